Context: an optimization exercise on an open-source flow, tuned for small area. The choices shown serve that exercise and are no tape-out recipe. Where RTL was checked, it was by simulation tests only, not by an equivalence proof against the original. The runs stand in the order in which they began. Some may have run side by side, so a run need not build on the results above it, and the first need not be the original design. The series may have gaps, and a smaller design here may also do less where the tests do not look. Only the layout flow was run in run 1; the RTL was not checked for function there. Power is estimated from default activity; no workload was simulated.

### flow/constraint.sdc
create_clock -name core_clock -period 8.0 [get_ports {clk}]
set_input_delay 1.6000 -clock core_clock [delete_from_list [all_inputs] [get_ports {clk}]]
set_output_delay 1.6000 -clock core_clock [all_outputs]
set_load 0.01 [all_outputs]
### flow/design.v
package mips_pkg;
  localparam int DATA_W = 32;
  localparam int ADDR_W = 5;
  localparam int CNT_W  = 16;
  localparam logic [CNT_W-1:0] CNT_MAX = 16'hFFFF;
  localparam logic [4:0] REG_ZERO = 5'd0;
  localparam logic [4:0] REG_SP   = 5'd29;
  localparam logic [4:0] REG_RA   = 5'd31;
endpackage
module regfile_rd_port #(
  parameter int DATA_W = mips_pkg::DATA_W,
  parameter int ADDR_W = mips_pkg::ADDR_W,
  parameter int BYPASS = 1
) (
  input  logic [ADDR_W-1:0] addr,
  input  logic [DATA_W-1:0] stored,
  input  logic              wr_en,
  input  logic [ADDR_W-1:0] wr_addr,
  input  logic [DATA_W-1:0] wr_data,
  output logic [DATA_W-1:0] data
);
  logic hit;
  assign hit = (BYPASS != 0) && wr_en
            && (addr == wr_addr);
  always_comb begin
    data = stored;
    if (hit)
      data = wr_data;
    if (addr == '0)
      data = '0;
  end
endmodule
module mips_regfile_wr #(
  parameter int DATA_W = mips_pkg::DATA_W,
  parameter int ADDR_W = mips_pkg::ADDR_W,
  parameter int BYPASS = 1
) (
  input  logic              clk,
  input  logic              rst_n,
  input  logic              wr,
  input  logic [ADDR_W-1:0] wr_addr,
  input  logic [DATA_W-1:0] wr_data,
  input  logic [ADDR_W-1:0] rd1_addr,
  output logic [DATA_W-1:0] rd1_data,
  input  logic [ADDR_W-1:0] rd2_addr,
  output logic [DATA_W-1:0] rd2_data,
  output logic              wr_ack,
  output logic [ADDR_W-1:0] wr_ack_addr,
  output logic [15:0]       wr_cnt
);
  localparam int NREG = 2 ** ADDR_W;
  logic [DATA_W-1:0] regs [NREG];
  logic              commit;
  assign commit = wr && (wr_addr != '0);
  always_ff @(posedge clk or negedge rst_n) begin
    if (!rst_n) begin
      for (int i = 0; i < NREG; i++)
        regs[i] <= '0;
    end else if (commit) begin
      regs[wr_addr] <= wr_data;
    end
  end
  always_ff @(posedge clk or negedge rst_n) begin
    if (!rst_n) begin
      wr_ack      <= 1'b0;
      wr_ack_addr <= '0;
      wr_cnt      <= '0;
    end else begin
      wr_ack <= commit;
      if (commit) begin
        wr_ack_addr <= wr_addr;
        if (wr_cnt != mips_pkg::CNT_MAX)
          wr_cnt <= wr_cnt + 16'd1;
      end
    end
  end
  regfile_rd_port #(
    .DATA_W(DATA_W),
    .ADDR_W(ADDR_W),
    .BYPASS(BYPASS)
  ) u_rd1 (
    .addr    (rd1_addr),
    .stored  (regs[rd1_addr]),
    .wr_en   (commit),
    .wr_addr (wr_addr),
    .wr_data (wr_data),
    .data    (rd1_data)
  );
  regfile_rd_port #(
    .DATA_W(DATA_W),
    .ADDR_W(ADDR_W),
    .BYPASS(BYPASS)
  ) u_rd2 (
    .addr    (rd2_addr),
    .stored  (regs[rd2_addr]),
    .wr_en   (commit),
    .wr_addr (wr_addr),
    .wr_data (wr_data),
    .data    (rd2_data)
  );
endmodule
### flow/run.sh
#!/bin/bash
# synth_recipe.tcl (not shown) runs the flow's synth.tcl, then flattens the netlist and writes it again
# the make line also repeats each setting of config.mk as NAME=value (left out here)
make -C /OpenROAD-flow-scripts/flow DESIGN_CONFIG=/design/flow/config.mk WORK_HOME=/design/flow/orfs CLKGATE_MAP_FILE= SYNTH_SCRIPT=/design/flow/synth_recipe.tcl finish
### flow/config.mk
export PLATFORM = sky130hd
export DESIGN_NAME = mips_regfile_wr
export DESIGN_NICKNAME = mips_regfile_wr
export VERILOG_FILES = /design/flow/design.v
export SDC_FILE = /design/flow/constraint.sdc
export NUM_CORES = 4
export LEC_CHECK = 0
export CAP_MARGIN = 20
export CORE_MARGIN = 2
export CORE_UTILIZATION = 30
export SLEW_MARGIN = 20
==> metrics.yaml, run 1 <==
status:
  status: "complete, no violations"
sta:
  tns_ns: 0
  rsz0062_at_grt: "false"
  clock_skew_ns: 0.00624
  final-setup-viol-count: 0
  hold_viol: 0
  slew_headroom_pct: 9.53
  tightestPinTransition_ns: 1.35
  slew_viol_final: 0
  holdWs_ns: 0.477
  min_period_over_period_pct: 97.3
  finalCriticalPeriod_ns: 7.78
  max_freq_mhz: 128
drt:
  drt-initial-drc-count: 9589
  vias: 48948
  wl_per_cell_um: 40.8
  postRouteAntennaNets: 0
  wirelength_um: 290000
  first_pass_iters: 9
  via_per_inst: 6.88
  drc_errors: 0
finish:
  finalNonFillerCells: 7114
  drive_gt1_share_pct: 34.5
  nNetsFinal: 4717
  area_delta_synth_final_pct: 18.3
  final_area_um2: 61800
synthesis:
  ys.flop_type: "dfrtp_1"
  synth-seq-cells: 1014
  synth_edf_count: 0
  synth_cell_type_count: 69
  synth_top_area_share_pct: 48.5
  synthCells: 4600
  synthTopCellsByArea: "dfrtp_1 49%, mux2_2 21%, a22oi_1 8.2%"
  yosysWarnings: 4
  synth_common_cells: "1014 x dfrtp_1, 985 x mux2_2, 573 x a22oi_1"
  yosysMostFrequentCell: "dfrtp_1"
  async_flop_share_pct: 100
  seq_area_frac_synth_pct: 48.5
  syn-cell-area_um2: 52300
  synth_area_leader_cell: "dfrtp_1"
  syn_area_per_cell_um2: 11.4
  syn-num-nets: 4651
cts:
  cts_resized: 0
  cts_root_buf: "clkbuf_16"
  htree_num_levels: 3
  cts_buffers: 110
  path_clk_slew_ns: 0.06
  hold_buffers: 0
  cts_tree: "built"
  cts_setup_buffers: 0
  cts.path.max_buffers: 3
  numClockSinks: 1014
  insertion_delay_ns: 0.76
worst_hold_path:
  hold_path.class: "reg2reg"
power:
  leakagePower_nw: 27.4
  vdd_ir_drop_max_uv: 196
  power_mw: 15.3
  p_per_area_nw_per_um2: 247
floorplanning:
  io_pins: 136
  die_h_um: 421
  die_x_um: 421
  start_util_pct: 30.1
  core-area_um2: 173000
  rows: 153
  fp.dieArea_um2: 178000
setup_path:
  crit_path_end_kind: "output port"
  crit_type: "in2out"
  worstPathArrival_ns: 6.18
  r2r_setup_slack_ns: 5.78
  critPathLaunchType: "input port"
  cp_max_fo: 23
  cp.required_ns: 6.40
grt:
  gr-total-overflow: 0
  grt_pass1_vias: 46527
  grt_use_total_pct: 31.5
  antenna_found_initial: 28
  grt_pass1_wl_um: 394000
  grt_max_degree: 170
place:
  dp.cells: 6876
  hpwl_um: 176000
  post_dp_cell_area_um2: 57800
  portBuffers: 135
  routabilityCongestion: 1.01
job:
  maxCapViolCount: 0
[logic make-up (layout without fill, tap and decap cells)]
family | after synthesis | in the layout | synth area share (%)
XOR/XNOR | 23 | 23 | 0.385
AND/OR/NAND/NOR | 1116 | 1116 | 11.9
adder cells (fa/ha/maj) | 1 | 1 | 0.0239
buffers and inverters | 479 | 639 | 3.75
flip-flops | 1014 | 1014 | 48.5
multiplexers | 1001 | 1001 | 21.6
other | 0 | 29 | 0
AO/OA/AOI/OAI | 966 | 966 | 13.8
[stage by stage]
stage	worst slack, ns	utilization, %
final	0.215	35.7
after floorplan	2.96	-
after detailed placement	0.587	33.3
after global routing	0.286	35.6
after global placement	0.584	33.3
after CTS	0.576	35.6
[per-layer routing]
metal / part of all wire [%] / global-route usage, %
met5: 0.068 / 0
met4: 9.6 / 23.9
met3: 14 / 12.8
met2: 40 / 43.5
met1: 36 / 39.1
[registers in the layout, summed over array words and instances, names as in the netlist]
name / cells
regs: 992
wr_ack: 1
wr_ack_addr: 5
wr_cnt: 16
[critical path, stage by stage]
cell	delay (ns)
clkdlybuf4s50_1	0.61
buf_4	0.30
and3_1	0.26
buf_4	0.35
and3_1	0.29
a2111oi_0	0.63
nand4_1	0.16
nor4_1	1.11
buf_4	0.27
o21ai_1	0.07
clkdlybuf4s50_1	0.48
[final timing paths]
check	from	end	depth (start not counted)
setup / recovery	rd2_addr[2]	rd2_data[12]	11
hold / removal	wr_ack_addr[2]$_DFFE_PN0P_	wr_ack_addr[2]$_DFFE_PN0P_	2
setup reg to reg	wr_cnt[4]$_DFFE_PN0P_	wr_cnt[7]$_DFFE_PN0P_	6
hold reg to reg	wr_ack_addr[2]$_DFFE_PN0P_	wr_ack_addr[2]$_DFFE_PN0P_	2
max in group asynchronous	rst_n	regs[15][22]$_DFFE_PN0P_	2
min in group asynchronous	rst_n	wr_ack$_DFF_PN0_	1
[placed cells by master, fill, tap and decap left out, types with 8 or more instances in the layout]
master           instances
dfrtp_1               1014
mux2_2                 985
a22oi_1                573
and3_1                 394
buf_4                  259
nand2_1                192
a2111oi_0              128
nand4_1                127
clkbuf_16              111
clkdlybuf4s50_1        111
nand3_1                107
o21ai_0                 90
nor2_4                  67
nor4_1                  59
a21oi_1                 39
a221oi_1                36
nor2_1                  34
buf_12                  31
diode_2                 29
clkinv_2                23
buf_2                   23
clkbuf_8                22
o31ai_1                 20
xnor2_1                 18
bufinv_16               18
a31o_2                  17
nand3b_1                15
clkbuf_1                14
nor3_1                  10
nand2b_1                 9
a32oi_1                  9
mux2_1                   9
clkinvlp_4               9
or3b_2                   8
a31oi_1                  8
nand2_2                  8
[power breakdown]
group / internal [mW] / leakage [nW] / switching (mW)
Sequential: 6.13 / 13.0 / 1.03
Combinational: 1.18 / 12.5 / 1.21
Clock: 3.34 / 1.95 / 2.38
[layout make-up]
cell class              count  area, µm²
repair buffers            428       3880
fillers                 17226     112000
clock inverters            59        847
multi-input cells        3107      25600
flip-flops and latches   1014      25400
well taps                2325       2910
clock buffers             147       3130
inverters                   5       18.8
diodes                     29       72.6
==> inputs of run 2 (changes only) <==
--- a/flow/design.v
+++ b/flow/design.v
@@ -13,22 +13,76 @@
   parameter int BYPASS = 1
 ) (
   input  logic [ADDR_W-1:0] addr,
-  input  logic [DATA_W-1:0] stored,
+  input  logic [(2**ADDR_W)*DATA_W-1:0] regs,
+  input  logic [2**ADDR_W-1:0] valid,
   input  logic              wr_en,
   input  logic [ADDR_W-1:0] wr_addr,
   input  logic [DATA_W-1:0] wr_data,
   output logic [DATA_W-1:0] data
 );
+  localparam int NREG = 2 ** ADDR_W;
   logic hit;
-  assign hit = (BYPASS != 0) && wr_en
-            && (addr == wr_addr);
+  logic [NREG-1:0] sel;
+  assign hit = (BYPASS != 0) && wr_en && (addr == wr_addr);
   always_comb begin
-    data = stored;
-    if (hit)
-      data = wr_data;
-    if (addr == '0)
-      data = '0;
+    sel[0] = hit;
+    for (int i = 1; i < NREG; i++)
+      sel[i] = (addr == i) && valid[i] && !hit;
   end
+  for (genvar b = 0; b < DATA_W; b++) begin : g_bit
+    logic [NREG-1:0] col;
+    assign col[0] = wr_data[b];
+    for (genvar i = 1; i < NREG; i++) begin : g_col
+      assign col[i] = regs[i*DATA_W + b];
+    end
+    regfile_rd_bit u_bit (.d(col), .sel(sel), .q(data[b]));
+  end
+endmodule
+module regfile_rd_bit (
+  input  logic [31:0] d,
+  input  logic [31:0] sel,
+  output logic        q
+);
+  logic [9:0] t_n;
+  for (genvar k = 0; k < 10; k++) begin : g_aoi
+    regfile_aoi222 u_aoi (
+      .a  (d[3*k +: 3]),
+      .b  (sel[3*k +: 3]),
+      .y_n(t_n[k])
+    );
+  end
+  logic [2:0] g;
+  regfile_nand4 u_g0 (.a(t_n[3:0]), .y(g[0]));
+  regfile_nand4 u_g1 (.a(t_n[7:4]), .y(g[1]));
+  regfile_g2    u_g2 (.t_n(t_n[9:8]), .a(d[31:30]), .b(sel[31:30]), .y(g[2]));
+  regfile_or3   u_q  (.a(g), .y(q));
+endmodule
+module regfile_aoi222 (
+  input  logic [2:0] a,
+  input  logic [2:0] b,
+  output logic       y_n
+);
+  assign y_n = ~|(a & b);
+endmodule
+module regfile_g2 (
+  input  logic [1:0] t_n,
+  input  logic [1:0] a,
+  input  logic [1:0] b,
+  output logic       y
+);
+  assign y = ~&t_n | (|(a & b));
+endmodule
+module regfile_nand4 (
+  input  logic [3:0] a,
+  output logic       y
+);
+  assign y = ~&a;
+endmodule
+module regfile_or3 (
+  input  logic [2:0] a,
+  output logic       y
+);
+  assign y = |a;
 endmodule
 module mips_regfile_wr #(
   parameter int DATA_W = mips_pkg::DATA_W,
@@ -49,16 +103,40 @@
   output logic [15:0]       wr_cnt
 );
   localparam int NREG = 2 ** ADDR_W;
-  logic [DATA_W-1:0] regs [NREG];
-  logic              commit;
+  wire  [NREG*DATA_W-1:0] regs;
+  wire  [NREG-1:0]        valid;
+  logic                   commit;
   assign commit = wr && (wr_addr != '0);
-  always_ff @(posedge clk or negedge rst_n) begin
-    if (!rst_n) begin
-      for (int i = 0; i < NREG; i++)
-        regs[i] <= '0;
-    end else if (commit) begin
-      regs[wr_addr] <= wr_data;
+  assign regs[DATA_W-1:0] = '0;
+  assign valid[0]         = 1'b0;
+  for (genvar i = 1; i < NREG; i++) begin : g_row
+    logic              we;
+    logic [DATA_W-1:0] q;
+    logic              v;
+    assign we = wr && (wr_addr == i);
+    logic              we_n;
+    logic [DATA_W-1:0] q_nxt;
+    assign we_n = ~we;
+    for (genvar b = 0; b < DATA_W; b++) begin : g_bit
+      regfile_hold u_hold (
+        .we  (we),
+        .we_n(we_n),
+        .d   (wr_data[b]),
+        .q   (q[b]),
+        .nxt (q_nxt[b])
+      );
     end
+    always_ff @(posedge clk) begin
+      q <= q_nxt;
+    end
+    always_ff @(posedge clk or negedge rst_n) begin
+      if (!rst_n)
+        v <= 1'b0;
+      else if (we)
+        v <= 1'b1;
+    end
+    assign regs[i*DATA_W +: DATA_W] = q;
+    assign valid[i]                 = v;
   end
   always_ff @(posedge clk or negedge rst_n) begin
     if (!rst_n) begin
@@ -80,7 +158,8 @@
     .BYPASS(BYPASS)
   ) u_rd1 (
     .addr    (rd1_addr),
-    .stored  (regs[rd1_addr]),
+    .regs    (regs),
+    .valid   (valid),
     .wr_en   (commit),
     .wr_addr (wr_addr),
     .wr_data (wr_data),
@@ -92,10 +171,20 @@
     .BYPASS(BYPASS)
   ) u_rd2 (
     .addr    (rd2_addr),
-    .stored  (regs[rd2_addr]),
+    .regs    (regs),
+    .valid   (valid),
     .wr_en   (commit),
     .wr_addr (wr_addr),
     .wr_data (wr_data),
     .data    (rd2_data)
   );
 endmodule
+module regfile_hold (
+  input  logic we,
+  input  logic we_n,
+  input  logic d,
+  input  logic q,
+  output logic nxt
+);
+  assign nxt = (we & d) | (we_n & q);
+endmodule
--- a/flow/config.mk
+++ b/flow/config.mk
@@ -7,5 +7,8 @@
 export LEC_CHECK = 0
 export CAP_MARGIN = 20
 export CORE_MARGIN = 2
-export CORE_UTILIZATION = 30
+export CORE_UTILIZATION = 50
+export GPL_TIMING_DRIVEN = 0
 export SLEW_MARGIN = 20
+export SYNTH_HIERARCHICAL = 1
+export SYNTH_MINIMUM_KEEP_SIZE = 0
==> metrics.yaml, run 2 <==
drt:
  wl_per_cell_um: 41.9
  first_pass_iters: 17
  postRouteAntennaNets: 0
  via_per_inst: 8.72
  drc_errors: 0
  wirelength_um: 207000
  drt-initial-drc-count: 11202
  vias: 43185
floorplanning:
  fp.dieArea_um2: 83600
  die_h_um: 289
  die_x_um: 289
  rows: 104
  start_util_pct: 50.5
  core-area_um2: 80500
  io_pins: 136
sta:
  finalCriticalPeriod_ns: 8.11
  tns_ns: -0.370
  slew_headroom_pct: 28.2
  max_freq_mhz: 123
  slew_viol_final: 0
  clock_skew_ns: 0.00294
  hold_viol: 0
  min_period_over_period_pct: 101
  tightestPinTransition_ns: 1.08
  final-setup-viol-count: 8
  fin_ws_ns: -0.108
setup_path:
  critPathLaunch: "wr_addr[2]"
  worst_r2r_endpoint: "wr_cnt[14]$_DFFE_PN0P_"
  crit_buf_inv: 7
  reg2reg_from: "wr_cnt[0]$_DFFE_PN0P_"
  critPathLaunchType: "input port"
  cp_common_cell: "clkdlybuf4s50_1"
  crit_type: "in2out"
  path_delay_family: "buffers and inverters"
  r2r_setup_slack_ns: 5.95
  cp_slowest_cell: "clkdlybuf4s50_1"
  critPathMaxStageDelay_ns: 0.70
  crit_path_end_kind: "output port"
  path_cells: "clkdlybuf4s50_1 -> or2_2 -> o21ai_4 -> inv_2 -> and2_1 -> clkbuf_1 -> buf_4 -> a21oi_4 -> buf_16 -> buf_8 -> a222oi_1 -> nand4_1 -> or3_1 -> clkdlybuf4s50_1"
  rr_worst_depth: 6
  cp.required_ns: 6.40
  cp_max_fo: 15
  worstPathArrival_ns: 6.51
finish:
  layout_commonest_cell: "a22o_1"
  nNetsFinal: 3840
  largest-register: "g_row.q"
  area_delta_synth_final_pct: 27.2
  fill_cells: 5941
  final_cell_mix: "993 x a22o_1, 992 x dfxtp_1, 640 x a222oi_1"
  finalNonFillerCells: 4950
  largest_reg_flops: 992
  top_regs: "g_row.q (992), g_row.v (31), wr_cnt (16)"
  fin_util_pct: 64.2
  drive_gt1_share_pct: 14.4
power:
  power_mw: 14.2
  swShare_pct: 27.9
  leakagePower_nw: 20.7
  seqPwrFrac_pct: 50.1
  p_per_area_nw_per_um2: 275
  p_clk_share_pct: 37.3
  p_switching_mw: 3.96
  vdd_ir_drop_max_uv: 208
  power_frac_comb_pct: 12.7
  p_int_mw: 10.3
place:
  routabilityCongestion: 0.973
  dp.cells: 4738
  portBuffers: 129
  hpwl_um: 132000
grt:
  gr-total-overflow: 0
  grt_use_total_pct: 47.5
  grt_max_degree: 54
  antenna_found_initial: 21
  grt_pass1_wl_um: 290000
  grt_pass1_vias: 41581
cts:
  path_clk_slew_ns: 0.07
  cts_tree: "built"
  cts_buffers: 110
  insertion_delay_ns: 0.70
  cts.path.max_buffers: 3
  hold_buffers: 0
  numClockSinks: 1045
  cts_root_buf: "clkbuf_16"
  htree_num_levels: 3
worst_hold_path:
  min_delay_path_depth: 2
  min-delay-start: "wr_ack_addr[3]$_DFFE_PN0P_"
  holdPathEnd: "wr_ack_addr[3]$_DFFE_PN0P_"
  hold_path.class: "reg2reg"
synthesis:
  yosysWarnings: 8
  syn_area_per_cell_um2: 12.0
  syn-cell-area_um2: 40700
  syn-num-nets: 3441
  synthCells: 3390
status:
  status: "complete, but fails checks"
  so.violations: "setup timing"
job:
  maxCapViolCount: 0
## run 2: worst register-to-register path: stages (launching register included)
cell and delay (ns):
dfrtp_1 0.43, ha_1 0.21, and3_4 0.21, nand4_4 0.15, or3_4 0.43, nor3_2 0.20
mux2_4 0.31
## run 2: per-stage QoR
stage | worst slack, ns | hold slack [ns] | instance area [µm²]
floorplan | 1.81 | 0.446 | 40700
global placement | -2.46 | 0.464 | 43300
detailed placement | 0.0436 | 0.474 | 47900
CTS | 0.0629 | 0.493 | 51700
global route | -0.00808 | 0.509 | 51700
finish | -0.108 | 0.498 | 51700
## run 2: power groups by stage
stage | clock, mW | combinational (mW) | sequential, mW
2_1_floorplan | 0 | 1.02 | 6.95
3_3_place_gp | 0 | 1.56 | 7.05
3_5_place_dp | 0 | 1.72 | 7.16
4_1_cts | 5.27 | 1.73 | 7.07
5_1_grt | 5.51 | 1.88 | 7.22
6_report | 5.30 | 1.80 | 7.12
## run 2: what timing repair did
action | in CTS | in global routing
setup buffers | 0 | 0
endpoints found under the setup margin | 3 | 30
gates resized for setup | 3 | 9
pin swaps | 0 | 4
## run 2: cell type report
type,count,area [µm²],area share (%)
plain buffers,35,236,0.457
flip-flops and latches,1045,21200,41.0
clock buffers,166,3380,6.54
clock inverters,38,357,0.690
well taps,1060,1330,2.57
repair buffers,288,5070,9.81
inverters,35,131,0.254
multi-input cells,2274,20000,38.7
diodes,9,22.5,0.0436
## run 2: worst max-delay path by stage
stage | to | slack, ns | depth (start not counted)
final | rd2_data[15] | -0.11 | 14
after global routing | rd2_data[1] | -0.008 | 14
after CTS | rd2_data[15] | 0.06 | 14
after detailed placement | rd1_data[9] | 0.04 | 13
after global placement | rd2_data[10] | -2.46 | 13
after floorplan | rd1_data[0] | 1.81 | 11
## run 2: per-layer routing
layer  GRT usage [%]  share of wire, %
met1            57.7                34
met4            33.1               8.4
met5            1.65              0.16
met2            67.1                40
met3            20.8                17
==> inputs of run 3 (changes only) <==
--- a/flow/config.mk
+++ b/flow/config.mk
@@ -8,7 +8,8 @@
 export CAP_MARGIN = 20
 export CORE_MARGIN = 2
 export CORE_UTILIZATION = 50
-export GPL_TIMING_DRIVEN = 0
+export CTS_CLUSTER_DIAMETER = 80
+export CTS_CLUSTER_SIZE = 25
 export SLEW_MARGIN = 20
 export SYNTH_HIERARCHICAL = 1
 export SYNTH_MINIMUM_KEEP_SIZE = 0
==> metrics.yaml, run 3 <==
status:
  status: "complete, no violations"
finish:
  nNetsFinal: 3805
  drive_gt1_share_pct: 10.5
  fill_cells: 6641
  finalNonFillerCells: 4846
  layout_commonest_cell: "a22o_1"
  largest_reg_flops: 992
  top_regs: "g_row.q (992), g_row.v (31), wr_cnt (16)"
  area_delta_synth_final_pct: 16.3
  final_cell_mix: "993 x a22o_1, 992 x dfxtp_1, 640 x a222oi_1"
  largest-register: "g_row.q"
  fin_util_pct: 58.7
drt:
  drc_errors: 0
  wl_per_cell_um: 41.5
  via_per_inst: 8.68
  vias: 42086
  first_pass_iters: 15
  wirelength_um: 201000
  postRouteAntennaNets: 0
  drt-initial-drc-count: 9464
cts:
  insertion_delay_ns: 0.66
  numClockSinks: 1045
  path_clk_slew_ns: 0.10
  htree_num_levels: 2
  cts_tree: "built"
  cts_resized: 0
  cts_buffers: 51
  cts_root_buf: "clkbuf_16"
  cts.path.max_buffers: 3
  cts_setup_buffers: 0
  hold_buffers: 0
power:
  p_per_area_nw_per_um2: 255
  vdd_ir_drop_max_uv: 215
  leakagePower_nw: 19.0
setup_path:
  cp.required_ns: 6.40
  crit_path_end_kind: "output port"
  worstPathArrival_ns: 5.94
  cp_max_fo: 21
  critPathLaunchType: "input port"
  path_cells: "clkdlybuf4s50_1 -> or3_4 -> o21ai_4 -> inv_2 -> and2_4 -> buf_4 -> a21oi_4 -> buf_4 -> a222oi_1 -> nand3_1 -> or3_1 -> clkdlybuf4s50_1"
  cp_slowest_cell: "a21oi_4"
  critPathMaxStageDelay_ns: 0.95
  crit_type: "in2out"
place:
  dp.cells: 4761
  routabilityCongestion: 0.956
  dp_slack_ns: 0.698
  hpwl_um: 119000
  portBuffers: 135
worst_hold_path:
  hold_path.class: "reg2reg"
sta:
  tightestPinTransition_ns: 1.25
  finalCriticalPeriod_ns: 7.54
  tns_ns: 0
  slew_headroom_pct: 16.6
  clock_skew_ns: 0.00711
  slew_viol_final: 0
  min_period_over_period_pct: 94.3
  final-setup-viol-count: 0
  max_freq_mhz: 133
  rsz0062_at_grt: "false"
  fin_ws_ns: 0.459
  hold_viol: 0
grt:
  met3_usage_pct: 17.7
  gr-usage-met2_pct: 67.0
  grt_max_degree: 54
  grt_pass1_wl_um: 283000
  grt_use_total_pct: 46.1
  grt_pass1_vias: 40317
  gr-total-overflow: 0
  grt.busiest_layer: "met2"
  antenna_found_initial: 10
  gr-usage-met1_pct: 57.5
synthesis:
  syn-cell-area_um2: 40700
  syn_area_per_cell_um2: 12.0
  syn-num-nets: 3441
  synthCells: 3390
  yosysWarnings: 8
floorplanning:
  fp.dieArea_um2: 83600
  die_h_um: 289
  die_x_um: 289
  start_util_pct: 50.5
  io_pins: 136
  rows: 104
  core-area_um2: 80500
job:
  maxCapViolCount: 0
-- run 3: worst paths after layout --
| path | from | end | slack [ns] | cells past startpoint |
|---|---|---|---|---|
| min | wr_ack_addr[2]$_DFFE_PN0P_ | wr_ack_addr[2]$_DFFE_PN0P_ | 0.48 | 2 |
| max | wr_addr[4] | rd2_data[13] | 0.46 | 12 |
| max reg2reg | wr_cnt[0]$_DFFE_PN0P_ | wr_cnt[14]$_DFFE_PN0P_ | 5.93 | 6 |
| max in group asynchronous | rst_n | g_row[12].v$_DFFE_PN0P_ | 6.33 | 2 |
| min reg2reg | wr_ack_addr[2]$_DFFE_PN0P_ | wr_ack_addr[2]$_DFFE_PN0P_ | 0.48 | 2 |
| min in group asynchronous | rst_n | wr_cnt[1]$_DFFE_PN0P_ | 1.10 | 2 |
-- run 3: metal layers --
layer | share of wire [%] | up-vias | routed length, µm
li1 | - | 16262 | -
met1 | 35 | 20561 | 70800
met2 | 41 | 4109 | 83000
met3 | 16 | 1148 | 32100
met4 | 7.6 | 6 | 15300
met5 | 0.022 | - | 44
-- run 3: area by class of cell --
cell class / instances / area (µm²) / share of cell area [%]
sequential: 1045 / 21200 / 44.8
antenna: 8 / 20.0 / 0.0423
multi-input combinational: 2274 / 19900 / 42.0
clock inverter: 14 / 203 / 0.429
tap: 1060 / 1330 / 2.80
clock buffer: 63 / 1400 / 2.97
inverter: 35 / 131 / 0.278
timing repair buffer: 347 / 3150 / 6.65
-- run 3: power breakdown --
part,switching (mW),leakage (nW),internal (mW),total (mW)
registers,0.869,8.89,6.24,7.11
clock network,1.83,0.786,1.37,3.19
logic,0.835,9.29,0.925,1.76
-- run 3: stage by stage --
step	cell area (µm²)	hold WS, ns	power (mW)
after floorplan	40700	0.446	7.97
after global placement	45600	0.460	8.74
after detailed placement	45700	0.463	8.86
after CTS	47300	0.487	12.0
after global routing	47300	0.520	12.4
final	47300	0.479	12.1
-- run 3: critical path: cells and delay by family --
| family | cells | cell delay [ns] |
|---|---|---|
| buffers and inverters | 5 | 1.88 |
| AND/OR/NAND/NOR | 4 | 1.15 |
| AO/OA/AOI/OAI | 3 | 1.27 |
==> inputs of run 4 (changes only) <==
==> flow/flow/run.sh (new file) <==
#!/bin/bash
# The standard layout (standard.sh, all steps), with two changes passed to
# the ORFS scripts through their own variables:
#  - the port buffers that buffer_ports inserts are buf_2 cells (repair_design
#    still resizes or buffers them where a net needs more drive);
#  - clock tree synthesis inserts no dummy loads.
set -o pipefail
cp standard.sh standard_sh.log
export BUFFER_PORTS_ARGS="-buffer_cell sky130_fd_sc_hd__buf_2"
export CTS_ARGS="-sink_clustering_enable -repair_clock_nets -dont_use_dummy_load -sink_clustering_size 25 -sink_clustering_max_diameter 80"
bash standard.sh > standard.log 2>&1
==> flow/standard.sh (new file) <==
#!/bin/bash
# synth_recipe.tcl (not shown) runs the flow's synth.tcl, then flattens the netlist and writes it again
# the make line also repeats each setting of config.mk as NAME=value (left out here)
make -C /OpenROAD-flow-scripts/flow DESIGN_CONFIG=/design/flow/config.mk WORK_HOME=/design/flow/orfs CLKGATE_MAP_FILE= SYNTH_SCRIPT=/design/flow/synth_recipe.tcl "${@:-finish}"
removed: flow/run.sh
==> metrics.yaml, run 4 <==
synthesis:
  syn-num-nets: 3441
  syn_area_per_cell_um2: 12.0
  yosysWarnings: 8
  synthCells: 3390
  syn-cell-area_um2: 40700
drt:
  vias: 41708
  postRouteAntennaNets: 0
  drc_errors: 0
  drt-initial-drc-count: 10810
  first_pass_iters: 17
  wl_per_cell_um: 42.3
  via_per_inst: 8.80
  wirelength_um: 200000
finish:
  final_area_um2: 45600
  multiInputGateArea_um2: 19900
  fill_cells: 6727
  layout_commonest_cell: "a22o_1"
  final_cell_mix: "993 x a22o_1, 992 x dfxtp_1, 640 x a222oi_1"
  area_delta_synth_final_pct: 12.1
  largest_reg_flops: 992
  top_regs: "g_row.q (992), g_row.v (31), wr_cnt (16)"
  drive_gt1_share_pct: 11.7
  nNetsFinal: 3722
  regArea_um2: 21200
  largest-register: "g_row.q"
floorplanning:
  rows: 104
  die_x_um: 289
  die_h_um: 289
  core-area_um2: 80500
  start_util_pct: 50.5
  io_pins: 136
  fp.dieArea_um2: 83600
worst_hold_path:
  holdPathEnd: "wr_ack_addr[3]$_DFFE_PN0P_"
  hold_path.class: "reg2reg"
  min-delay-start: "wr_ack_addr[3]$_DFFE_PN0P_"
  min_delay_path_depth: 2
cts:
  hold_buffers: 0
  cts_buffers: 51
  cts_resized: 0
  path_clk_slew_ns: 0.06
  cts_tree: "built"
  numClockSinks: 1045
  insertion_delay_ns: 0.66
  htree_num_levels: 2
  cts.path.max_buffers: 3
  cts_setup_buffers: 0
  cts_root_buf: "clkbuf_16"
status:
  status: "complete, no violations"
setup_path:
  cp_slowest_cell: "and2_4"
  crit_type: "in2out"
  crit_path_end_kind: "output port"
  rr_worst_depth: 6
  worst_r2r_endpoint: "wr_cnt[8]$_DFFE_PN0P_"
  cp.required_ns: 6.40
  r2r_setup_slack_ns: 5.76
  cp_common_cell: "buf_2"
  worstPathArrival_ns: 5.75
  critPathMaxStageDelay_ns: 0.86
  critPathLaunchType: "input port"
  reg2reg_from: "wr_cnt[0]$_DFFE_PN0P_"
  crit_buf_inv: 4
  path_cells: "buf_2 -> or2_2 -> o21ai_4 -> inv_2 -> and2_4 -> a21oi_4 -> buf_4 -> a222oi_1 -> nand4_1 -> or3_1 -> buf_2"
  path_delay_family: "simple AND/OR/NAND/NOR gates"
  cp_max_fo: 32
place:
  post_dp_cell_area_um2: 44300
  routabilityCongestion: 0.963
  dp_slack_ns: 0.957
  hpwl_um: 115000
  portBuffers: 135
sta:
  max_freq_mhz: 136
  holdWs_ns: 0.477
  final-setup-viol-count: 0
  fin_ws_ns: 0.654
  hold_viol: 0
  finalCriticalPeriod_ns: 7.35
  slew_headroom_pct: 16.2
  clock_skew_ns: 0.0106
  rsz0062_at_grt: "false"
  min_period_over_period_pct: 91.8
  tightestPinTransition_ns: 1.25
  slew_viol_final: 0
  tns_ns: 0
grt:
  antenna_found_initial: 13
  gr-usage-met2_pct: 66.1
  met3_usage_pct: 16.7
  grt_use_total_pct: 45.6
  gr-total-overflow: 0
  grt.busiest_layer: "met2"
  grt_pass1_vias: 39887
  grt_max_degree: 54
  gr-usage-met1_pct: 58.5
  grt_pass1_wl_um: 280000
power:
  p_per_area_nw_per_um2: 255
  leakagePower_nw: 18.5
  vdd_ir_drop_max_uv: 198
job:
  maxCapViolCount: 0
==> run 4: cell count changes in the layout (fill, tap and decap cells not counted), sizes merged <==
cell,before,now
bufinv,3,0
clkdlybuf4s50,134,0
clkinvlp,1,0
clkbuf,63,51
diode,8,9
buf,213,264
inv,40,35
clkinv,5,0
==> run 4: metal layers <==
metal,share of wire [%],vias to the layer above
met4,6.8,6
met1,36,20436
li1,-,16072
met2,41,4186
met3,16,1008
met5,0.028,-
==> run 4: through the flow <==
step / cells / utilization (%) / power, mW
final: 4738 / 56.6 / 11.6
after global routing: 4730 / 56.6 / 12.0
after CTS: 4729 / 56.6 / 11.5
after detailed placement: 4678 / 55.0 / 8.75
after global placement: 4678 / 55.0 / 8.62
after floorplan: 3390 / - / 7.97
==> run 4: cell type report <==
type	instances	area share, %
Antenna cell	9	0.0494
Tap cell	1060	2.91
Sequential cell	1045	46.5
Multi-Input combinational cell	2274	43.6
Clock buffer	51	2.80
Timing Repair Buffer	264	3.88
Inverter	35	0.288
==> run 4: worst min-delay path, delay by kind of cell, from the launching register on <==
family           cells  cell delay, ns
and+or+nand+nor      2            0.11
DFF                  1            0.34
==> run 4: worst max-delay path by stage <==
stage | from | endpoint | slack (ns) | depth (start not counted)
6_report | wr_addr[2] | rd1_data[29] | 0.65 | 11
5_1_grt | wr_addr[2] | rd2_data[1] | 0.67 | 11
4_1_cts | wr_addr[2] | rd2_data[29] | 0.95 | 11
3_5_place_dp | wr_addr[2] | rd2_data[29] | 0.96 | 11
3_3_place_gp | wr_addr[2] | rd1_data[29] | 0.97 | 11
2_1_floorplan | wr_addr[4] | rd1_data[0] | 1.81 | 11
==> run 4: report_power, final <==
| group | internal (mW) | switching (mW) |
|---|---|---|
| Clock | 1.14 | 1.72 |
| Sequential | 6.24 | 0.885 |
| Combinational | 0.815 | 0.818 |
==> inputs of run 5 (changes only) <==
--- a/flow/design.v
+++ b/flow/design.v
@@ -15,6 +15,7 @@
   input  logic [ADDR_W-1:0] addr,
   input  logic [(2**ADDR_W)*DATA_W-1:0] regs,
   input  logic [2**ADDR_W-1:0] valid,
+  input  logic [2**ADDR_W-1:0] we_n,
   input  logic              wr_en,
   input  logic [ADDR_W-1:0] wr_addr,
   input  logic [DATA_W-1:0] wr_data,
@@ -24,10 +25,17 @@
   logic hit;
   logic [NREG-1:0] sel;
   assign hit = (BYPASS != 0) && wr_en && (addr == wr_addr);
-  always_comb begin
-    sel[0] = hit;
-    for (int i = 1; i < NREG; i++)
-      sel[i] = (addr == i) && valid[i] && !hit;
+  logic [3:0] hi;
+  logic [7:0] lo;
+  for (genvar j = 0; j < 4; j++) begin : g_hi
+    assign hi[j] = (addr[4:3] == j);
+  end
+  for (genvar k = 0; k < 8; k++) begin : g_lo
+    assign lo[k] = (addr[2:0] == k);
+  end
+  assign sel[0] = hit;
+  for (genvar i = 1; i < NREG; i++) begin : g_sel
+    regfile_and4 u_sel (.a({hi[i/8], lo[i%8], valid[i], we_n[i]}), .y(sel[i]));
   end
   for (genvar b = 0; b < DATA_W; b++) begin : g_bit
     logic [NREG-1:0] col;
@@ -83,6 +91,12 @@
   output logic       y
 );
   assign y = |a;
+endmodule
+module regfile_and4 (
+  input  logic [3:0] a,
+  output logic       y
+);
+  assign y = &a;
 endmodule
 module mips_regfile_wr #(
   parameter int DATA_W = mips_pkg::DATA_W,
@@ -105,10 +119,12 @@
   localparam int NREG = 2 ** ADDR_W;
   wire  [NREG*DATA_W-1:0] regs;
   wire  [NREG-1:0]        valid;
+  wire  [NREG-1:0]        wen_n;     
   logic                   commit;
   assign commit = wr && (wr_addr != '0);
   assign regs[DATA_W-1:0] = '0;
   assign valid[0]         = 1'b0;
+  assign wen_n[0]         = 1'b1;
   for (genvar i = 1; i < NREG; i++) begin : g_row
     logic              we;
     logic [DATA_W-1:0] q;
@@ -137,6 +153,7 @@
     end
     assign regs[i*DATA_W +: DATA_W] = q;
     assign valid[i]                 = v;
+    assign wen_n[i]                 = we_n;
   end
   always_ff @(posedge clk or negedge rst_n) begin
     if (!rst_n) begin
@@ -160,6 +177,7 @@
     .addr    (rd1_addr),
     .regs    (regs),
     .valid   (valid),
+    .we_n    (wen_n),
     .wr_en   (commit),
     .wr_addr (wr_addr),
     .wr_data (wr_data),
@@ -173,6 +191,7 @@
     .addr    (rd2_addr),
     .regs    (regs),
     .valid   (valid),
+    .we_n    (wen_n),
     .wr_en   (commit),
     .wr_addr (wr_addr),
     .wr_data (wr_data),
--- a/flow/config.mk
+++ b/flow/config.mk
@@ -7,9 +7,7 @@
 export LEC_CHECK = 0
 export CAP_MARGIN = 20
 export CORE_MARGIN = 2
-export CORE_UTILIZATION = 50
-export CTS_CLUSTER_DIAMETER = 80
-export CTS_CLUSTER_SIZE = 25
+export CORE_UTILIZATION = 45
 export SLEW_MARGIN = 20
 export SYNTH_HIERARCHICAL = 1
 export SYNTH_MINIMUM_KEEP_SIZE = 0
==> metrics.yaml, run 5 <==
sta:
  rsz0062_at_grt: "false"
  tns_ns: 0
  tightestPinTransition_ns: 1.38
  slew_headroom_pct: 7.82
  final-setup-viol-count: 0
  finalCriticalPeriod_ns: 7.01
  clock_skew_ns: 0.0169
  min_period_over_period_pct: 87.7
  max_freq_mhz: 143
  hold_viol: 0
  slew_viol_final: 0
grt:
  gr-usage-met2_pct: 57.9
  gr-total-overflow: 0
  grt_max_degree: 54
  antenna_found_initial: 11
  grt.busiest_layer: "met2"
  met3_usage_pct: 13.9
  grt_pass1_wl_um: 281000
  gr-usage-met1_pct: 54.2
  grt_use_total_pct: 41.6
  grt_pass1_vias: 38855
setup_path:
  crit_buf_inv: 4
  crit_path_end_kind: "output port"
  critPathLaunchType: "input port"
  cp_slowest_cell: "and4_1"
  crit_type: "in2out"
  critPathMaxStageDelay_ns: 0.74
  path_delay_family: "simple AND/OR/NAND/NOR gates"
  worstPathArrival_ns: 5.41
  cp_max_fo: 18
  cp.required_ns: 6.40
  path_cells: "buf_2 -> nand2_1 -> nor2_1 -> nand2_1 -> nor2_4 -> inv_1 -> and4_1 -> buf_4 -> a222oi_1 -> nand3_1 -> or3_1 -> buf_2"
drt:
  first_pass_iters: 14
  wl_per_cell_um: 41.6
  wirelength_um: 199000
  vias: 40773
  drc_errors: 0
  postRouteAntennaNets: 0
  drt-initial-drc-count: 9705
  via_per_inst: 8.52
power:
  power_frac_comb_pct: 13.7
  vdd_ir_drop_max_uv: 171
  p_switching_mw: 3.35
  swShare_pct: 29.0
  p_int_mw: 8.19
  p_per_area_nw_per_um2: 258
  p_clk_share_pct: 24.7
  leakagePower_nw: 18.5
  seqPwrFrac_pct: 61.7
worst_hold_path:
  hold_path.class: "reg2reg"
finish:
  drive_gt1_share_pct: 10.7
  final_cell_mix: "993 x a22o_1, 992 x dfxtp_1, 640 x a222oi_1"
  top_regs: "g_row.q (992), g_row.v (31), wr_cnt (16)"
  area_delta_synth_final_pct: 11.2
  nNetsFinal: 3663
  largest_reg_flops: 992
  finalNonFillerCells: 4784
  largest-register: "g_row.q"
  layout_commonest_cell: "a22o_1"
synthesis:
  syn-cell-area_um2: 40300
  syn-num-nets: 3351
  yosysWarnings: 7
  syn_area_per_cell_um2: 12.2
  synthCells: 3300
floorplanning:
  die_h_um: 303
  start_util_pct: 45.5
  io_pins: 136
  die_x_um: 303
  fp.dieArea_um2: 91900
  rows: 109
  core-area_um2: 88500
cts:
  cts_root_buf: "clkbuf_16"
  insertion_delay_ns: 0.63
  cts_buffers: 51
  cts_setup_buffers: 0
  htree_num_levels: 2
  cts_tree: "built"
  hold_buffers: 0
  path_clk_slew_ns: 0.08
  cts_resized: 0
  numClockSinks: 1045
  cts.path.max_buffers: 3
job:
  maxCapViolCount: 0
status:
  status: "complete, no violations"
place:
  routabilityCongestion: 0.929
  dp.cells: 4724
  portBuffers: 135
  hpwl_um: 116000
==> run 5: per-stage QoR <==
step           area [µm²]  setup slack (ns)  util, %  total power [mW]  hold WS, ns
2_1_floorplan       40300             0.926        -              7.94        0.441
3_3_place_gp        43400              1.18     49.1              8.57        0.456
3_5_place_dp        43500              1.23     49.1              8.69        0.459
4_1_cts             44700              1.23     50.5              11.4        0.482
5_1_grt             44700             0.962     50.6              11.9        0.505
6_report            44800             0.985     50.6              11.5        0.480
==> run 5: worst paths after layout <==
check	startpoint	endpoint	slack [ns]	cells after the start
setup / recovery	wr	rd2_data[26]	0.99	12
hold / removal	g_row[20].v$_DFFE_PN0P_	g_row[20].v$_DFFE_PN0P_	0.48	1
setup reg to reg	wr_cnt[0]$_DFFE_PN0P_	wr_cnt[14]$_DFFE_PN0P_	5.97	6
hold reg to reg	g_row[20].v$_DFFE_PN0P_	g_row[20].v$_DFFE_PN0P_	0.48	1
max in group asynchronous	rst_n	g_row[18].v$_DFFE_PN0P_	6.41	2
min in group asynchronous	rst_n	g_row[19].v$_DFFE_PN0P_	1.09	2
==> run 5: cell type report <==
class	instances	area, µm²
clock buffers	51	1280
flip-flops and latches	1045	21200
inverters	35	131
multi-input cells	2208	19000
well taps	1165	1460
fillers	7674	43700
repair buffers	271	1720
diodes	9	22.5
==> run 5: power by group through the flow <==
stage | clock network [mW] | logic, mW | registers [mW]
2_1_floorplan | 0 | 0.999 | 6.94
3_3_place_gp | 0 | 1.47 | 7.09
3_5_place_dp | 0 | 1.53 | 7.16
4_1_cts | 2.85 | 1.53 | 7.06
5_1_grt | 3.02 | 1.66 | 7.23
6_report | 2.85 | 1.58 | 7.12
==> run 5: worst register-to-register path: stages (launching register included) <==
cell and delay, ns:
dfrtp_1 0.44, ha_1 0.19, and3_4 0.21, nand4_4 0.15
or3_4 0.43, nor3_2 0.20, mux2_4 0.31
==> run 5: routing by layer <==
layer | share of wire [%] | vias to the layer above
li1 | - | 15836
met1 | 36 | 19997
met2 | 40 | 4081
met3 | 16 | 853
met4 | 8.1 | 6
met5 | 0.020 | -
==> inputs of run 6 (changes only) <==
==> flow/flow/run.sh (replaced) <==
#!/bin/bash
# The standard layout (standard.sh, all steps), with two changes passed to
# the ORFS scripts through their own variables:
#  - the port buffers that buffer_ports inserts are buf_1 cells (repair_design
#    still resizes or buffers them where a net needs more drive);
#  - clock tree synthesis inserts no dummy loads.
set -o pipefail
cp standard.sh standard_sh.log
export BUFFER_PORTS_ARGS="-buffer_cell sky130_fd_sc_hd__buf_1"
export CTS_ARGS="-sink_clustering_enable -repair_clock_nets -dont_use_dummy_load -sink_clustering_size 25 -sink_clustering_max_diameter 80"
bash standard.sh > standard.log 2>&1
==> metrics.yaml, run 6 <==
drt:
  wirelength_um: 200000
  vias: 40770
  first_pass_iters: 15
  via_per_inst: 8.55
  drt-initial-drc-count: 9555
  postRouteAntennaNets: 0
  wl_per_cell_um: 42.0
  drc_errors: 0
power:
  power_frac_comb_pct: 13.4
  p_int_mw: 8.21
  swShare_pct: 29.1
  vdd_ir_drop_max_uv: 182
  seqPwrFrac_pct: 61.4
  p_switching_mw: 3.37
  leakagePower_nw: 18.0
  p_clk_share_pct: 25.2
  p_per_area_nw_per_um2: 260
sta:
  slew_viol_final: 0
  fin_ws_ns: 0.779
  rsz0062_at_grt: "false"
  finalCriticalPeriod_ns: 7.22
  tightestPinTransition_ns: 1.31
  hold_viol: 0
  slew_headroom_pct: 12.6
  max_freq_mhz: 138
  final-setup-viol-count: 0
  min_period_over_period_pct: 90.3
  clock_skew_ns: 0.0155
  tns_ns: 0
floorplanning:
  io_pins: 136
  core-area_um2: 88500
  die_h_um: 303
  die_x_um: 303
  rows: 109
  fp.dieArea_um2: 91900
  start_util_pct: 45.5
job:
  maxCapViolCount: 0
setup_path:
  critPathLaunchType: "input port"
  critPathLaunch: "wr"
  worstPathArrival_ns: 5.62
  crit_path_end_kind: "output port"
  crit_type: "in2out"
  reg2reg_from: "wr_cnt[0]$_DFFE_PN0P_"
  cp_max_fo: 35
  cp.required_ns: 6.40
synthesis:
  syn-num-nets: 3351
  syn-cell-area_um2: 40300
  yosysWarnings: 7
  synthCells: 3300
  syn_area_per_cell_um2: 12.2
worst_hold_path:
  min-delay-start: "g_row[4].v$_DFFE_PN0P_"
  hold_path.class: "reg2reg"
finish:
  final_cell_mix: "993 x a22o_1, 992 x dfxtp_1, 640 x a222oi_1"
  largest_reg_flops: 992
  drive_gt1_share_pct: 7.62
  nNetsFinal: 3649
  layout_commonest_cell: "a22o_1"
  area_delta_synth_final_pct: 10.7
  largest-register: "g_row.q"
  top_regs: "g_row.q (992), g_row.v (31), wr_cnt (16)"
cts:
  path_clk_slew_ns: 0.08
  cts_root_buf: "clkbuf_16"
  insertion_delay_ns: 0.65
  cts.path.max_buffers: 3
  cts_tree: "built"
  cts_setup_buffers: 0
  numClockSinks: 1045
  cts_buffers: 53
  cts_resized: 0
  hold_buffers: 0
  htree_num_levels: 2
place:
  routabilityCongestion: 0.953
  hpwl_um: 112000
  dp_slack_ns: 1.01
  portBuffers: 135
grt:
  grt_use_total_pct: 41.7
  gr-total-overflow: 0
  grt_pass1_vias: 38976
  grt_pass1_wl_um: 280000
  antenna_found_initial: 9
  grt_max_degree: 54
status:
  status: "complete, no violations"
[run 6: critical path: stages]
cell and delay [ns]:
buf_1 0.48, nand2_1 0.20, nor3_1 0.49, nand2_1 0.22
buf_4 0.36, and4_1 0.25, buf_4 0.29, a222oi_1 0.44
nand4_1 0.54, or3_1 0.56, buf_1 0.15
[run 6: layout make-up]
cell class                 count  area, µm²
antenna                        6       15.0
clock buffer                  53       1330
fill                        7755      44000
inverter                      35        131
multi-input combinational   2208      19000
sequential                  1045      21200
tap                         1165       1460
timing repair buffer         255       1440
[run 6: worst paths after layout]
| check | to | slack (ns) | cells past startpoint |
|---|---|---|---|
| setup / recovery | rd2_data[0] | 0.78 | 11 |
| hold / removal | g_row[4].v$_DFFE_PN0P_ | 0.48 | 1 |
| setup reg to reg | wr_cnt[14]$_DFFE_PN0P_ | 5.98 | 6 |
| hold reg to reg | g_row[4].v$_DFFE_PN0P_ | 0.48 | 1 |
| max in group asynchronous | wr_cnt[12]$_DFFE_PN0P_ | 6.45 | 2 |
| min in group asynchronous | g_row[19].v$_DFFE_PN0P_ | 1.07 | 2 |
[run 6: stage by stage]
step	util [%]	total power [mW]	hold slack (ns)	cell area, µm²	cells
global placement	48.8	8.54	0.456	43200	4707
detailed placement	48.8	8.66	0.459	43200	4707
finish	50.3	11.6	0.478	44600	4767
CTS	50.3	11.5	0.480	44500	4760
floorplan	-	7.94	0.441	40300	3300
global route	50.3	11.9	0.508	44500	4762
[run 6: power groups by stage]
| stage | Sequential, mW | Clock [mW] | Combinational (mW) |
|---|---|---|---|
| 3_5_place_dp | 7.16 | 0 | 1.51 |
| 2_1_floorplan | 6.94 | 0 | 0.999 |
| 6_report | 7.10 | 2.91 | 1.56 |
| 3_3_place_gp | 7.09 | 0 | 1.45 |
| 4_1_cts | 7.06 | 2.91 | 1.51 |
| 5_1_grt | 7.22 | 3.08 | 1.64 |
[run 6: per-layer routing]
| metal | up-vias | part of all wire [%] | global-route usage, % |
|---|---|---|---|
| li1 | 15802 | - | - |
| met1 | 20134 | 36 | 52.6 |
| met2 | 3960 | 40 | 58.0 |
| met3 | 860 | 16 | 16.1 |
| met4 | 14 | 8.2 | 29.5 |
| met5 | - | 0.081 | 0.621 |
==> inputs of run 7 (changes only) <==
==> flow/design.v (replaced) <==
package mips_pkg;
  localparam int DATA_W = 32;
  localparam int ADDR_W = 5;
  localparam int CNT_W  = 16;
  localparam logic [CNT_W-1:0] CNT_MAX = 16'hFFFF;
  localparam logic [4:0] REG_ZERO = 5'd0;
  localparam logic [4:0] REG_SP   = 5'd29;
  localparam logic [4:0] REG_RA   = 5'd31;
endpackage
module regfile_rd_port #(
  parameter int DATA_W = mips_pkg::DATA_W,
  parameter int ADDR_W = mips_pkg::ADDR_W
) (
  input  logic [ADDR_W-1:0]                 addr,
  input  logic [(2**ADDR_W-1)*DATA_W-1:0]   regs,
  input  logic [2**ADDR_W-1:1]              valid,
  output logic [DATA_W-1:0]                 data
);
  localparam int NREG = 2 ** ADDR_W;
  logic [3:0]      hi;
  logic [7:0]      lo;
  logic [NREG-1:1] sel;
  for (genvar j = 0; j < 4; j++) begin : g_hi
    assign hi[j] = (addr[4:3] == j);
  end
  for (genvar k = 0; k < 8; k++) begin : g_lo
    assign lo[k] = (addr[2:0] == k);
  end
  for (genvar i = 1; i < NREG; i++) begin : g_sel
    regfile_and3 u_sel (.a({hi[i/8], lo[i%8], valid[i]}), .y(sel[i]));
  end
  for (genvar b = 0; b < DATA_W; b++) begin : g_bit
    logic [NREG-2:0] col;
    for (genvar i = 1; i < NREG; i++) begin : g_col
      assign col[i-1] = regs[(i-1)*DATA_W + b];
    end
    regfile_rd_bit u_bit (.d(col), .sel(sel), .q(data[b]));
  end
endmodule
module regfile_rd_bit (
  input  logic [30:0] d,
  input  logic [30:0] sel,
  output logic        q
);
  logic [9:0] t_n;
  logic [2:0] g;
  for (genvar k = 0; k < 10; k++) begin : g_aoi
    regfile_aoi222 u_aoi (
      .a  (d[3*k +: 3]),
      .b  (sel[3*k +: 3]),
      .y_n(t_n[k])
    );
  end
  regfile_nand4 u_g0 (.a(t_n[3:0]), .y(g[0]));
  regfile_nand4 u_g1 (.a(t_n[7:4]), .y(g[1]));
  regfile_g2    u_g2 (.t_n(t_n[9:8]), .a(d[30]), .b(sel[30]), .y(g[2]));
  regfile_or3   u_q  (.a(g), .y(q));
endmodule
module regfile_aoi222 (
  input  logic [2:0] a,
  input  logic [2:0] b,
  output logic       y_n
);
  assign y_n = ~|(a & b);
endmodule
module regfile_g2 (
  input  logic [1:0] t_n,
  input  logic       a,
  input  logic       b,
  output logic       y
);
  assign y = ~&t_n | (a & b);
endmodule
module regfile_nand4 (
  input  logic [3:0] a,
  output logic       y
);
  assign y = ~&a;
endmodule
module regfile_or3 (
  input  logic [2:0] a,
  output logic       y
);
  assign y = |a;
endmodule
module regfile_and3 (
  input  logic [2:0] a,
  output logic       y
);
  assign y = &a;
endmodule
module mips_regfile_wr #(
  parameter int DATA_W = mips_pkg::DATA_W,
  parameter int ADDR_W = mips_pkg::ADDR_W,
  parameter int BYPASS = 1
) (
  input  logic              clk,
  input  logic              rst_n,
  input  logic              wr,
  input  logic [ADDR_W-1:0] wr_addr,
  input  logic [DATA_W-1:0] wr_data,
  input  logic [ADDR_W-1:0] rd1_addr,
  output logic [DATA_W-1:0] rd1_data,
  input  logic [ADDR_W-1:0] rd2_addr,
  output logic [DATA_W-1:0] rd2_data,
  output logic              wr_ack,
  output logic [ADDR_W-1:0] wr_ack_addr,
  output logic [15:0]       wr_cnt
);
  localparam int NREG = 2 ** ADDR_W;
  wire  [(NREG-1)*DATA_W-1:0] nxt;       
  wire  [NREG-1:1]            vld_nxt;   
  logic                       commit;
  assign commit = wr && (wr_addr != '0);
  logic [3:0] whi;
  logic [7:0] wlo;
  for (genvar j = 0; j < 4; j++) begin : g_whi
    assign whi[j] = wr && (wr_addr[4:3] == j);
  end
  for (genvar k = 0; k < 8; k++) begin : g_wlo
    assign wlo[k] = (wr_addr[2:0] == k);
  end
  for (genvar i = 1; i < NREG; i++) begin : g_row
    logic              we;
    logic              we_n;
    logic [DATA_W-1:0] q;
    logic [DATA_W-1:0] q_nxt;
    logic              v;
    logic              v_nxt;
    regfile_nand2 u_we_n (.a({whi[i/8], wlo[i%8]}), .y(we_n));
    assign we = ~we_n;
    for (genvar b = 0; b < DATA_W; b++) begin : g_bit
      regfile_hold u_hold (
        .we  (we),
        .we_n(we_n),
        .d   (wr_data[b]),
        .q   (q[b]),
        .nxt (q_nxt[b])
      );
    end
    always_ff @(posedge clk) begin
      q <= q_nxt;
    end
    assign v_nxt = v | we;
    always_ff @(posedge clk or negedge rst_n) begin
      if (!rst_n)
        v <= 1'b0;
      else
        v <= v_nxt;
    end
    assign nxt[(i-1)*DATA_W +: DATA_W] = q_nxt;
    assign vld_nxt[i]                  = v_nxt;
  end
  always_ff @(posedge clk or negedge rst_n) begin
    if (!rst_n) begin
      wr_ack      <= 1'b0;
      wr_ack_addr <= '0;
      wr_cnt      <= '0;
    end else begin
      wr_ack <= commit;
      if (commit) begin
        wr_ack_addr <= wr_addr;
        if (wr_cnt != mips_pkg::CNT_MAX)
          wr_cnt <= wr_cnt + 16'd1;
      end
    end
  end
  regfile_rd_port #(
    .DATA_W(DATA_W),
    .ADDR_W(ADDR_W)
  ) u_rd1 (
    .addr    (rd1_addr),
    .regs    (nxt),
    .valid   (vld_nxt),
    .data    (rd1_data)
  );
  regfile_rd_port #(
    .DATA_W(DATA_W),
    .ADDR_W(ADDR_W)
  ) u_rd2 (
    .addr    (rd2_addr),
    .regs    (nxt),
    .valid   (vld_nxt),
    .data    (rd2_data)
  );
endmodule
module regfile_hold (
  input  logic we,
  input  logic we_n,
  input  logic d,
  input  logic q,
  output logic nxt
);
  assign nxt = (we & d) | (we_n & q);
endmodule
module regfile_nand2 (
  input  logic [1:0] a,
  output logic       y
);
  assign y = ~&a;
endmodule
==> flow/flow/run.sh (replaced) <==
#!/bin/bash
# The standard layout (standard.sh, all steps), with these changes passed to
# the ORFS scripts through their own variables:
#  - the port buffers that buffer_ports inserts are buf_1 cells (repair_design
#    still resizes or buffers them where a net needs more drive);
#  - clock tree synthesis inserts no dummy loads, and clusters up to 25 sinks
#    within 80 um under each leaf buffer.
set -o pipefail
cp standard.sh standard_sh.log
export BUFFER_PORTS_ARGS="-buffer_cell sky130_fd_sc_hd__buf_1"
export CTS_ARGS="-sink_clustering_enable -repair_clock_nets -dont_use_dummy_load -sink_clustering_size 25 -sink_clustering_max_diameter 80"
bash standard.sh > standard.log 2>&1
==> metrics.yaml, run 7 <==
setup_path:
  crit_path_end_kind: "output port"
  cp_max_fo: 32
  critPathLaunchType: "input port"
  cp.required_ns: 6.40
  cp_common_cell: "buf_1"
  critPathMaxStageDelay_ns: 0.89
  crit_type: "in2out"
  path_cells: "buf_1 -> and3b_1 -> nand2_2 -> nand2b_1 -> and3_2 -> a222oi_1 -> nand4_1 -> or3_1 -> buf_1"
  worstPathArrival_ns: 5.81
  cp_slowest_cell: "a222oi_1"
sta:
  tns_ns: 0
  min_period_over_period_pct: 92.6
  hold_viol: 0
  fin_ws_ns: 0.591
  final-setup-viol-count: 0
  slew_viol_final: 0
  max_freq_mhz: 135
  tightestPinTransition_ns: 1.38
  rsz0062_at_grt: "false"
  clock_skew_ns: 0.00837
  slew_headroom_pct: 7.94
  finalCriticalPeriod_ns: 7.41
synthesis:
  ys.flop_type: "dfxtp_1"
  synth_common_cells: "994 x a22o_1, 992 x dfxtp_1, 640 x a222oi_1"
  yosysWarnings: 7
  synthTopCellsByArea: "dfxtp_1 50%, a22o_1 22%, a222oi_1 16%"
  yosysMostFrequentCell: "a22o_1"
  syn_area_per_cell_um2: 12.1
  synth-seq-cells: 1045
  synth_edf_count: 0
  syn-cell-area_um2: 39600
  synth_cell_type_count: 41
  async_flop_share_pct: 5.07
  seq_area_frac_synth_pct: 53.4
  syn-num-nets: 3316
  synthCells: 3265
  synth_area_leader_cell: "dfxtp_1"
  synth_top_area_share_pct: 50.1
cts:
  cts.path.max_buffers: 3
  cts_tree: "built"
  cts_buffers: 50
  cts_setup_buffers: 0
  hold_buffers: 0
  path_clk_slew_ns: 0.07
  htree_num_levels: 2
  cts_resized: 0
  insertion_delay_ns: 0.62
  numClockSinks: 1045
  cts_root_buf: "clkbuf_16"
finish:
  nNetsFinal: 3670
  largest-register: "g_row.q"
  final_cell_mix: "994 x a22o_1, 992 x dfxtp_1, 640 x a222oi_1"
  layout_commonest_cell: "a22o_1"
  largest_reg_flops: 992
  area_delta_synth_final_pct: 11.9
  regArea_um2: 21200
  fin_util_pct: 51.0
  top_regs: "g_row.q (992), g_row.v (31), wr_cnt (16)"
  multiInputGateArea_um2: 18400
  drive_gt1_share_pct: 8.52
  final_area_um2: 44400
  fill_cells: 7711
floorplanning:
  start_util_pct: 45.6
  io_pins: 136
  fp.dieArea_um2: 90500
  core-area_um2: 87000
  die_h_um: 301
  die_x_um: 301
  rows: 108
place:
  post_dp_cell_area_um2: 43100
  routabilityCongestion: 0.973
  dp_slack_ns: 0.972
  hpwl_um: 125000
  portBuffers: 135
grt:
  grt_use_total_pct: 44.9
  gr-total-overflow: 0
  grt_pass1_wl_um: 294000
  antenna_found_initial: 12
  grt_max_degree: 54
  grt_pass1_vias: 39740
status:
  status: "complete, no violations"
job:
  maxCapViolCount: 0
drt:
  drt-initial-drc-count: 10743
  wl_per_cell_um: 44.7
  vias: 41527
  wirelength_um: 214000
  drc_errors: 0
  postRouteAntennaNets: 0
  first_pass_iters: 15
  via_per_inst: 8.69
worst_hold_path:
  hold_path.class: "reg2reg"
power:
  p_per_area_nw_per_um2: 261
  vdd_ir_drop_max_uv: 205
  leakagePower_nw: 18.3
-- run 7: path summary, 6_finish.rpt --
path | startpoint | to | slack [ns] | cells after the start
max | wr_addr[0] | rd1_data[14] | 0.59 | 9
min | g_row[18].v$_DFF_PN0_ | g_row[18].v$_DFF_PN0_ | 0.48 | 1
max reg2reg | wr_cnt[0]$_DFFE_PN0P_ | wr_cnt[1]$_DFFE_PN0P_ | 5.99 | 5
min reg2reg | g_row[18].v$_DFF_PN0_ | g_row[18].v$_DFF_PN0_ | 0.48 | 1
max in group asynchronous | rst_n | g_row[18].v$_DFF_PN0_ | 6.40 | 2
min in group asynchronous | rst_n | g_row[5].v$_DFF_PN0_ | 1.12 | 2
-- run 7: cell type report --
cell class                 instances  share of cell area [%]
inverter                          34                   0.288
tap                             1155                    3.26
timing repair buffer             307                    4.33
sequential                      1045                    47.7
multi-input combinational       2181                    41.5
antenna                            8                  0.0451
clock buffer                      50                    2.82
-- run 7: report_power, final --
part	internal (mW)	switching [mW]	total, mW	leakage, nW
clock	1.12	1.73	2.85	0.616
combinational	0.846	1.37	2.22	8.80
sequential	6.23	0.303	6.53	8.88
-- run 7: worst max-delay path: cells and delay by family --
kind	cells	cell delay, ns
buffers and inverters	2	0.45
AOI/OAI and AO/OA	1	0.89
and+or+nand+nor	6	2.84
-- run 7: metrics by stage --
step           total power [mW]  hold slack, ns  std cells
5_1_grt                    11.9           0.492       4772
3_3_place_gp               8.61           0.454       4719
4_1_cts                    11.5           0.478       4769
6_report                   11.6           0.480       4780
3_5_place_dp               8.73           0.461       4719
2_1_floorplan              7.97           0.438       3265
-- run 7: metal layers --
metal / up-vias / track usage [%] / part of all wire, %
met5: - / 2.33 / 0.17
met4: 18 / 30.5 / 8.3
met3: 1178 / 19.5 / 17
met2: 4515 / 62.3 / 40
met1: 20156 / 55.7 / 35
li1: 15660 / - / -
-- run 7: per-module statistics from Yosys (local to each module, per instance), excerpt --
module,copies in the design,cells
regfile_or3,64,1
regfile_nand4,128,1
regfile_aoi222,640,1
regfile_nand2,31,1
regfile_hold,992,1
mips_regfile_wr,1,1196
regfile_and3,62,1
regfile_g2,64,2
-- run 7: cells by family after synthesis --
group | after synthesis | synth area share [%]
AO/OA/AOI/OAI | 1640 | 38.3
flip-flops | 1045 | 53.4
AND/OR/NAND/NOR | 527 | 7.58
buffers and inverters | 39 | 0.385
XOR/XNOR | 12 | 0.265
multiplexers | 1 | 0.0284
adder cells (fa/ha/maj) | 1 | 0.0316
==> inputs of run 8 (changes only) <==
--- a/flow/config.mk
+++ b/flow/config.mk
@@ -5,9 +5,9 @@
 export SDC_FILE = /design/flow/constraint.sdc
 export NUM_CORES = 4
 export LEC_CHECK = 0
-export CAP_MARGIN = 20
+export CAP_MARGIN = 10
 export CORE_MARGIN = 2
 export CORE_UTILIZATION = 45
-export SLEW_MARGIN = 20
+export SLEW_MARGIN = 10
 export SYNTH_HIERARCHICAL = 1
 export SYNTH_MINIMUM_KEEP_SIZE = 0
==> metrics.yaml, run 8 <==
status:
  status: "complete, no violations"
floorplanning:
  io_pins: 136
  rows: 108
  die_h_um: 301
  start_util_pct: 45.6
  fp.dieArea_um2: 90500
  die_x_um: 301
  core-area_um2: 87000
synthesis:
  async_flop_share_pct: 5.07
  synth-seq-cells: 1045
  yosysWarnings: 7
  synth_area_leader_cell: "dfxtp_1"
  synthTopCellsByArea: "dfxtp_1 50%, a22o_1 22%, a222oi_1 16%"
  synth_cell_type_count: 41
  syn_area_per_cell_um2: 12.1
  ys.flop_type: "dfxtp_1"
  syn-num-nets: 3316
  yosysMostFrequentCell: "a22o_1"
  synthCells: 3265
  synth_edf_count: 0
  seq_area_frac_synth_pct: 53.4
  synth_common_cells: "994 x a22o_1, 992 x dfxtp_1, 640 x a222oi_1"
  syn-cell-area_um2: 39600
  synth_top_area_share_pct: 50.1
finish:
  largest-register: "g_row.q"
  final_cell_mix: "994 x a22o_1, 992 x dfxtp_1, 640 x a222oi_1"
  area_delta_synth_final_pct: 12.0
  layout_commonest_cell: "a22o_1"
  largest_reg_flops: 992
  final_area_um2: 44400
  drive_gt1_share_pct: 8.46
  nNetsFinal: 3670
  top_regs: "g_row.q (992), g_row.v (31), wr_cnt (16)"
  fill_cells: 7647
setup_path:
  reg2reg_from: "wr_cnt[0]$_DFFE_PN0P_"
  cp_max_fo: 32
  critPathLaunch: "wr_addr[0]"
  critPathLaunchType: "input port"
  cp.required_ns: 6.40
  worstPathArrival_ns: 5.77
  crit_path_end_kind: "output port"
  crit_type: "in2out"
sta:
  hold_viol: 0
  tns_ns: 0
  clock_skew_ns: 0.0377
  tightestPinTransition_ns: 1.45
  fin_ws_ns: 0.625
  slew_viol_final: 0
  finalCriticalPeriod_ns: 7.37
  rsz0062_at_grt: "false"
  final-setup-viol-count: 0
  slew_headroom_pct: 3.06
  max_freq_mhz: 136
  min_period_over_period_pct: 92.2
grt:
  grt_pass1_vias: 39456
  grt_pass1_wl_um: 294000
  grt_use_total_pct: 44.9
  antenna_found_initial: 14
  grt_max_degree: 54
  gr-total-overflow: 0
power:
  p_switching_mw: 3.41
  leakagePower_nw: 18.3
  vdd_ir_drop_max_uv: 233
  swShare_pct: 29.3
  seqPwrFrac_pct: 56.1
  p_per_area_nw_per_um2: 262
  power_frac_comb_pct: 19.0
  p_clk_share_pct: 24.9
  p_int_mw: 8.23
cts:
  hold_buffers: 0
  cts_root_buf: "clkbuf_16"
  cts_setup_buffers: 0
  htree_num_levels: 2
  cts_resized: 0
  insertion_delay_ns: 0.64
  path_clk_slew_ns: 0.07
  numClockSinks: 1045
  cts_tree: "built"
  cts.path.max_buffers: 3
  cts_buffers: 52
job:
  maxCapViolCount: 0
place:
  portBuffers: 135
  routabilityCongestion: 0.973
  hpwl_um: 125000
  post_dp_cell_area_um2: 43100
  dp_slack_ns: 0.973
drt:
  wirelength_um: 213000
  via_per_inst: 8.67
  vias: 41470
  first_pass_iters: 17
  wl_per_cell_um: 44.6
  drc_errors: 0
  drt-initial-drc-count: 10342
  postRouteAntennaNets: 0
worst_hold_path:
  min-delay-start: "g_row[4].v$_DFF_PN0_"
  hold_path.class: "reg2reg"
==> run 8: cell families after synthesis <==
logic type	count (synthesis)	synth area share [%]
simple gates	527	7.58
fa+ha+maj	1	0.0316
mux	1	0.0284
flops	1045	53.4
xor+xnor	12	0.265
compound gates	1640	38.3
buf+inv	39	0.385
==> run 8: power by group through the flow <==
| stage | logic [mW] | registers, mW | clock network (mW) |
|---|---|---|---|
| after global placement | 1.99 | 6.61 | 0 |
| final | 2.21 | 6.53 | 2.90 |
| after global routing | 2.32 | 6.61 | 3.05 |
| after CTS | 2.11 | 6.52 | 2.88 |
| after floorplan | 1.41 | 6.57 | 0 |
| after detailed placement | 2.10 | 6.63 | 0 |
==> run 8: per-layer routing <==
layer  track usage, %  vias up  routed length, µm
met4             30.7        8              17800
met2             61.6     4471              84100
met3             20.4     1149              36700
met5                0        -                 59
met1             56.0    20186              74800
li1                 -    15656                  -
==> run 8: cell type report <==
cell class	count	area, µm²	share of cell area [%]
Sequential cell	1045	21200	47.7
Multi-Input combinational cell	2181	18400	41.5
Timing Repair Buffer	305	1900	4.27
Tap cell	1155	1450	3.25
Clock buffer	52	1300	2.93
Inverter	34	128	0.287
Antenna cell	11	27.5	0.0620
==> run 8: critical path, stage by stage <==
cell and delay [ns]:
buf_1 0.31, and3b_1 0.31, nand2_2 0.49, nand2b_1 0.20, and3_2 0.69, a222oi_1 0.82, nand4_1 0.62, or3_1 0.55
buf_1 0.14
==> run 8: per-module statistics from Yosys, one instance, submodules excluded, a selection <==
module           copies in the design  area (µm²)  cells
mips_regfile_wr                     1       22100   1196
regfile_and3                       62        6.26      1
regfile_aoi222                    640        10.0      1
regfile_g2                         64        8.76      2
regfile_hold                      992        8.76      1
regfile_nand2                      31        3.75      1
regfile_nand4                     128        6.26      1
regfile_or3                        64        6.26      1
==> run 8: path summary, 6_finish.rpt <==
kind | to | cells past startpoint | slack (ns)
max | rd2_data[14] | 9 | 0.63
min | g_row[4].v$_DFF_PN0_ | 1 | 0.48
max reg2reg | wr_cnt[1]$_DFFE_PN0P_ | 5 | 6.02
min reg2reg | g_row[4].v$_DFF_PN0_ | 1 | 0.48
max in group asynchronous | g_row[19].v$_DFF_PN0_ | 2 | 6.38
min in group asynchronous | g_row[5].v$_DFF_PN0_ | 2 | 1.09
==> run 8: per-stage QoR <==
step | hold WS (ns) | utilization, % | power [mW] | cells
floorplan | 0.438 | - | 7.97 | 3265
global placement | 0.454 | 49.5 | 8.61 | 4719
detailed placement | 0.458 | 49.5 | 8.73 | 4720
CTS | 0.475 | 51.0 | 11.5 | 4772
global route | 0.489 | 51.0 | 12.0 | 4774
finish | 0.475 | 51.0 | 11.6 | 4783
==> inputs of run 9 (changes only) <==
--- a/flow/design.v
+++ b/flow/design.v
@@ -151,6 +151,17 @@
     assign nxt[(i-1)*DATA_W +: DATA_W] = q_nxt;
     assign vld_nxt[i]                  = v_nxt;
   end
+  logic [15:0] cnt_nxt;
+  logic [16:0] cnt_c;
+  assign cnt_c[0] = commit && !(&wr_cnt);
+  for (genvar b = 0; b < 16; b++) begin : g_cnt
+    regfile_ha u_ha (
+      .a   (wr_cnt[b]),
+      .ci  (cnt_c[b]),
+      .s   (cnt_nxt[b]),
+      .co  (cnt_c[b+1])
+    );
+  end
   always_ff @(posedge clk or negedge rst_n) begin
     if (!rst_n) begin
       wr_ack      <= 1'b0;
@@ -158,11 +169,9 @@
       wr_cnt      <= '0;
     end else begin
       wr_ack <= commit;
-      if (commit) begin
+      wr_cnt <= cnt_nxt;
+      if (commit)
         wr_ack_addr <= wr_addr;
-        if (wr_cnt != mips_pkg::CNT_MAX)
-          wr_cnt <= wr_cnt + 16'd1;
-      end
     end
   end
   regfile_rd_port #(
@@ -199,3 +208,11 @@
 );
   assign y = ~&a;
 endmodule
+module regfile_ha (
+  input  logic a,
+  input  logic ci,
+  output logic s,
+  output logic co
+);
+  assign {co, s} = a + ci;
+endmodule
--- a/flow/config.mk
+++ b/flow/config.mk
@@ -5,9 +5,9 @@
 export SDC_FILE = /design/flow/constraint.sdc
 export NUM_CORES = 4
 export LEC_CHECK = 0
-export CAP_MARGIN = 10
+export CAP_MARGIN = 20
 export CORE_MARGIN = 2
 export CORE_UTILIZATION = 45
-export SLEW_MARGIN = 10
+export SLEW_MARGIN = 20
 export SYNTH_HIERARCHICAL = 1
 export SYNTH_MINIMUM_KEEP_SIZE = 0
==> metrics.yaml, run 9 <==
setup_path:
  cp_slowest_cell: "nor2_1"
  worstPathArrival_ns: 6.02
  path_delay_family: "simple AND/OR/NAND/NOR gates"
  cp_max_fo: 20
  crit_path_end_kind: "output port"
  cp.required_ns: 6.40
  crit_type: "in2out"
  critPathLaunchType: "input port"
  path_cells: "buf_1 -> nand2_1 -> nor2_1 -> nand2_2 -> nand2b_1 -> and3_2 -> buf_4 -> a222oi_1 -> nand4_1 -> or3_1 -> buf_1"
  r2r_setup_slack_ns: 3.92
  crit_buf_inv: 3
  critPathMaxStageDelay_ns: 0.80
  cp_common_cell: "buf_1"
floorplanning:
  die_x_um: 300
  io_pins: 136
  fp.dieArea_um2: 90100
  start_util_pct: 45.4
  die_h_um: 300
  core-area_um2: 86900
  rows: 108
place:
  portBuffers: 135
  routabilityCongestion: 0.979
  post_dp_cell_area_um2: 43000
  dp.cells: 4715
  hpwl_um: 122000
sta:
  tns_ns: 0
  tightestPinTransition_ns: 1.27
  rsz0062_at_grt: "false"
  final-setup-viol-count: 0
  slew_viol_final: 0
  max_freq_mhz: 131
  finalCriticalPeriod_ns: 7.62
  hold_viol: 0
  min_period_over_period_pct: 95.3
  slew_headroom_pct: 15.4
  clock_skew_ns: 0.0186
finish:
  top_regs: "g_row.q (992), g_row.v (31), wr_cnt (16)"
  nNetsFinal: 3679
  finalNonFillerCells: 4770
  final_cell_mix: "995 x a22o_1, 992 x dfxtp_1, 640 x a222oi_1"
  largest-register: "g_row.q"
  drive_gt1_share_pct: 8.42
  final_area_um2: 44300
  fill_cells: 7576
  layout_commonest_cell: "a22o_1"
  largest_reg_flops: 992
  area_delta_synth_final_pct: 12.3
synthesis:
  synth-seq-cells: 1045
  synth_common_cells: "995 x a22o_1, 992 x dfxtp_1, 640 x a222oi_1"
  ys.flop_type: "dfxtp_1"
  synth_area_leader_cell: "dfxtp_1"
  syn_area_per_cell_um2: 12.2
  async_flop_share_pct: 5.07
  syn-cell-area_um2: 39500
  seq_area_frac_synth_pct: 53.7
  yosysMostFrequentCell: "a22o_1"
  synthCells: 3230
  syn-num-nets: 3296
  synth_top_area_share_pct: 50.3
  yosysWarnings: 7
  synth_edf_count: 0
  synth_cell_type_count: 27
  synthTopCellsByArea: "dfxtp_1 50%, a22o_1 22%, a222oi_1 16%"
drt:
  first_pass_iters: 17
  drc_errors: 0
  via_per_inst: 8.50
  vias: 40561
  wirelength_um: 205000
  drt-initial-drc-count: 9901
  postRouteAntennaNets: 0
  wl_per_cell_um: 43.0
cts:
  cts_tree: "built"
  cts_setup_buffers: 0
  hold_buffers: 0
  numClockSinks: 1045
  insertion_delay_ns: 0.65
  cts.path.max_buffers: 3
  cts_resized: 0
  path_clk_slew_ns: 0.07
  cts_root_buf: "clkbuf_16"
  cts_buffers: 51
  htree_num_levels: 2
grt:
  gr-total-overflow: 0
  grt_max_degree: 54
  antenna_found_initial: 11
  grt_pass1_wl_um: 285000
  grt_use_total_pct: 43.4
  grt_pass1_vias: 38687
status:
  status: "complete, no violations"
worst_hold_path:
  hold_path.class: "reg2reg"
job:
  maxCapViolCount: 0
power:
  p_per_area_nw_per_um2: 261
  leakagePower_nw: 18.5
  vdd_ir_drop_max_uv: 172
run 9: stage by stage:
| stage | worst slack (ns) | power (mW) | util (%) | hold WS (ns) |
|---|---|---|---|---|
| 4_1_cts | 0.725 | 11.4 | 51.0 | 0.474 |
| 3_3_place_gp | 0.749 | 8.55 | 49.5 | 0.454 |
| 2_1_floorplan | 2.02 | 7.93 | - | 0.438 |
| 3_5_place_dp | 0.722 | 8.67 | 49.5 | 0.457 |
| 6_report | 0.377 | 11.5 | 51.0 | 0.474 |
| 5_1_grt | 0.512 | 11.9 | 51.0 | 0.488 |
run 9: cell type report:
cell class	instances	area (µm²)	area share (%)
timing repair buffer	334	2060	4.66
sequential	1045	21200	47.8
clock buffer	51	1280	2.88
antenna	4	10.0	0.0226
inverter	32	120	0.271
multi-input combinational	2149	18200	41.1
tap	1155	1450	3.26
run 9: per-module statistics from Yosys, one instance, submodules excluded, a selection:
module | copies in the design | cell area [µm²] | flops+latches
regfile_nand2 | 31 | 3.75 | 0
regfile_aoi222 | 640 | 10.0 | 0
regfile_ha | 16 | 12.5 | 0
regfile_nand4 | 128 | 6.26 | 0
regfile_or3 | 64 | 6.26 | 0
mips_regfile_wr | 1 | 21700 | 1045
regfile_hold | 992 | 8.76 | 0
regfile_and3 | 62 | 6.26 | 0
regfile_g2 | 64 | 8.76 | 0
run 9: worst paths after layout:
path | cells past startpoint | endpoint | start
worst min-delay path | 1 | g_row[1].v$_DFF_PN0_ | g_row[1].v$_DFF_PN0_
worst min register to register | 1 | g_row[1].v$_DFF_PN0_ | g_row[1].v$_DFF_PN0_
max in group asynchronous | 2 | g_row[1].v$_DFF_PN0_ | rst_n
min in group asynchronous | 2 | wr_cnt[3]$_DFF_PN0_ | rst_n
worst max-delay path | 11 | rd1_data[11] | wr
worst max register to register | 19 | wr_cnt[15]$_DFF_PN0_ | wr_cnt[13]$_DFF_PN0_
run 9: cell families after synthesis:
kind of cell	count (synthesis)	synth area share, %
AO/OA/AOI/OAI	1638	38.4
AND/OR/NAND/NOR	495	7.06
buffers and inverters	36	0.358
flip-flops	1045	53.7
adder cells (fa/ha/maj)	16	0.507
run 9: power breakdown:
| group | total, mW | switching [mW] | leakage [nW] | internal, mW |
|---|---|---|---|---|
| clock | 2.88 | 1.74 | 0.628 | 1.14 |
| combinational | 2.16 | 1.33 | 8.93 | 0.830 |
| sequential | 6.51 | 0.287 | 8.89 | 6.22 |
run 9: metal layers:
metal  wire, µm  track usage [%]  vias up
met5        100                0        -
met4      16300             27.4       10
met3      33500             18.2      987
met2      83600             62.7     4102
met1      71600             53.1    19897
li1           -                -    15565
==> inputs of run 10 (changes only) <==
--- a/flow/config.mk
+++ b/flow/config.mk
@@ -7,7 +7,7 @@
 export LEC_CHECK = 0
 export CAP_MARGIN = 20
 export CORE_MARGIN = 2
-export CORE_UTILIZATION = 45
+export CORE_UTILIZATION = 40
 export SLEW_MARGIN = 20
 export SYNTH_HIERARCHICAL = 1
 export SYNTH_MINIMUM_KEEP_SIZE = 0
==> metrics.yaml, run 10 <==
cts:
  cts.path.max_buffers: 3
  cts_root_buf: "clkbuf_16"
  cts_resized: 0
  cts_tree: "built"
  cts_buffers: 50
  path_clk_slew_ns: 0.08
  cts_setup_buffers: 0
  numClockSinks: 1045
  insertion_delay_ns: 0.65
  htree_num_levels: 2
  hold_buffers: 0
floorplanning:
  rows: 115
  fp.dieArea_um2: 101000
  core-area_um2: 98100
  die_x_um: 318
  io_pins: 136
  start_util_pct: 40.2
  die_h_um: 318
synthesis:
  async_flop_share_pct: 5.07
  ys.flop_type: "dfxtp_1"
  syn-num-nets: 3296
  seq_area_frac_synth_pct: 53.7
  synthCells: 3230
  syn_area_per_cell_um2: 12.2
  synthTopCellsByArea: "dfxtp_1 50%, a22o_1 22%, a222oi_1 16%"
  yosysMostFrequentCell: "a22o_1"
  syn-cell-area_um2: 39500
  synth_top_area_share_pct: 50.3
  synth_common_cells: "995 x a22o_1, 992 x dfxtp_1, 640 x a222oi_1"
  synth_area_leader_cell: "dfxtp_1"
  synth_edf_count: 0
  synth_cell_type_count: 27
  yosysWarnings: 7
  synth-seq-cells: 1045
sta:
  slew_headroom_pct: 13.3
  min_period_over_period_pct: 92.6
  slew_viol_final: 0
  rsz0062_at_grt: "false"
  tightestPinTransition_ns: 1.30
  fin_ws_ns: 0.594
  final-setup-viol-count: 0
  hold_viol: 0
  tns_ns: 0
  max_freq_mhz: 135
  clock_skew_ns: 0.0252
  finalCriticalPeriod_ns: 7.41
job:
  maxCapViolCount: 0
finish:
  nNetsFinal: 3638
  layout_commonest_cell: "a22o_1"
  final_cell_mix: "995 x a22o_1, 992 x dfxtp_1, 640 x a222oi_1"
  drive_gt1_share_pct: 8.91
  area_delta_synth_final_pct: 12.1
  top_regs: "g_row.q (992), g_row.v (31), wr_cnt (16)"
  largest-register: "g_row.q"
  largest_reg_flops: 992
  fin_util_pct: 45.1
place:
  hpwl_um: 111000
  portBuffers: 135
  dp_slack_ns: 0.804
  routabilityCongestion: 0.929
drt:
  via_per_inst: 7.90
  wirelength_um: 188000
  postRouteAntennaNets: 0
  drc_errors: 0
  met2_length_um: 73900
  drt-met1-wl_um: 73400
  drt-initial-drc-count: 9222
  first_pass_iters: 12
  vias: 38388
  dr_wl_met3_um: 27800
  wl_per_cell_um: 38.7
  top_layer_used: "met5"
setup_path:
  worstPathArrival_ns: 5.81
  cp_slowest_cell: "nor2_1"
  critPathMaxStageDelay_ns: 0.82
  crit_path_end_kind: "output port"
  path_cells: "buf_1 -> nand2_1 -> nor2_1 -> nand2_2 -> buf_4 -> a22o_1 -> a222oi_1 -> nand4_1 -> or3_1 -> buf_1"
  cp_common_cell: "buf_1"
  cp.required_ns: 6.40
  crit_type: "in2out"
  critPathLaunchType: "input port"
  cp_max_fo: 16
worst_hold_path:
  hold_path.class: "reg2reg"
grt:
  gr-total-overflow: 0
  antenna_found_initial: 5
  grt_pass1_vias: 35959
  grt_use_total_pct: 35.1
  grt_max_degree: 54
  grt_pass1_wl_um: 264000
power:
  p_per_area_nw_per_um2: 259
  leakagePower_nw: 18.2
  vdd_ir_drop_max_uv: 210
status:
  status: "complete, no violations"
## run 10: changes by cell type in the layout (fill, tap and decap cells not counted), sizes merged
| cell | before | now |
|---|---|---|
| buf | 333 | 289 |
| clkbuf | 52 | 55 |
| clkinv | 0 | 7 |
| inv | 32 | 25 |
## run 10: kinds of logic after synthesis
kind of cell,Yosys count,share of synthesized area (%)
adders and majority gates,16,0.507
DFF,1045,53.7
AOI/OAI and AO/OA,1638,38.4
and+or+nand+nor,495,7.06
buffers and inverters,36,0.358
## run 10: where the power goes
group / leakage, nW / switching [mW] / internal [mW]
registers: 8.89 / 0.267 / 6.22
clock network: 0.616 / 1.72 / 1.12
logic: 8.68 / 1.30 / 0.827
total: 18.2 / 3.29 / 8.17
## run 10: area by class of cell
class	count	area, µm²
Inverter	32	120
Sequential cell	1045	21200
Multi-Input combinational cell	2149	18300
Tap cell	1287	1610
Clock buffer	50	1250
Antenna cell	4	10.0
Fill cell	9161	53900
Timing Repair Buffer	294	1770
## run 10: Yosys stat by module (local to each module, per instance), excerpt
| module | times used | cells inside | cell area [µm²] | flip-flops and latches |
|---|---|---|---|---|
| regfile_and3 | 62 | 1 | 6.26 | 0 |
| regfile_nand4 | 128 | 1 | 6.26 | 0 |
| mips_regfile_wr | 1 | 1145 | 21700 | 1045 |
| regfile_hold | 992 | 1 | 8.76 | 0 |
| regfile_or3 | 64 | 1 | 6.26 | 0 |
| regfile_g2 | 64 | 2 | 8.76 | 0 |
| regfile_ha | 16 | 1 | 12.5 | 0 |
| regfile_nand2 | 31 | 1 | 3.75 | 0 |
| regfile_aoi222 | 640 | 1 | 10.0 | 0 |
## run 10: metal layers
metal | GRT usage (%) | up-vias
li1 | - | 15487
met4 | 21.1 | 4
met2 | 47.7 | 3405
met3 | 11.8 | 663
met1 | 47.6 | 18829
met5 | 0.804 | -
## run 10: worst paths after layout
| path | cells after the start | slack [ns] | startpoint | to |
|---|---|---|---|---|
| hold reg to reg | 1 | 0.49 | g_row[15].v$_DFF_PN0_ | g_row[15].v$_DFF_PN0_ |
| setup / recovery | 10 | 0.59 | wr | rd2_data[11] |
| hold / removal | 1 | 0.49 | g_row[15].v$_DFF_PN0_ | g_row[15].v$_DFF_PN0_ |
| min in group asynchronous | 2 | 1.07 | rst_n | g_row[21].v$_DFF_PN0_ |
| setup reg to reg | 19 | 3.97 | wr_cnt[8]$_DFF_PN0_ | wr_cnt[15]$_DFF_PN0_ |
| max in group asynchronous | 2 | 6.42 | rst_n | wr_ack_addr[2]$_DFFE_PN0P_ |
## run 10: critical path: cells and delay by family
kind / cells / cell delay [ns]
buf+inv: 3 / 0.91
simple gates: 5 / 2.23
compound gates: 2 / 1.02
## run 10: metrics by stage
step                area (µm²)  hold slack (ns)  power (mW)  std cells
floorplan                39500            0.438        7.93       3230
global placement         43000            0.454        8.59       4807
detailed placement       43000            0.461        8.63       4807
CTS                      44200            0.481        11.4       4857
global route             44200            0.496        11.8       4857
finish                   44200            0.485        11.5       4861
==> inputs of run 11 (changes only) <==
--- a/flow/config.mk
+++ b/flow/config.mk
@@ -7,7 +7,7 @@
 export LEC_CHECK = 0
 export CAP_MARGIN = 20
 export CORE_MARGIN = 2
-export CORE_UTILIZATION = 40
+export CORE_UTILIZATION = 50
 export SLEW_MARGIN = 20
 export SYNTH_HIERARCHICAL = 1
 export SYNTH_MINIMUM_KEEP_SIZE = 0
==> metrics.yaml, run 11 <==
finish:
  area_delta_synth_final_pct: 12.1
  largest-register: "g_row.q"
  drive_gt1_share_pct: 8.26
  layout_commonest_cell: "a22o_1"
  nNetsFinal: 3687
  fill_cells: 6608
  top_regs: "g_row.q (992), g_row.v (31), wr_cnt (16)"
  finalNonFillerCells: 4684
  final_cell_mix: "995 x a22o_1, 992 x dfxtp_1, 640 x a222oi_1"
  final_area_um2: 44200
  largest_reg_flops: 992
drt:
  drc_errors: 0
  first_pass_iters: 14
  drt-initial-drc-count: 10894
  via_per_inst: 8.90
  wirelength_um: 220000
  postRouteAntennaNets: 0
  vias: 41675
  wl_per_cell_um: 47.0
cts:
  cts_root_buf: "clkbuf_16"
  cts_buffers: 51
  cts_setup_buffers: 0
  cts.path.max_buffers: 3
  hold_buffers: 0
  path_clk_slew_ns: 0.06
  numClockSinks: 1045
  cts_resized: 0
  htree_num_levels: 2
  cts_tree: "built"
  insertion_delay_ns: 0.67
synthesis:
  syn-num-nets: 3296
  synth_edf_count: 0
  syn_area_per_cell_um2: 12.2
  seq_area_frac_synth_pct: 53.7
  synthCells: 3230
  synth_common_cells: "995 x a22o_1, 992 x dfxtp_1, 640 x a222oi_1"
  synth-seq-cells: 1045
  async_flop_share_pct: 5.07
  synthTopCellsByArea: "dfxtp_1 50%, a22o_1 22%, a222oi_1 16%"
  synth_area_leader_cell: "dfxtp_1"
  yosysWarnings: 7
  yosysMostFrequentCell: "a22o_1"
  synth_cell_type_count: 27
  ys.flop_type: "dfxtp_1"
  synth_top_area_share_pct: 50.3
  syn-cell-area_um2: 39500
sta:
  finalCriticalPeriod_ns: 7.63
  tns_ns: 0
  slew_viol_final: 0
  slew_headroom_pct: 12.1
  tightestPinTransition_ns: 1.32
  max_freq_mhz: 131
  final-setup-viol-count: 0
  hold_viol: 0
  rsz0062_at_grt: "false"
  clock_skew_ns: 0.00602
  min_period_over_period_pct: 95.4
  holdWs_ns: 0.475
setup_path:
  reg2reg_from: "wr_cnt[14]$_DFF_PN0_"
  rr_worst_depth: 19
  path_cells: "buf_1 -> nor3b_1 -> nand2_1 -> nand2b_1 -> and3_1 -> buf_4 -> a222oi_1 -> nand4_1 -> or3_1 -> buf_1"
  cp_common_cell: "buf_1"
  crit_type: "in2out"
  worstPathArrival_ns: 6.03
  worst_r2r_endpoint: "wr_cnt[15]$_DFF_PN0_"
  path_delay_family: "simple AND/OR/NAND/NOR gates"
  critPathMaxStageDelay_ns: 0.79
  crit_path_end_kind: "output port"
  r2r_setup_slack_ns: 4.05
  cp.required_ns: 6.40
  critPathLaunchType: "input port"
  crit_buf_inv: 3
  cp_max_fo: 21
  cp_slowest_cell: "and3_1"
power:
  power_frac_comb_pct: 18.9
  swShare_pct: 29.2
  p_per_area_nw_per_um2: 262
  leakagePower_nw: 18.5
  p_clk_share_pct: 24.9
  p_switching_mw: 3.38
  power_mw: 11.6
  vdd_ir_drop_max_uv: 196
  seqPwrFrac_pct: 56.2
  p_int_mw: 8.19
grt:
  grt_pass1_vias: 39590
  antenna_found_initial: 18
  gr-total-overflow: 0
  grt_pass1_wl_um: 301000
  grt_use_total_pct: 51.6
  grt_max_degree: 54
place:
  routabilityCongestion: 0.989
  hpwl_um: 130000
  portBuffers: 135
  dp.cells: 4618
  post_dp_cell_area_um2: 42900
worst_hold_path:
  min-delay-start: "g_row[17].v$_DFF_PN0_"
  min_delay_path_depth: 1
  hold_path.class: "reg2reg"
  holdPathEnd: "g_row[17].v$_DFF_PN0_"
floorplanning:
  fp.dieArea_um2: 81200
  io_pins: 136
  core-area_um2: 78600
  die_h_um: 285
  die_x_um: 285
  start_util_pct: 50.2
  rows: 103
status:
  status: "complete, no violations"
job:
  maxCapViolCount: 0
-- run 11: cell counts after synthesis --
No cell type changed its count.
-- run 11: metrics by stage --
stage / setup slack (ns) / utilization (%)
2_1_floorplan: 2.02 / -
3_3_place_gp: 0.852 / 54.6
3_5_place_dp: 0.770 / 54.6
4_1_cts: 0.752 / 56.2
5_1_grt: 0.451 / 56.3
6_report: 0.366 / 56.3
-- run 11: worst max-delay path by stage --
stage               start           end  slack, ns  cells after the start
2_1_floorplan  wr_addr[2]   rd1_data[0]       2.02                      8
3_3_place_gp           wr  rd2_data[31]       0.85                     10
3_5_place_dp           wr  rd2_data[31]       0.77                     10
4_1_cts                wr  rd2_data[31]       0.75                     10
5_1_grt                wr  rd2_data[31]       0.45                     10
6_report               wr  rd2_data[25]       0.37                     10
-- run 11: area by class of cell --
| cell class | count | area, µm² | area share (%) |
|---|---|---|---|
| repair buffers | 342 | 2100 | 4.75 |
| inverters | 32 | 120 | 0.272 |
| clock buffers | 51 | 1280 | 2.88 |
| flip-flops and latches | 1045 | 21200 | 47.9 |
| well taps | 1050 | 1310 | 2.97 |
| multi-input cells | 2149 | 18200 | 41.2 |
| diodes | 15 | 37.5 | 0.0848 |
-- run 11: per-layer routing --
| metal | global-route usage, % | up-vias | wire [µm] |
|---|---|---|---|
| met3 | 24.2 | 1388 | 37900 |
| li1 | - | 15607 | - |
| met5 | 1.80 | - | 255 |
| met2 | 72.5 | 4702 | 87800 |
| met1 | 59.8 | 19962 | 71800 |
| met4 | 42.1 | 16 | 22200 |
-- run 11: Yosys stat by module, one instance, submodules excluded, a selection --
module | cells inside | flip-flops and latches
mips_regfile_wr | 1145 | 1045
regfile_ha | 1 | 0
regfile_hold | 1 | 0
regfile_nand4 | 1 | 0
regfile_nand2 | 1 | 0
regfile_and3 | 1 | 0
regfile_aoi222 | 1 | 0
regfile_or3 | 1 | 0
-- run 11: cell families after synthesis --
group	synth area share [%]
AO/OA/AOI/OAI	38.4
flip-flops	53.7
AND/OR/NAND/NOR	7.06
buffers and inverters	0.358
adder cells (fa/ha/maj)	0.507
-- run 11: power groups by stage --
stage | combinational, mW | sequential [mW] | clock, mW
final | 2.18 | 6.51 | 2.88
after global routing | 2.27 | 6.59 | 3.04
after CTS | 2.08 | 6.50 | 2.84
after detailed placement | 2.06 | 6.61 | 0
after global placement | 1.96 | 6.60 | 0
after floorplan | 1.38 | 6.55 | 0
-- run 11: worst register-to-register path: stages (launching register included) --
cell	delay, ns
dfrtp_1	0.41
nand4_1	0.11
nor4_1	0.30
nor2_1	0.07
ha_1	0.18
ha_1	0.18
ha_1	0.18
ha_1	0.18
ha_1	0.18
ha_1	0.18
ha_1	0.18
ha_1	0.18
ha_1	0.18
ha_1	0.18
ha_1	0.18
ha_1	0.17
ha_1	0.17
ha_1	0.18
ha_1	0.18
ha_1	0.27
==> inputs of run 12 (changes only) <==
--- a/flow/config.mk
+++ b/flow/config.mk
@@ -7,7 +7,7 @@
 export LEC_CHECK = 0
 export CAP_MARGIN = 20
 export CORE_MARGIN = 2
-export CORE_UTILIZATION = 50
+export CORE_UTILIZATION = 35
 export SLEW_MARGIN = 20
 export SYNTH_HIERARCHICAL = 1
 export SYNTH_MINIMUM_KEEP_SIZE = 0
==> metrics.yaml, run 12 <==
power:
  power_mw: 11.5
  leakagePower_nw: 18.2
  vdd_ir_drop_max_uv: 183
  p_per_area_nw_per_um2: 258
place:
  routabilityCongestion: 0.928
  hpwl_um: 115000
  portBuffers: 135
  dp_slack_ns: 0.830
  dp.cells: 5009
  post_dp_cell_area_um2: 43100
sta:
  final-setup-viol-count: 0
  min_period_over_period_pct: 90.7
  finalCriticalPeriod_ns: 7.26
  slew_headroom_pct: 14.1
  max_freq_mhz: 138
  hold_viol: 0
  tns_ns: 0
  tightestPinTransition_ns: 1.29
  slew_viol_final: 0
  rsz0062_at_grt: "false"
  holdWs_ns: 0.482
  clock_skew_ns: 0.0385
  fin_ws_ns: 0.745
cts:
  hold_buffers: 0
  cts_setup_buffers: 0
  cts_buffers: 51
  numClockSinks: 1045
  insertion_delay_ns: 0.69
  cts.path.max_buffers: 3
  cts_resized: 0
  htree_num_levels: 2
  path_clk_slew_ns: 0.07
  cts_root_buf: "clkbuf_16"
  cts_tree: "built"
floorplanning:
  die_x_um: 340
  io_pins: 136
  start_util_pct: 35.2
  die_h_um: 340
  core-area_um2: 112000
  fp.dieArea_um2: 115000
  rows: 123
grt:
  antenna_found_initial: 9
  grt_pass1_wl_um: 263000
  grt_pass1_vias: 35959
  grt_max_degree: 54
  grt_use_total_pct: 30.6
  gr-total-overflow: 0
drt:
  wirelength_um: 187000
  via_per_inst: 7.58
  postRouteAntennaNets: 0
  drt-initial-drc-count: 9739
  first_pass_iters: 15
  vias: 38394
  wl_per_cell_um: 37.0
  drc_errors: 0
setup_path:
  worstSetupEndpoint: "rd2_data[6]"
  cp_max_fo: 22
  r2r_setup_slack_ns: 3.97
  cp.required_ns: 6.40
  worstPathArrival_ns: 5.66
  crit_path_end_kind: "output port"
  rr_worst_depth: 19
  worst_r2r_endpoint: "wr_cnt[15]$_DFF_PN0_"
  crit_type: "in2out"
  critPathLaunch: "wr_addr[1]"
  critPathLaunchType: "input port"
  reg2reg_from: "wr_cnt[14]$_DFF_PN0_"
synthesis:
  synth_area_leader_cell: "dfxtp_1"
  syn-num-nets: 3296
  syn-cell-area_um2: 39500
  synth_top_area_share_pct: 50.3
  ys.flop_type: "dfxtp_1"
  yosysWarnings: 7
  syn_area_per_cell_um2: 12.2
  synth_common_cells: "995 x a22o_1, 992 x dfxtp_1, 640 x a222oi_1"
  synthTopCellsByArea: "dfxtp_1 50%, a22o_1 22%, a222oi_1 16%"
  synth_cell_type_count: 27
  synth-seq-cells: 1045
  yosysMostFrequentCell: "a22o_1"
  async_flop_share_pct: 5.07
  seq_area_frac_synth_pct: 53.7
  synth_edf_count: 0
  synthCells: 3230
finish:
  layout_commonest_cell: "a22o_1"
  fin_util_pct: 39.6
  nNetsFinal: 3628
  top_regs: "g_row.q (992), g_row.v (31), wr_cnt (16)"
  largest_reg_flops: 992
  finalNonFillerCells: 5062
  final_cell_mix: "995 x a22o_1, 992 x dfxtp_1, 640 x a222oi_1"
  drive_gt1_share_pct: 8.62
  fill_cells: 10661
  largest-register: "g_row.q"
  area_delta_synth_final_pct: 12.5
  final_area_um2: 44400
worst_hold_path:
  hold_path.class: "reg2reg"
  min_delay_path_depth: 1
  min-delay-start: "g_row[28].v$_DFF_PN0_"
job:
  maxCapViolCount: 0
status:
  status: "complete, no violations"
run 12: cell counts after synthesis:
Identical to the previous run, type by type.
run 12: worst max-delay path, stage by stage:
cell      delay (ns)
buf_1           0.41
nor3b_1         0.11
buf_4           0.18
nand2_2         0.50
buf_4           0.34
inv_1           0.29
buf_4           0.31
a22o_1          0.28
a222oi_1        0.41
nand4_1         0.50
or3_1           0.53
buf_1           0.15
run 12: worst min-delay path by stage:
stage                                        to  slack [ns]
final                     g_row[28].v$_DFF_PN0_        0.48
after global routing      g_row[15].v$_DFF_PN0_        0.49
after CTS                 g_row[15].v$_DFF_PN0_        0.48
after detailed placement  g_row[12].v$_DFF_PN0_        0.46
after global placement    g_row[30].v$_DFF_PN0_        0.45
after floorplan           g_row[10].v$_DFF_PN0_        0.44
run 12: cell families (layout without fill, tap and decap cells):
| kind of cell | count (synthesis) | after routing | synth area share [%] |
|---|---|---|---|
| other cells | 0 | 2 | 0 |
| fa+ha+maj | 16 | 16 | 0.507 |
| compound gates | 1638 | 1638 | 38.4 |
| flops | 1045 | 1045 | 53.7 |
| buf+inv | 36 | 366 | 0.358 |
| simple gates | 495 | 495 | 7.06 |
run 12: area by class of cell:
class | instances | area (µm²) | share of cell area [%]
sequential | 1045 | 21200 | 47.7
multi-input combinational | 2149 | 18300 | 41.2
tap | 1500 | 1880 | 4.22
timing repair buffer | 283 | 1660 | 3.74
clock buffer | 51 | 1280 | 2.87
inverter | 32 | 120 | 0.270
antenna | 2 | 5.00 | 0.0113
run 12: modules after synthesis, one instance, submodules excluded, a selection:
module / times used / flip-flops and latches
regfile_g2: 64 / 0
regfile_or3: 64 / 0
regfile_aoi222: 640 / 0
regfile_nand2: 31 / 0
regfile_hold: 992 / 0
mips_regfile_wr: 1 / 1045
regfile_and3: 62 / 0
regfile_nand4: 128 / 0
regfile_ha: 16 / 0
run 12: report_power, final:
part	total [mW]	switching, mW	internal, mW
logic	2.12	1.29	0.826
clock network	2.87	1.73	1.14
registers	6.49	0.268	6.22
run 12: metal layers:
metal	vias up	GRT usage (%)	wire [µm]
met1	18872	41.6	73100
met4	16	17.7	12000
li1	15487	-	-
met5	-	0.163	108
met3	592	10.1	27600
met2	3427	41.9	74700

port drivers added, routing unchanged:
Ports are ideal in the flow. The routed layouts listed here were re-timed in OpenROAD.
Step 1: set_driving_cell puts a clkbuf_16 on clk and a buf_2 on each other input, an assumption about the parent block.
Step 2 times the ports against the registers' clock, not the clock port: input delays grow and output delays shrink by t, the midpoint of the rising clock arrivals with the driver on.
a / b / c = ideal ports / drivers / drivers and shift; a / b = the first two.
| run | shift t [ns] | setup WS [ns] | worst setup path after step 2 | latest minus earliest clock arrival (ns) |
|---|---|---|---|---|
| run 1 | 0.855 | 0.215 / 0.170 / 0.170 | input to output | 0.048 / 0.049 |
| run 2 | 0.772 | -0.108 / -0.142 / -0.142 | input to output | 0.026 / 0.025 |
| run 3 | 0.740 | 0.459 / 0.416 / 0.416 | input to output | 0.040 / 0.040 |
| run 4 | 0.713 | 0.654 / 0.620 / 0.620 | input to output | 0.060 / 0.061 |
| run 5 | 0.720 | 0.985 / 0.953 / 0.953 | input to output | 0.064 / 0.064 |
| run 6 | 0.728 | 0.779 / 0.756 / 0.756 | input to output | 0.081 / 0.081 |
| run 7 | 0.713 | 0.591 / 0.565 / 0.565 | input to output | 0.066 / 0.065 |
| run 8 | 0.711 | 0.625 / 0.602 / 0.602 | input to output | 0.091 / 0.091 |
| run 9 | 0.736 | 0.377 / 0.341 / 0.341 | input to output | 0.075 / 0.074 |
| run 10 | 0.722 | 0.594 / 0.484 / 0.484 | input to output | 0.054 / 0.054 |
| run 11 | 0.733 | 0.366 / 0.337 / 0.337 | input to output | 0.046 / 0.046 |
| run 12 | 0.722 | 0.745 / 0.723 / 0.723 | input to output | 0.090 / 0.089 |
The setup slack of run 10, which loses most, moves by -0.110 ns with the drivers and by -0.110 ns with both steps.
